This is an optimization exercise on Yosys and OpenROAD, whose aim is small area and a short achievable clock period, not a production implementation. Only simulation tests tie the RTL to the original design; equivalence was not proved. The runs stand in the order in which they began. Some may have run side by side, so a run need not build on the results above it, and the first need not be the original design. The series may have gaps, and a smaller design here may also do less where the tests do not look. Power figures rest on the tool's default switching activity, not on a simulated workload.

File: config.mk
export PLATFORM = sky130hd
export DESIGN_NAME = gshare_predictor
export DESIGN_NICKNAME = gshare_predictor
export VERILOG_FILES = /design/flow/design.v
export SDC_FILE = /design/flow/constraint.sdc
export NUM_CORES = 4
export LEC_CHECK = 0
export CAP_MARGIN = 20
export CORE_MARGIN = 2
export CORE_UTILIZATION = 35
export SLEW_MARGIN = 20
File: constraint.sdc
create_clock -name core_clock -period 6.0 [get_ports {clk}]
set_input_delay 1.2000 -clock core_clock [delete_from_list [all_inputs] [get_ports {clk}]]
set_output_delay 1.2000 -clock core_clock [all_outputs]
set_load 0.01 [all_outputs]
File: design.v
package gshare_pkg;
    localparam int HIST_BITS = 10;
    localparam int PC_BITS = 32;
    localparam int TABLE_SIZE = 1 << HIST_BITS;
endpackage : gshare_pkg
`timescale 1ns/10ps
module pattern_table (
    input  logic       clk,
    input  logic       rst,
    input  logic [9:1] read_pair,    
    input  logic       read_odd,     
    output logic [1:0] read_ctr,
    input  logic       wr_valid,
    input  logic [9:0] wr_index,
    input  logic [1:0] wr_ctr
);
    logic [1023:0][1:0] table_q;
    logic [31:0]        row_sel;
    logic [31:0]        col_sel;
    logic [1:0]         wr_data;
    always_comb begin
        for (int r = 0; r < 32; r++) begin
            row_sel[r] = rst | (wr_valid & (wr_index[9:5] == r[4:0]));
            col_sel[r] = rst | (wr_valid & (wr_index[4:0] == r[4:0]));
        end
    end
    assign wr_data = rst ? 2'b01 : wr_ctr;
    for (genvar i = 0; i < 1024; i++) begin : g_ent
        always_ff @(posedge clk) begin
            if (row_sel[i / 32] & col_sel[i % 32]) begin
                table_q[i] <= wr_data;
            end
        end
    end
    logic [31:0]           rd_row;
    logic [15:0]           rd_col;
    logic [31:0][1:0][1:0] row_val;
    logic [1:0][1:0]       pair_val;
    always_comb begin
        for (int r = 0; r < 32; r++) begin
            rd_row[r] = (read_pair[9:5] == r[4:0]);
        end
        for (int c = 0; c < 16; c++) begin
            rd_col[c] = (read_pair[4:1] == c[3:0]);
        end
        for (int r = 0; r < 32; r++) begin
            row_val[r] = '0;
            for (int c = 0; c < 16; c++) begin
                row_val[r][0] = row_val[r][0] | (table_q[r * 32 + c * 2] & {2{rd_col[c]}});
                row_val[r][1] = row_val[r][1] | (table_q[r * 32 + c * 2 + 1] & {2{rd_col[c]}});
            end
        end
        pair_val = '0;
        for (int r = 0; r < 32; r++) begin
            pair_val[0] = pair_val[0] | (row_val[r][0] & {2{rd_row[r]}});
            pair_val[1] = pair_val[1] | (row_val[r][1] & {2{rd_row[r]}});
        end
    end
    always_ff @(posedge clk) begin
        read_ctr <= read_odd ? pair_val[1] : pair_val[0];
    end
endmodule
`timescale 1ns/10ps
module gshare_predictor (
    input  logic        clk,
    input  logic        rst,
    input  logic        req_valid,
    input  logic [31:0] req_pc,
    output logic        req_ready,
    output logic        pred_valid,
    output logic        pred_taken,
    input  logic        res_valid,
    input  logic        res_taken,
    output logic        res_ready,
    output logic        mispredict
);
    logic [9:0] hist_q;
    logic [9:1] cur_hi_q;
    logic [9:0] stage_index_q;
    logic [1:0] stage_ctr;
    logic [9:0] recover_q;
    logic [9:0] q_index [0:3];
    logic [1:0] q_ctr   [0:3];
    logic [1:0] rd_ptr_q;
    logic [1:0] wr_ptr_q;
    logic [2:0] count_q;
    logic [9:0] head_hist_q;
    logic       wr_valid_q;
    logic [9:0] wr_index_q;
    logic [1:0] wr_ctr_q;
    logic [9:0] cur_hist;
    logic       read_odd;
    logic [9:0] head_index;
    logic [1:0] head_ctr;
    logic [1:0] next_ctr;
    logic       accept;
    logic       fire;
    logic       mis_d;
    logic       pv_d;
    logic [2:0] count_d;
    logic [9:0] hist_d;
    assign pred_taken = stage_ctr[1];
    assign accept = req_valid & req_ready;
    assign fire   = res_valid & res_ready;
    assign cur_hist = pred_valid ? {hist_q[8:0], pred_taken} : hist_q;
    assign read_odd = req_pc[2] ^ cur_hist[0];
    assign head_index = q_index[rd_ptr_q];
    assign head_ctr   = q_ctr[rd_ptr_q];
    always_comb begin
        case (head_ctr)
            2'b00:   next_ctr = res_taken ? 2'b01 : 2'b00;
            2'b01:   next_ctr = res_taken ? 2'b10 : 2'b00;
            2'b10:   next_ctr = res_taken ? 2'b11 : 2'b01;
            default: next_ctr = res_taken ? 2'b11 : 2'b10;
        endcase
    end
    assign mis_d   = fire & (res_taken != head_ctr[1]);
    assign pv_d    = accept & ~mis_d;
    assign count_d = mispredict ? 3'd0
                   : count_q + {2'b00, pred_valid} - {2'b00, fire};
    assign hist_d  = mispredict ? recover_q : cur_hist;
    pattern_table u_table (
        .clk,
        .rst,
        .read_pair(req_pc[11:3] ^ cur_hi_q),
        .read_odd,
        .read_ctr(stage_ctr),
        .wr_valid(wr_valid_q),
        .wr_index(wr_index_q),
        .wr_ctr(wr_ctr_q)
    );
    always_ff @(posedge clk) begin
        if (rst) begin
            hist_q <= '0;
            cur_hi_q <= '0;
            pred_valid <= 1'b0;
            req_ready <= 1'b0;
            res_ready <= 1'b0;
            rd_ptr_q <= '0;
            wr_ptr_q <= '0;
            count_q <= '0;
            wr_valid_q <= 1'b0;
            mispredict <= 1'b0;
        end else begin
            hist_q <= hist_d;
            cur_hi_q <= pv_d ? hist_d[8:0] : hist_d[9:1];
            pred_valid <= pv_d;
            req_ready <= ~mis_d & ({1'b0, count_d} + {3'b000, pv_d} < 4'd4);
            res_ready <= ~mis_d & (count_d != 3'd0);
            count_q <= count_d;
            wr_valid_q <= fire;
            mispredict <= mis_d;
            if (mispredict) begin
                rd_ptr_q <= '0;
                wr_ptr_q <= '0;
            end else begin
                if (pred_valid) wr_ptr_q <= wr_ptr_q + 2'd1;
                if (fire) rd_ptr_q <= rd_ptr_q + 2'd1;
            end
        end
    end
    always_ff @(posedge clk) begin
        stage_index_q <= {req_pc[11:3] ^ cur_hi_q, read_odd};
        wr_index_q <= head_index;
        wr_ctr_q <= next_ctr;
        recover_q <= {head_hist_q[8:0], res_taken};
        head_hist_q <= (count_q == 3'd0) ? hist_q
                     : fire ? {head_hist_q[8:0], head_ctr[1]} : head_hist_q;
    end
    always_ff @(posedge clk) begin
        if (pred_valid) begin
            q_index[wr_ptr_q] <= stage_index_q;
            q_ctr[wr_ptr_q] <= stage_ctr;
        end
    end
endmodule
File: run.sh
#!/bin/bash
# synth_recipe.tcl (not shown) runs the flow's synth.tcl, then flattens the netlist and writes it again
# the make line also repeats each setting of config.mk as NAME=value (left out here)
make -C /OpenROAD-flow-scripts/flow DESIGN_CONFIG=/design/flow/config.mk WORK_HOME=/design/flow/orfs CLKGATE_MAP_FILE= SYNTH_SCRIPT=/design/flow/synth_recipe.tcl finish
==> summary.md, run 1 <==
| Metric | Value |
|---|---|
| First-pass GRT wire length | `440.9 mm` |
| Reg2reg path depth | `14` |
| Total track usage | `25.26%` |
| Synth Instances | `5801` |
| Vias | `58390` |
| Leak | `32.37 nW` |
| Worst reg-to-reg setup slack | `1400 ps` |
| Drt pass-1 iters | `14` |
| Max_cap viols | `0` |
| I/O Pins | `42` |
| Die H | `497.2 µm` |
| FF-to-FF Start | `cur_hi_q[2]$_SDFF_PP0_` |
| CP startpoint | `req_pc[4]` |
| CTS tree | `done` |
| CP Max Fanout | `18` |
| Residual DRC | `0` |
| Post-synth net total | `5845` |
| CP Data Arrival Time | `5810 ps` |
| Syn avg cell area | `14.68 µm²` |
| Placer Congestion | `0.9400` |
| WS Path Type | `in -> reg` |
| Number of synthesis warnings | `2` |
| DRT iter0 DRCs | `10900` |
| H-Tree Depth | `4` |
| Final Cycle Share | `84.09%` |
| Number of synthesized register bits | `2172` |
| Worst rel slew slack | `9.395%` |
| EDFF count, synth | `2105` |
| Remaining antenna violation count | `0` |
| Power, Total | `37.56 mW` |
| Clk buf depth | `3` |
| Routed length per instance | `34.45 µm` |
| Initial core utilization | `35.10%` |
| CP Capture Type | `register` |
| Slew Viols, Final | `0` |
| RSZ-0062 raised after global routing | `no` |
| Clk latency of the worst-skew pair | `900 ps` |
| Post-Synthesis Cell Area | `85140 µm²` |
| Post-CTS setup buffer count | `0` |
| GRT overflow | `0` |
| CTS buffer count | `216` |
| Final HPWL DP | `194.0 mm` |
| Measured slew at the worst slew-check pin | `1345 ps` |
| Fraction of registers with async set/reset | `0%` |
| Initial antenna violation count | `26` |
| Share of layout cells above drive strength 1 | `14.69%` |
| Root buf cell | `clkbuf_16` |
| Setup violators final | `0` |
| Hold Vio Cnt, Final | `0` |
| FF/Latch Area | `64550 µm²` |
| Yosys cell types | `76` |
| Register area share after synthesis | `75.82%` |
| Pin count of the biggest net entering global routing | `168` |
| PwrDens | `379.1 nW/µm²` |
| Hold WS | `337.4 ps` |
| Crit Reg-Reg Endpoint | `u_table.read_ctr[1]$_DFF_P_` |
| Class of the worst hold path | `reg -> reg` |
| Max frequency | `198.2 MHz` |
| CP endpoint | `u_table.read_ctr[1]$_DFF_P_` |
| Final #Nets | `6025` |
| Core Util, Final | `40.86%` |
| # hold bufs at CTS | `0` |
| Startpoint types | `input port` |
| Status | `no timing/DRC/antenna violations` |
| Wirelength, routed | `322.9 mm` |
| Number of global-route vias before repair | `55650` |
| Area of the die | `247200 µm²` |
| Die width | `497.2 µm` |
| Multi-input gate area | `19290 µm²` |
| Core area | `242500 µm²` |
| Post-route minimum period | `5045 ps` |
| Cell Rows | `181` |
| PortBufs | `19` |
| Via density | `6.229` |
| Worst Clk Skew | `50.11 ps` |
| P&R area growth vs syn | `16.39%` |
| Fillers | `21980` |
| Setup TNS | `0 ps` |
| CTS-repair resized insts | `0` |
| Clk slew on worst S/H paths | `70 ps` |
| Synth Flop Type | `edfxtp_1` |
| Max VDD drop | `0.0002602 V` |
| Req. time, crit path | `6770 ps` |
| Num Clock Sinks | `2172` |
synthesized netlist by cell type, drive strengths merged (19+ instances only):
| cell | count | area share, % |
|---|---|---|
| a21oi | 206 | 1.2 |
| a221oi | 104 | 1.1 |
| a222oi | 61 | 0.72 |
| a22o | 121 | 1.2 |
| a22oi | 436 | 3.8 |
| a31oi | 19 | 0.14 |
| buf | 186 | 1.1 |
| clkbuf | 279 | 1.2 |
| dfxtp | 67 | 1.6 |
| edfxtp | 2105 | 74 |
| inv | 20 | 0.088 |
| mux2 | 62 | 0.82 |
| mux2i | 83 | 0.98 |
| mux4 | 23 | 0.61 |
| nand2 | 269 | 1.2 |
| nand3 | 86 | 0.51 |
| nand4 | 47 | 0.35 |
| nor2 | 1173 | 5.2 |
| nor3 | 42 | 0.25 |
| nor4 | 26 | 0.24 |
| o2111ai | 34 | 0.35 |
| o211ai | 27 | 0.24 |
| o21ai | 88 | 0.52 |
| o22ai | 21 | 0.15 |
| o2bb2ai | 36 | 0.37 |
worst max-delay path, stage by stage:
cell	delay [ps]
clkdlybuf4s50_1	490
xnor2_4	840
buf_4	280
nor4_2	70
buf_4	220
buf_12	180
a22oi_1	150
nand3_1	100
o31ai_1	580
o2111ai_1	230
buf_4	220
a2111oi_0	710
buf_4	230
nand4_1	90
o41a_1	140
cell families after synthesis:
family	after synthesis	synth area share (%)
buffers and inverters	485	2.393
and+or+nand+nor	1691	8.080
xor gates and xnor gates	16	0.2263
AOI/OAI and AO/OA	1260	10.94
DFF	2172	75.82
adders and majority gates	9	0.1352
muxes	168	2.404
registers in the layout, summed over array words and instances (netlist names), named ones only:
name              count
recover_q            10
wr_index_q           10
cur_hi_q              9
q_index              40
count_q               3
u_table.read_ctr      2
rd_ptr_q              2
head_hist_q           9
wr_ctr_q              2
pred_valid            1
wr_ptr_q              2
hist_q               10
q_ctr                 8
res_ready             1
req_ready             1
mispredict            1
stage_index_q        10
wr_valid_q            1
u_table.table_q    2048
placed cells by master (no fill, tap or decap), types with 38 or more instances in the layout:
master / Yosys / layout
a21oi_1: 206 / 142
a221oi_1: 104 / 104
a222oi_1: 61 / 61
a22o_1: 121 / 121
a22oi_1: 436 / 436
buf_12: 0 / 77
buf_4: 10 / 328
clkbuf_1: 279 / 48
clkbuf_16: 0 / 217
clkinv_1: 0 / 47
clkinv_2: 0 / 44
dfxtp_1: 67 / 67
edfxtp_1: 2105 / 2105
mux2_2: 57 / 57
mux2i_1: 83 / 83
nand2_1: 269 / 267
nand3_1: 86 / 86
nand4_1: 47 / 47
nor2_1: 1173 / 1163
nor3_1: 42 / 38
o21ai_0: 87 / 87
stage by stage:
| stage | cell area, µm² | cells | setup WS, ps |
|---|---|---|---|
| finish | 99100 | 9374 | 954.5 |
| CTS | 99070 | 9364 | 1017 |
| detailed placement | 92220 | 8965 | 78.59 |
| global placement | 92120 | 8961 | 78.00 |
| global route | 99070 | 9365 | 906.1 |
| floorplan | 85170 | 5801 | -5373 |
layout make-up:
class,count,share of cell area (%)
Antenna cell,10,0.02525
Clock buffer,266,5.676
Clock inverter,133,1.237
Inverter,20,0.09848
Multi-Input combinational cell,3144,19.46
Sequential cell,2172,65.14
Tap cell,3202,4.043
Timing Repair Buffer,427,4.317
report_power, final:
| group | internal, mW | switching [mW] | total (mW) |
|---|---|---|---|
| clock network | 7.29 | 6.00 | 13.3 |
| logic | 1.40 | 3.94 | 5.34 |
| registers | 18.5 | 0.433 | 18.9 |
routing by layer:
layer	track usage [%]	part of all wire [%]	up-vias
met4	13.82	6.4	34
met5	0	0.070	-
li1	-	-	22970
met2	37.77	44	4680
met3	7.448	14	1005
met1	32.99	36	29710
how the worst min path moves through the flow:
stage,from,to,slack (ps),depth (start not counted)
6_report,head_hist_q[5]$_DFFE_PP_,recover_q[6]$_DFF_P_,340,0
5_1_grt,head_hist_q[8]$_DFFE_PP_,recover_q[9]$_DFF_P_,360,0
4_1_cts,head_hist_q[5]$_DFFE_PP_,recover_q[6]$_DFF_P_,340,0
3_5_place_dp,head_hist_q[8]$_DFFE_PP_,recover_q[9]$_DFF_P_,330,0
3_3_place_gp,head_hist_q[8]$_DFFE_PP_,recover_q[9]$_DFF_P_,320,0
2_1_floorplan,head_hist_q[8]$_DFFE_PP_,recover_q[9]$_DFF_P_,320,0
==> run 2: changes to the inputs <==
--- a/design.v
+++ b/design.v
@@ -5,9 +5,48 @@
 endpackage : gshare_pkg
 `timescale 1ns/10ps
+module g_nor2 (input logic a, b, output logic y);
+    assign y = ~(a | b);
+endmodule
+module g_ao8 (input logic [7:0] a, input logic [7:0] s, output logic y);
+    assign y = |(a & s);
+endmodule
+module g_or16 (input logic [15:0] a, output logic y);
+    assign y = |a;
+endmodule
+module read_decode (
+    input  logic [9:0]   index,
+    output logic [127:0] col,
+    output logic [7:0]   row
+);
+    logic [15:0] hi;
+    logic [7:0]  lo;
+    always_comb begin
+        for (int i = 0; i < 16; i++) hi[i] = (index[6:3] == i[3:0]);
+        for (int i = 0; i < 8; i++)  lo[i] = (index[2:0] == i[2:0]);
+        for (int i = 0; i < 8; i++)  row[i] = (index[9:7] == i[2:0]);
+        for (int c = 0; c < 128; c++) col[c] = hi[c / 8] & lo[c % 8];
+    end
+endmodule
+module read_plane (
+    input  logic [1023:0] data,
+    input  logic [127:0]  col,
+    input  logic [7:0]    row,
+    output logic          bit_out
+);
+    logic [7:0][15:0] grp;       
+    logic [7:0]       row_or;    
+    for (genvar r = 0; r < 8; r++) begin : g_row
+        for (genvar k = 0; k < 16; k++) begin : g_grp
+            g_ao8 u (.a(data[r * 128 + 8 * k +: 8]), .s(col[8 * k +: 8]), .y(grp[r][k]));
+        end
+        g_or16 u_or (.a(grp[r]), .y(row_or[r]));
+    end
+    g_ao8 u_out (.a(row_or), .s(row), .y(bit_out));
+endmodule
+`timescale 1ns/10ps
 module pattern_table (
     input  logic       clk,
     input  logic       rst,
-    input  logic [9:1] read_pair,    
-    input  logic       read_odd,     
+    input  logic [9:0] read_index,
     output logic [1:0] read_ctr,
     input  logic       wr_valid,
@@ -16,47 +55,48 @@
 );
     logic [1023:0][1:0] table_q;
-    logic [31:0]        row_sel;
-    logic [31:0]        col_sel;
+    logic [31:0]        row_sel_n;
+    logic [31:0]        col_sel_n;
+    logic [1023:0]      wr_en;
     logic [1:0]         wr_data;
     always_comb begin
         for (int r = 0; r < 32; r++) begin
-            row_sel[r] = rst | (wr_valid & (wr_index[9:5] == r[4:0]));
-            col_sel[r] = rst | (wr_valid & (wr_index[4:0] == r[4:0]));
+            row_sel_n[r] = ~(rst | (wr_valid & (wr_index[9:5] == r[4:0])));
+            col_sel_n[r] = ~(rst | (wr_valid & (wr_index[4:0] == r[4:0])));
         end
     end
     assign wr_data = rst ? 2'b01 : wr_ctr;
     for (genvar i = 0; i < 1024; i++) begin : g_ent
+        g_nor2 u_en (.a(row_sel_n[i / 32]), .b(col_sel_n[i % 32]), .y(wr_en[i]));
         always_ff @(posedge clk) begin
-            if (row_sel[i / 32] & col_sel[i % 32]) begin
+            if (wr_en[i]) begin
                 table_q[i] <= wr_data;
             end
         end
     end
-    logic [31:0]           rd_row;
-    logic [15:0]           rd_col;
-    logic [31:0][1:0][1:0] row_val;
-    logic [1:0][1:0]       pair_val;
-    always_comb begin
-        for (int r = 0; r < 32; r++) begin
-            rd_row[r] = (read_pair[9:5] == r[4:0]);
-        end
-        for (int c = 0; c < 16; c++) begin
-            rd_col[c] = (read_pair[4:1] == c[3:0]);
-        end
-        for (int r = 0; r < 32; r++) begin
-            row_val[r] = '0;
-            for (int c = 0; c < 16; c++) begin
-                row_val[r][0] = row_val[r][0] | (table_q[r * 32 + c * 2] & {2{rd_col[c]}});
-                row_val[r][1] = row_val[r][1] | (table_q[r * 32 + c * 2 + 1] & {2{rd_col[c]}});
-            end
-        end
-        pair_val = '0;
-        for (int r = 0; r < 32; r++) begin
-            pair_val[0] = pair_val[0] | (row_val[r][0] & {2{rd_row[r]}});
-            pair_val[1] = pair_val[1] | (row_val[r][1] & {2{rd_row[r]}});
-        end
-    end
-    always_ff @(posedge clk) begin
-        read_ctr <= read_odd ? pair_val[1] : pair_val[0];
+    logic [127:0]         rd_col;
+    logic [7:0]           rd_row;
+    logic [1:0][1023:0]   plane;
+    logic [1:0]           read_val;
+    always_comb begin
+        for (int i = 0; i < 1024; i++) begin
+            plane[0][i] = table_q[i][0];
+            plane[1][i] = table_q[i][1];
+        end
+    end
+    read_decode u_dec (
+        .index(read_index),
+        .col(rd_col),
+        .row(rd_row)
+    );
+    for (genvar b = 0; b < 2; b++) begin : g_bit
+        read_plane u_plane (
+            .data(plane[b]),
+            .col(rd_col),
+            .row(rd_row),
+            .bit_out(read_val[b])
+        );
+    end
+    always_ff @(posedge clk) begin
+        read_ctr <= read_val;
     end
 endmodule
@@ -123,6 +163,5 @@
         .clk,
         .rst,
-        .read_pair(req_pc[11:3] ^ cur_hi_q),
-        .read_odd,
+        .read_index({req_pc[11:3] ^ cur_hi_q, read_odd}),
         .read_ctr(stage_ctr),
         .wr_valid(wr_valid_q),
--- a/config.mk
+++ b/config.mk
@@ -9,3 +9,5 @@
 export CORE_MARGIN = 2
 export CORE_UTILIZATION = 35
+export SETUP_SLACK_MARGIN = 3.5
 export SLEW_MARGIN = 20
+export SYNTH_HIERARCHICAL = 1
==> summary.md, run 2 <==
| Metric | Value |
|---|---|
| EDFF count, synth | `2105 (unchanged)` |
| Via density | `5.774 (-7.3%)` |
| Crit-path cells | `dlygate4sd2_1 > xnor2_4 > or3_1 > buf_12 > buf_12 > nor2_1 > buf_4 > a22oi_1 > nand4_1 > nor4_2 > buf_4 > nand4_1 > a22oi_1 > nand4_1 > buf_4` |
| Syn avg cell area | `16.19 µm² (+10%)` |
| CP Max Fanout | `12 (-6)` |
| Area of the die | `235600 µm² (-4.7%)` |
| Placed cells | `8281 (-7.6%)` |
| Status | `no timing/DRC/antenna violations` |
| Final Cycle Share | `59.77% (-24 points)` |
| Setup violators final | `0 (unchanged)` |
| Setup ws final | `2414 ps (+1459 ps)` |
| DRT iter0 DRCs | `6500 (-40%)` |
| RSZ-0062 raised after global routing | `yes` |
| Final #Nets | `5642 (-6.4%)` |
| Worst Clk Skew | `47.11 ps (-2.996 ps)` |
| Remaining antenna violation count | `0 (unchanged)` |
| Yosys top cell area share | `77.93% (+3.7 points)` |
| PortBufs | `19 (unchanged)` |
| Max frequency | `278.8 MHz (+41%)` |
| CTS tree | `done` |
| I/O Pins | `42 (unchanged)` |
| Worst rel slew slack | `20.37% (+11 points)` |
| Worst path max stage delay | `380 ps (-460 ps)` |
| Routed length per instance | `27.18 µm (-21%)` |
| Measured slew at the worst slew-check pin | `1194 ps (-150.4 ps)` |
| H-Tree Depth | `4 (unchanged)` |
| Placer Congestion | `0.8395 (-11%)` |
| Worst-path cell with the longest stage delay | `nor4_2` |
| Pin count of the biggest net entering global routing | `216 (+29%)` |
| Power, Total | `35.69 mW (-5.0%)` |
| GRT overflow | `0 (unchanged)` |
| Startpoint types | `input port` |
| Core Util, Final | `42.38% (+1.5 points)` |
| Top post-synthesis cells by count | `2105 x edfxtp_1, 1143 x nor2_1, 1032 x a22oi_1, 275 x nand4_1, 67 x dfxtp_1` |
| Leak | `31.26 nW (-3.4%)` |
| Synth Flop Type | `edfxtp_1` |
| Max reg flops | `2048 (unchanged)` |
| Die width | `485.4 µm (-2.4%)` |
| Commonest non-fill, non-tap cell in the layout | `edfxtp_1` |
| CP Data Arrival Time | `4320 ps (-1490 ps)` |
| Residual DRC | `0 (unchanged)` |
| Number of synthesized register bits | `2172 (unchanged)` |
| Yosys top cell by area | `edfxtp_1` |
| Max VDD drop | `0.0003357 V (+29%)` |
| Non-filler cells, final | `8803 (-6.1%)` |
| WS Path Type | `in -> reg` |
| PwrDens | `366.0 nW/µm² (-3.5%)` |
| Clk buf depth | `3 (unchanged)` |
| Fillers | `20470 (-6.9%)` |
| Share of layout cells above drive strength 1 | `16.76% (+2.1 points)` |
| Most frequent cell after synthesis | `edfxtp_1` |
| Multi-input gate area | `17930 µm² (-7.0%)` |
| Register area share after synthesis | `79.58% (+3.8 points)` |
| Synth top area cells | `edfxtp_1 78%, a22oi_1 9.6%, nor2_1 5.3%` |
| Post-synth net total | `5055 (-14%)` |
| Number of global-route vias before repair | `50330 (-9.6%)` |
| Hold Vio Cnt, Final | `0 (unchanged)` |
| Initial antenna violation count | `10 (-62%)` |
| Most frequent cells in the layout | `2105 x edfxtp_1, 1112 x nor2_1, 995 x a22oi_1` |
| CP top delay family | `buffers and inverters` |
| Class of the worst hold path | `reg -> reg` |
| Clk slew on worst S/H paths | `60 ps (about the same)` |
| Finished Cell Area | `97530 µm² (-1.6%)` |
| Max_cap viols | `0 (unchanged)` |
| Vias | `50830 (-13%)` |
| CTS buffer count | `213 (-1.4%)` |
| Root buf cell | `clkbuf_16` |
| Yosys cell types | `57 (-25%)` |
| Biggest regs | `u_table.table_q x2048, q_index x40` |
| # hold bufs at CTS | `0 (unchanged)` |
| Post-Synthesis Cell Area | `81110 µm² (-4.7%)` |
| Placement Cell Area | `87930 µm² (-4.6%)` |
| Total track usage | `19.62% (-5.6 points)` |
| Largest register by flop count | `u_table.table_q` |
| Initial core utilization | `35.25% (+0.15 points)` |
| Worst slack, placed | `631.8 ps (+553.2 ps)` |
| Post-route minimum period | `3586 ps (-1459 ps)` |
| Cell Rows | `176 (-2.8%)` |
| Fraction of registers with async set/reset | `0% (unchanged)` |
| CP Capture Type | `register` |
| Core area | `230100 µm² (-5.1%)` |
| Slew Viols, Final | `0 (unchanged)` |
| First-pass GRT wire length | `339.2 mm (-23%)` |
| Synth Instances | `5011 (-14%)` |
| CP Buf/Inv Count | `6 (unchanged)` |
| Wirelength, routed | `239.3 mm (-26%)` |
| Num Clock Sinks | `2172 (unchanged)` |
| Req. time, crit path | `6730 ps (-40 ps)` |
| Clk latency of the worst-skew pair | `860 ps (-40 ps)` |
| Die H | `485.4 µm (-2.4%)` |
| Final HPWL DP | `138.7 mm (-29%)` |
| Number of synthesis warnings | `9 (+7)` |
| Drt pass-1 iters | `7 (-7)` |
| FF/Latch Area | `64560 µm² (about the same)` |
| P&R area growth vs syn | `20.24%` |
==> run 2: changes by cell type after synthesis, moves of 109 or more <==
cell / change
a21oi_1: -142
a22o_1: -121
a22oi_1: +596
buf_2: -109
clkbuf_1: -248
nand2_1: -251
nand4_1: +228
==> run 2: final timing paths <==
| check | from | to | slack, ps | cells past startpoint |
|---|---|---|---|---|
| max | req_pc[2] | u_table.read_ctr[1]$_DFF_P_ | 2410 | 15 |
| min | head_hist_q[8]$_DFFE_PP_ | recover_q[9]$_DFF_P_ | 350 | 0 |
| max reg2reg | pred_valid$_SDFF_PP0_ | u_table.read_ctr[1]$_DFF_P_ | 2510 | 15 |
| min reg2reg | head_hist_q[8]$_DFFE_PP_ | recover_q[9]$_DFF_P_ | 350 | 0 |
==> run 2: stage by stage <==
stage | setup TNS [ps] | hold WS (ps)
6_report | 0 | 345.3
5_1_grt | 0 | 372.0
4_1_cts | 0 | 347.0
3_5_place_dp | 0 | 333.5
3_3_place_gp | 0 | 331.6
2_1_floorplan | -9070000 | 323.3
==> run 2: layout make-up <==
class / count / area share (%)
flip-flops and latches: 2172 / 66.20
multi-input cells: 2771 / 18.38
clock buffers: 264 / 5.747
repair buffers: 419 / 4.320
well taps: 3026 / 3.882
clock inverters: 127 / 1.380
inverters: 21 / 0.08082
diodes: 3 / 0.007698
==> run 2: timing repair <==
item,CTS,global route
cloned,16,1
resized for setup,269,31
endpoints found under the hold margin,0,0
pin swaps,109,17
endpoints found under the setup margin,1569,537
setup buffers,98,7
==> run 2: where the power goes <==
part | leakage (nW) | switching, mW | internal, mW
combinational | 7.93 | 2.51 | 0.957
clock | 3.39 | 5.69 | 7.62
sequential | 19.9 | 0.423 | 18.5
==> run 2: worst reg2reg max path: cells and delay by family (launching register included) <==
family                    cells  cell delay [ps]
AOI/OAI and AO/OA             2              410
xor gates and xnor gates      1              190
buffers and inverters         5              910
DFF                           1              370
muxes                         1              290
and+or+nand+nor               6             1190
==> run 2: logic make-up after synthesis <==
family,after synthesis,synth area share [%]
compound gates,1111,10.09
xor+xnor,16,0.1820
fa+ha+maj,9,0.1419
buf+inv,73,0.4288
flops,2172,79.58
mux,40,0.6988
simple gates,1590,8.880
==> run 2: per-layer routing <==
| layer | GRT usage, % | up-vias | share of wire (%) |
|---|---|---|---|
| met3 | 3.369 | 417 | 8.7 |
| met2 | 32.07 | 2386 | 48 |
| li1 | - | 21660 | - |
| met4 | 7.672 | 2 | 3.9 |
| met1 | 26.10 | 26360 | 39 |
| met5 | 0 | - | 0.0054 |
==> run 2: Yosys stat by module (local to each module, per instance), excerpt <==
module	cell area [µm²]	flops+latches
g_ao8	36.28	0
g_nor2	3.754	0
g_or16	31.28	0
gshare_predictor	4272	122
pattern_table	62160	2050
read_decode	970.9	0
==> run 3: changes to the inputs <==
--- a/design.v
+++ b/design.v
@@ -11,36 +11,32 @@
     assign y = |(a & s);
 endmodule
-module g_or16 (input logic [15:0] a, output logic y);
+module g_ao16 (input logic [15:0] a, input logic [15:0] s, output logic y);
+    assign y = |(a & s);
+endmodule
+module g_or8 (input logic [7:0] a, output logic y);
     assign y = |a;
 endmodule
 module read_decode (
-    input  logic [9:0]   index,
-    output logic [127:0] col,
-    output logic [7:0]   row
-);
-    logic [15:0] hi;
-    logic [7:0]  lo;
-    always_comb begin
-        for (int i = 0; i < 16; i++) hi[i] = (index[6:3] == i[3:0]);
-        for (int i = 0; i < 8; i++)  lo[i] = (index[2:0] == i[2:0]);
-        for (int i = 0; i < 8; i++)  row[i] = (index[9:7] == i[2:0]);
-        for (int c = 0; c < 128; c++) col[c] = hi[c / 8] & lo[c % 8];
-    end
-endmodule
-module read_plane (
-    input  logic [1023:0] data,
-    input  logic [127:0]  col,
-    input  logic [7:0]    row,
-    output logic          bit_out
-);
-    logic [7:0][15:0] grp;       
-    logic [7:0]       row_or;    
-    for (genvar r = 0; r < 8; r++) begin : g_row
-        for (genvar k = 0; k < 16; k++) begin : g_grp
-            g_ao8 u (.a(data[r * 128 + 8 * k +: 8]), .s(col[8 * k +: 8]), .y(grp[r][k]));
-        end
-        g_or16 u_or (.a(grp[r]), .y(row_or[r]));
-    end
-    g_ao8 u_out (.a(row_or), .s(row), .y(bit_out));
+    input  logic [5:0]  index,
+    output logic [63:0] col
+);
+    logic [7:0] hi;
+    logic [7:0] lo;
+    always_comb begin
+        for (int i = 0; i < 8; i++) hi[i] = (index[5:3] == i[2:0]);
+        for (int i = 0; i < 8; i++) lo[i] = (index[2:0] == i[2:0]);
+        for (int c = 0; c < 64; c++) col[c] = hi[c / 8] & lo[c % 8];
+    end
+endmodule
+module read_row (
+    input  logic [63:0] data,
+    input  logic [63:0] col,
+    output logic        y
+);
+    logic [7:0] grp;
+    for (genvar k = 0; k < 8; k++) begin : g_grp
+        g_ao8 u (.a(data[8 * k +: 8]), .s(col[8 * k +: 8]), .y(grp[k]));
+    end
+    g_or8 u_or (.a(grp), .y(y));
 endmodule
 `timescale 1ns/10ps
@@ -48,6 +44,7 @@
     input  logic       clk,
     input  logic       rst,
-    input  logic [9:0] read_index,
-    output logic [1:0] read_ctr,
+    input  logic [8:0] read_pair,     
+    input  logic       read_odd,      
+    output logic [1:0] read_ctr,      
     input  logic       wr_valid,
     input  logic [9:0] wr_index,
@@ -74,29 +71,41 @@
         end
     end
-    logic [127:0]         rd_col;
-    logic [7:0]           rd_row;
-    logic [1:0][1023:0]   plane;
-    logic [1:0]           read_val;
-    always_comb begin
-        for (int i = 0; i < 1024; i++) begin
-            plane[0][i] = table_q[i][0];
-            plane[1][i] = table_q[i][1];
-        end
-    end
+    logic [63:0]            rd_col;
+    logic [15:0][1:0][63:0] cand_in;
+    logic [15:0][1:0]       cand_d;
+    logic [15:0][1:0]       cand_q;
+    logic [15:0]            pick_d;
+    logic [15:0]            pick_q;
+    logic [1:0][15:0]       cand_bit;
     read_decode u_dec (
-        .index(read_index),
-        .col(rd_col),
-        .row(rd_row)
+        .index(read_pair[5:0]),
+        .col(rd_col)
     );
-    for (genvar b = 0; b < 2; b++) begin : g_bit
-        read_plane u_plane (
-            .data(plane[b]),
-            .col(rd_col),
-            .row(rd_row),
-            .bit_out(read_val[b])
-        );
-    end
-    always_ff @(posedge clk) begin
-        read_ctr <= read_val;
+    always_comb begin
+        for (int s = 0; s < 16; s++) begin
+            for (int c = 0; c < 64; c++) begin
+                cand_in[s][0][c] = table_q[(s / 2) * 128 + c * 2 + (s % 2)][0];
+                cand_in[s][1][c] = table_q[(s / 2) * 128 + c * 2 + (s % 2)][1];
+            end
+            pick_d[s] = ({read_pair[8:6], read_odd} == s[3:0]);
+        end
+    end
+    for (genvar s = 0; s < 16; s++) begin : g_cand
+        for (genvar b = 0; b < 2; b++) begin : g_bit
+            read_row u_row (.data(cand_in[s][b]), .col(rd_col), .y(cand_d[s][b]));
+        end
+    end
+    always_ff @(posedge clk) begin
+        cand_q <= cand_d;
+        pick_q <= pick_d;
+    end
+    always_comb begin
+        for (int s = 0; s < 16; s++) begin
+            cand_bit[0][s] = cand_q[s][0];
+            cand_bit[1][s] = cand_q[s][1];
+        end
+    end
+    for (genvar b = 0; b < 2; b++) begin : g_out
+        g_ao16 u_pick (.a(cand_bit[b]), .s(pick_q), .y(read_ctr[b]));
     end
 endmodule
@@ -119,5 +128,4 @@
     logic [9:0] stage_index_q;
     logic [1:0] stage_ctr;
-    logic [9:0] recover_q;
     logic [9:0] q_index [0:3];
     logic [1:0] q_ctr   [0:3];
@@ -159,9 +167,10 @@
     assign count_d = mispredict ? 3'd0
                    : count_q + {2'b00, pred_valid} - {2'b00, fire};
-    assign hist_d  = mispredict ? recover_q : cur_hist;
+    assign hist_d  = mispredict ? {head_hist_q[9:1], ~head_hist_q[0]} : cur_hist;
     pattern_table u_table (
         .clk,
         .rst,
-        .read_index({req_pc[11:3] ^ cur_hi_q, read_odd}),
+        .read_pair(req_pc[11:3] ^ cur_hi_q),
+        .read_odd,
         .read_ctr(stage_ctr),
         .wr_valid(wr_valid_q),
@@ -203,5 +212,4 @@
         wr_index_q <= head_index;
         wr_ctr_q <= next_ctr;
-        recover_q <= {head_hist_q[8:0], res_taken};
         head_hist_q <= (count_q == 3'd0) ? hist_q
                      : fire ? {head_hist_q[8:0], head_ctr[1]} : head_hist_q;
--- a/config.mk
+++ b/config.mk
@@ -8,6 +8,8 @@
 export CAP_MARGIN = 20
 export CORE_MARGIN = 2
-export CORE_UTILIZATION = 35
-export SETUP_SLACK_MARGIN = 3.5
+export CORE_UTILIZATION = 55
+export CTS_CLUSTER_DIAMETER = 80
+export CTS_CLUSTER_SIZE = 20
+export SETUP_SLACK_MARGIN = 3.0
 export SLEW_MARGIN = 20
 export SYNTH_HIERARCHICAL = 1
==> summary.md, run 3 <==
| Metric | Value |
|---|---|
| Die H | `389.3 µm (-20%)` |
| Setup TNS | `0 ps (unchanged)` |
| Pin count of the biggest net entering global routing | `155 (-28%)` |
| First-pass GRT wire length | `357.4 mm (+5.4%)` |
| Cell Rows | `141 (-20%)` |
| Leak | `30.71 nW (-1.8%)` |
| Register area share after synthesis | `79.98% (+0.40 points)` |
| Worst-path cell with the longest stage delay | `dfxtp_1` |
| Crit-path cells | `a22o_1 > a221oi_2 > nand4_1 > buf_6 > buf_6` |
| Slew Viols, Final | `0 (unchanged)` |
| Crit Reg-Reg Endpoint | `u_table.cand_q[21]$_DFF_P_` |
| Final HPWL DP | `143.0 mm (+3.1%)` |
| Clk slew on worst S/H paths | `80 ps (+20 ps)` |
| Clk pwr share | `28.4% (-8.9 points)` |
| Class of the worst hold path | `reg -> reg` |
| Worst path max stage delay | `310 ps (-70 ps)` |
| Clk buf depth | `3 (unchanged)` |
| P&R area growth vs syn | `17.20%` |
| Core area | `147500 µm² (-36%)` |
| CP Data Arrival Time | `2040 ps (-2280 ps)` |
| NetSw | `8.085 mW (-6.3%)` |
| CP Capture Type | `output port` |
| Initial core utilization | `55.36% (+20 points)` |
| Number of global-route vias before repair | `50060 (-0.53%)` |
| CP startpoint | `u_table.cand_q[15]$_DFF_P_` |
| Core Util, Final | `64.88% (+22 points)` |
| Reg2reg path depth | `13 (-2)` |
| Total track usage | `33.49% (+14 points)` |
| Via density | `6.816 (+18%)` |
| Post-route minimum period | `3240 ps (-346.6 ps)` |
| Final Cycle Share | `53.99% (-5.8 points)` |
| Hold Vio Cnt, Final | `0 (unchanged)` |
| Final #Nets | `5667 (+0.44%)` |
| Routed length per instance | `34.02 µm (+25%)` |
| FF-to-FF Start | `cur_hi_q[5]$_SDFF_PP0_` |
| Most used cell, CP | `buf_6` |
| Worst reg-to-reg setup slack | `2920 ps (+410 ps)` |
| Drt pass-1 iters | `8 (+1)` |
| Max VDD drop | `0.0002810 V (-16%)` |
| Finished Cell Area | `95690 µm² (-1.9%)` |
| CP endpoint | `pred_taken` |
| Synth top area cells | `edfxtp_1 77%, a22oi_1 9.4%, nor2_1 5.1%` |
| Yosys top cell by area | `edfxtp_1` |
| PortBufs | `19 (unchanged)` |
| Share of layout cells above drive strength 1 | `17.03% (+0.27 points)` |
| Placer Congestion | `0.8939 (+6.5%)` |
| Setup violators final | `0 (unchanged)` |
| DRT iter0 DRCs | `7461 (+15%)` |
| Post-Synthesis Cell Area | `81650 µm² (+0.66%)` |
| Most frequent cell after synthesis | `edfxtp_1` |
| EDFF count, synth | `2106 (+0.048%)` |
| Number of synthesized register bits | `2209 (+1.7%)` |
| Root buf cell | `clkbuf_16` |
| Sequential Power Share | `59.5% (+6.5 points)` |
| Clk latency of the worst-skew pair | `790 ps (-70 ps)` |
| Area of the die | `151600 µm² (-36%)` |
| Num Clock Sinks | `2209 (+1.7%)` |
| Syn avg cell area | `16.33 µm² (+0.90%)` |
| Wirelength, routed | `258.9 mm (+8.2%)` |
| CP Max Fanout | `2 (-10)` |
| Biggest regs | `u_table.table_q x2048, q_index x40, u_table.cand_q x32` |
| Yosys top cell area share | `77.45% (-0.47 points)` |
| Worst rel slew slack | `13.60% (-6.8 points)` |
| Initial antenna violation count | `4 (-6)` |
| Power, Total | `32.45 mW (-9.1%)` |
| GRT overflow | `0 (unchanged)` |
| Max reg flops | `2048 (unchanged)` |
| Die width | `389.3 µm (-20%)` |
| Hold WS | `481.4 ps (+136.1 ps)` |
| Fraction of registers with async set/reset | `0% (unchanged)` |
| Max_cap viols | `0 (unchanged)` |
| PwrDens | `339.1 nW/µm² (-7.3%)` |
| Yosys cell types | `53 (-7.0%)` |
| H-Tree Depth | `4 (unchanged)` |
| Req. time, crit path | `4800 ps (-1930 ps)` |
| Commonest non-fill, non-tap cell in the layout | `edfxtp_1` |
| Top post-synthesis cells by count | `2106 x edfxtp_1, 1103 x nor2_1, 1024 x a22oi_1, 259 x nand4_1, 103 x dfxtp_1` |
| Residual DRC | `0 (unchanged)` |
| Synth Instances | `4999 (-0.24%)` |
| Status | `no timing/DRC/antenna violations` |
| Most frequent cells in the layout | `2106 x edfxtp_1, 1039 x nor2_1, 981 x a22oi_1` |
| Vias | `51860 (+2.0%)` |
| Synth Flop Type | `edfxtp_1` |
| Measured slew at the worst slew-check pin | `1293 ps (+98.70 ps)` |
| CTS tree | `done` |
| Max frequency | `308.7 MHz (+11%)` |
| HP Start | `stage_index_q[9]$_DFF_P_` |
| Post-synth net total | `5043 (-0.24%)` |
| RSZ-0062 raised after global routing | `yes` |
| Remaining antenna violation count | `0 (unchanged)` |
| CTS buffer count | `130 (-39%)` |
| Switching Fraction | `24.92% (+0.75 points)` |
| Gate power share | `12.1% (+2.4 points)` |
| I/O Pins | `42 (unchanged)` |
| WS Path Type | `reg -> out` |
| Placement Cell Area | `86830 µm² (-1.3%)` |
| Int Pwr | `24.36 mW (-10%)` |
| Startpoint types | `register` |
| # hold bufs at CTS | `0 (unchanged)` |
| Largest register by flop count | `u_table.table_q` |
| Number of synthesis warnings | `9 (unchanged)` |
| Worst Clk Skew | `31.41 ps (-15.70 ps)` |
| Hold Path Cell Cnt | `0 (unchanged)` |
-- run 3: cell count changes in the layout (fill, tap and decap cells not counted), sizes merged, moves of 16 or more --
cell	before	now
buf	408	455
clkinv	93	8
nand4	275	259
dfxtp	67	103
nand2	18	50
bufinv	23	2
clkbuf	265	177
-- run 3: per-module statistics from Yosys, one instance, submodules excluded, a selection --
| module | times used | cells inside | area (µm²) |
|---|---|---|---|
| g_ao16 | 2 | 9 | 101.3 |
| g_nor2 | 1024 | 1 | 3.754 |
| g_or8 | 32 | 3 | 16.27 |
| read_decode | 1 | 95 | 467.9 |
| gshare_predictor | 1 | 264 | 4114 |
| pattern_table | 1 | 2222 | 63210 |
| g_ao8 | 256 | 5 | 36.28 |
-- run 3: power by group through the flow --
stage | logic (mW) | clock network, mW | registers (mW)
after global routing | 4.07 | 9.82 | 19.4
after global placement | 3.27 | 0 | 19.6
final | 3.93 | 9.22 | 19.3
after floorplan | 1.57 | 0 | 19.8
after detailed placement | 3.32 | 0 | 19.6
after CTS | 3.76 | 9.30 | 19.3
-- run 3: what timing repair did --
action	CTS	global route
setup buffers	206	38
pin swaps	155	102
setup endpoints to repair	33	33
gates resized for setup	239	95
cloned	63	6
-- run 3: worst max-delay path: cells and delay by family, from the launching register on --
family | cells | cell delay, ps
compound gates | 2 | 490
buf+inv | 2 | 300
flops | 1 | 310
simple gates | 1 | 160
-- run 3: worst min path at each step --
stage	slack, ps	endpoint
global route	490	q_index[0][9]$_DFFE_PP_
global placement	450	q_index[1][2]$_DFFE_PP_
finish	480	q_index[1][9]$_DFFE_PP_
detailed placement	460	q_index[1][9]$_DFFE_PP_
floorplan	440	q_index[0][0]$_DFFE_PP_
CTS	470	q_index[0][9]$_DFFE_PP_
-- run 3: cell families (layout without fill, tap and decap cells) --
| kind of cell | count (synthesis) | in the layout | synth area share [%] |
|---|---|---|---|
| other cells | 0 | 1 | 0 |
| mux | 41 | 41 | 0.7080 |
| flops | 2209 | 2209 | 79.98 |
| buf+inv | 55 | 679 | 0.2866 |
| compound gates | 1119 | 1119 | 10.18 |
| simple gates | 1550 | 1605 | 8.520 |
| fa+ha+maj | 9 | 9 | 0.1410 |
| xor+xnor | 16 | 16 | 0.1808 |
-- run 3: final cells by class --
| class | count | area, µm² |
|---|---|---|
| Sequential cell | 2209 | 65300 |
| Fill cell | 10580 | 51800 |
| Multi-Input combinational cell | 2790 | 18620 |
| Clock buffer | 173 | 3700 |
| Timing Repair Buffer | 471 | 5443 |
| Tap cell | 1930 | 2415 |
| Inverter | 21 | 78.83 |
| Clock inverter | 14 | 127.6 |
| Antenna cell | 1 | 2.502 |
-- run 3: layer usage --
layer	track usage (%)	vias to the layer above	part of all wire, %
met2	51.86	2926	46
met3	5.249	585	9.1
met4	19.00	0	6.4
li1	-	21610	-
met1	45.75	26740	38
met5	0	-	0
-- run 3: stage by stage --
step           cells  setup slack [ps]
3_3_place_gp    7103             927.8
6_report        7609              2760
5_1_grt         7608              2659
2_1_floorplan   4999             -5193
3_5_place_dp    7107             873.7
4_1_cts         7563              2728
==> run 4: changes to the inputs <==
--- a/design.v
+++ b/design.v
@@ -11,32 +11,32 @@
     assign y = |(a & s);
 endmodule
-module g_ao16 (input logic [15:0] a, input logic [15:0] s, output logic y);
-    assign y = |(a & s);
-endmodule
-module g_or8 (input logic [7:0] a, output logic y);
+module g_or16 (input logic [15:0] a, output logic y);
     assign y = |a;
 endmodule
 module read_decode (
-    input  logic [5:0]  index,
-    output logic [63:0] col
-);
-    logic [7:0] hi;
-    logic [7:0] lo;
-    always_comb begin
-        for (int i = 0; i < 8; i++) hi[i] = (index[5:3] == i[2:0]);
-        for (int i = 0; i < 8; i++) lo[i] = (index[2:0] == i[2:0]);
-        for (int c = 0; c < 64; c++) col[c] = hi[c / 8] & lo[c % 8];
+    input  logic [6:0]   pc,
+    input  logic [6:0]   hist,
+    output logic [127:0] col
+);
+    logic [15:0] hi;
+    logic [7:0]  lo;
+    logic [6:0]  index;
+    always_comb begin
+        index = pc ^ hist;
+        for (int i = 0; i < 16; i++) hi[i] = (index[6:3] == i[3:0]);
+        for (int i = 0; i < 8; i++)  lo[i] = (index[2:0] == i[2:0]);
+        for (int c = 0; c < 128; c++) col[c] = hi[c / 8] & lo[c % 8];
     end
 endmodule
 module read_row (
-    input  logic [63:0] data,
-    input  logic [63:0] col,
-    output logic        y
-);
-    logic [7:0] grp;
-    for (genvar k = 0; k < 8; k++) begin : g_grp
+    input  logic [127:0] data,
+    input  logic [127:0] col,
+    output logic         y
+);
+    logic [15:0] grp;
+    for (genvar k = 0; k < 16; k++) begin : g_grp
         g_ao8 u (.a(data[8 * k +: 8]), .s(col[8 * k +: 8]), .y(grp[k]));
     end
-    g_or8 u_or (.a(grp), .y(y));
+    g_or16 u_or (.a(grp), .y(y));
 endmodule
 `timescale 1ns/10ps
@@ -44,5 +44,6 @@
     input  logic       clk,
     input  logic       rst,
-    input  logic [8:0] read_pair,     
+    input  logic [8:0] read_pc,       
+    input  logic [8:0] read_hist,     
     input  logic       read_odd,      
     output logic [1:0] read_ctr,      
@@ -71,25 +72,26 @@
         end
     end
-    logic [63:0]            rd_col;
-    logic [15:0][1:0][63:0] cand_in;
-    logic [15:0][1:0]       cand_d;
-    logic [15:0][1:0]       cand_q;
-    logic [15:0]            pick_d;
-    logic [15:0]            pick_q;
-    logic [1:0][15:0]       cand_bit;
+    logic [127:0]           rd_col;
+    logic [7:0][1:0][127:0] cand_in;
+    logic [7:0][1:0]        cand_d;
+    logic [7:0][1:0]        cand_q;
+    logic [7:0]             pick_d;
+    logic [7:0]             pick_q;
+    logic [1:0][7:0]        cand_bit;
     read_decode u_dec (
-        .index(read_pair[5:0]),
+        .pc(read_pc[6:0]),
+        .hist(read_hist[6:0]),
         .col(rd_col)
     );
     always_comb begin
-        for (int s = 0; s < 16; s++) begin
-            for (int c = 0; c < 64; c++) begin
-                cand_in[s][0][c] = table_q[(s / 2) * 128 + c * 2 + (s % 2)][0];
-                cand_in[s][1][c] = table_q[(s / 2) * 128 + c * 2 + (s % 2)][1];
+        for (int s = 0; s < 8; s++) begin
+            for (int c = 0; c < 128; c++) begin
+                cand_in[s][0][c] = table_q[(s / 2) * 256 + c * 2 + (s % 2)][0];
+                cand_in[s][1][c] = table_q[(s / 2) * 256 + c * 2 + (s % 2)][1];
             end
-            pick_d[s] = ({read_pair[8:6], read_odd} == s[3:0]);
-        end
-    end
-    for (genvar s = 0; s < 16; s++) begin : g_cand
+            pick_d[s] = ({read_pc[8:7] ^ read_hist[8:7], read_odd} == s[2:0]);
+        end
+    end
+    for (genvar s = 0; s < 8; s++) begin : g_cand
         for (genvar b = 0; b < 2; b++) begin : g_bit
             read_row u_row (.data(cand_in[s][b]), .col(rd_col), .y(cand_d[s][b]));
@@ -101,5 +103,5 @@
     end
     always_comb begin
-        for (int s = 0; s < 16; s++) begin
+        for (int s = 0; s < 8; s++) begin
             cand_bit[0][s] = cand_q[s][0];
             cand_bit[1][s] = cand_q[s][1];
@@ -107,5 +109,5 @@
     end
     for (genvar b = 0; b < 2; b++) begin : g_out
-        g_ao16 u_pick (.a(cand_bit[b]), .s(pick_q), .y(read_ctr[b]));
+        g_ao8 u_pick (.a(cand_bit[b]), .s(pick_q), .y(read_ctr[b]));
     end
 endmodule
@@ -171,5 +173,6 @@
         .clk,
         .rst,
-        .read_pair(req_pc[11:3] ^ cur_hi_q),
+        .read_pc(req_pc[11:3]),
+        .read_hist(cur_hi_q),
         .read_odd,
         .read_ctr(stage_ctr),
--- a/config.mk
+++ b/config.mk
@@ -11,5 +11,5 @@
 export CTS_CLUSTER_DIAMETER = 80
 export CTS_CLUSTER_SIZE = 20
-export SETUP_SLACK_MARGIN = 3.0
+export SETUP_SLACK_MARGIN = 3.4
 export SLEW_MARGIN = 20
 export SYNTH_HIERARCHICAL = 1
==> summary.md, run 4 <==
| Metric | Value |
|---|---|
| Status | `no timing/DRC/antenna violations` |
| Remaining antenna violation count | `0 (unchanged)` |
| P&R area growth vs syn | `15.50%` |
| Largest register by flop count | `u_table.table_q` |
| Slew Viols, Final | `0 (unchanged)` |
| Root buf cell | `clkbuf_16` |
| # hold bufs at CTS | `0 (unchanged)` |
| Initial core utilization | `55.22% (-0.14 points)` |
| Most frequent cells in the layout | `2106 x edfxtp_1, 1116 x nor2_1, 881 x a22oi_1` |
| H-Tree Depth | `3 (-1)` |
| Fraction of registers with async set/reset | `0% (unchanged)` |
| Setup TNS | `0 ps (unchanged)` |
| Post-synth net total | `5064 (+0.42%)` |
| Number of synthesis warnings | `9 (unchanged)` |
| WS Path Type | `in -> reg` |
| Placed cells | `7242 (+1.9%)` |
| Measured slew at the worst slew-check pin | `1244 ps (-49.56 ps)` |
| Worst rel slew slack | `17.09% (+3.5 points)` |
| Post-route minimum period | `2986 ps (-253.4 ps)` |
| Max VDD drop | `0.0003278 V (+17%)` |
| Cell Rows | `141 (unchanged)` |
| Setup ws final | `3014 ps (+253.4 ps)` |
| Num Clock Sinks | `2185 (-1.1%)` |
| Pin count of the biggest net entering global routing | `170 (+9.7%)` |
| Die width | `388.6 µm (-0.19%)` |
| CP Max Fanout | `8 (+6)` |
| Number of synthesized register bits | `2185 (-1.1%)` |
| Total track usage | `31.79% (-1.7 points)` |
| Yosys cell types | `49 (-7.5%)` |
| Final Cycle Share | `49.77% (-4.2 points)` |
| Clk slew on worst S/H paths | `90 ps (about the same)` |
| Worst Clk Skew | `35.39 ps (+3.984 ps)` |
| Yosys top cell area share | `77.75% (+0.29 points)` |
| Commonest non-fill, non-tap cell in the layout | `edfxtp_1` |
| Max frequency | `334.9 MHz (+8.5%)` |
| Core area | `147300 µm² (-0.12%)` |
| Synth Instances | `5020 (+0.42%)` |
| Wirelength, routed | `244.9 mm (-5.4%)` |
| Finished Cell Area | `93950 µm² (-1.8%)` |
| Post-Synthesis Cell Area | `81340 µm² (-0.38%)` |
| Register area share after synthesis | `79.69% (-0.29 points)` |
| Final #Nets | `5591 (-1.3%)` |
| GRT overflow | `0 (unchanged)` |
| Most frequent cell after synthesis | `edfxtp_1` |
| Final HPWL DP | `146.4 mm (+2.3%)` |
| CP Capture Type | `register` |
| CTS tree | `done` |
| Number of global-route vias before repair | `49710 (-0.70%)` |
| DRT iter0 DRCs | `7062 (-5.3%)` |
| Vias | `50940 (-1.8%)` |
| Residual DRC | `0 (unchanged)` |
| Startpoint types | `input port` |
| Core Util, Final | `63.78% (-1.1 points)` |
| Non-filler cells, final | `7552 (-0.75%)` |
| Clk buf depth | `3 (unchanged)` |
| Class of the worst hold path | `reg -> reg` |
| Power, Total | `31.03 mW (-4.4%)` |
| CP Data Arrival Time | `3620 ps (+1580 ps)` |
| Hold Vio Cnt, Final | `0 (unchanged)` |
| Routed length per instance | `32.43 µm (-4.7%)` |
| Leak | `30.01 nW (-2.3%)` |
| Synth Flop Type | `edfxtp_1` |
| Syn avg cell area | `16.20 µm² (-0.80%)` |
| Die H | `388.6 µm (-0.19%)` |
| Max reg flops | `2048 (unchanged)` |
| Hold WS | `484.6 ps (+3.212 ps)` |
| Placer Congestion | `0.8847 (-1.0%)` |
| Setup violators final | `0 (unchanged)` |
| I/O Pins | `42 (unchanged)` |
| Via density | `6.745 (-1.0%)` |
| Placement Cell Area | `86960 µm² (+0.15%)` |
| First-pass GRT wire length | `344.0 mm (-3.8%)` |
| Top post-synthesis cells by count | `2106 x edfxtp_1, 1158 x nor2_1, 1032 x a22oi_1, 290 x nand4_1, 79 x dfxtp_1` |
| RSZ-0062 raised after global routing | `yes` |
| Area of the die | `151000 µm² (-0.37%)` |
| PortBufs | `19 (unchanged)` |
| CTS buffer count | `121 (-6.9%)` |
| Initial antenna violation count | `1 (-3)` |
| Synth top area cells | `edfxtp_1 78%, a22oi_1 9.5%, nor2_1 5.3%` |
| PwrDens | `330.3 nW/µm² (-2.6%)` |
| Drt pass-1 iters | `6 (-2)` |
| Yosys top cell by area | `edfxtp_1` |
| Req. time, crit path | `6630 ps (+1830 ps)` |
| Worst slack, placed | `976.0 ps (+102.3 ps)` |
| Clk latency of the worst-skew pair | `790 ps (about the same)` |
| Max_cap viols | `0 (unchanged)` |
| EDFF count, synth | `2106 (unchanged)` |
| Biggest regs | `u_table.table_q x2048, q_index x40, u_table.cand_q x16` |
| Share of layout cells above drive strength 1 | `17.01% (-0.023 points)` |
-- run 4: cell type report --
cell class,instances,area (µm²)
flip-flops and latches,2185,64840
fillers,10670,53360
multi-input cells,2786,18760
repair buffers,432,4407
clock buffers,185,3309
well taps,1930,2415
clock inverters,12,132.6
inverters,21,78.83
diodes,1,2.502
-- run 4: logic make-up (layout without fill, tap and decap cells) --
kind of cell | Yosys count | count (layout) | synth area share, %
flip-flops | 2185 | 2185 | 79.69
other | 0 | 1 | 0
buffers and inverters | 52 | 650 | 0.3000
multiplexers | 41 | 41 | 0.7107
AND/OR/NAND/NOR | 1588 | 1589 | 8.717
AO/OA/AOI/OAI | 1111 | 1113 | 10.06
adder cells (fa/ha/maj) | 9 | 9 | 0.1415
XOR/XNOR | 34 | 34 | 0.3753
-- run 4: path summary, 6_finish.rpt --
kind,from,end,slack (ps),depth (start not counted)
worst max-delay path,req_pc[9],u_table.cand_q[6]$_DFF_P_,3010,12
worst min-delay path,stage_index_q[6]$_DFF_P_,q_index[1][6]$_DFFE_PP_,480,0
worst max register to register,cur_hi_q[7]$_SDFF_PP0_,u_table.cand_q[6]$_DFF_P_,3110,11
worst min register to register,stage_index_q[6]$_DFF_P_,q_index[1][6]$_DFFE_PP_,480,0
-- run 4: timing repair --
action / 4_1_cts / 5_1_grt
gates cloned: 17 / 7
resized for setup: 413 / 168
pin swaps: 136 / 96
endpoints found under the setup margin: 1395 / 538
setup buffers: 64 / 23
-- run 4: modules after synthesis, one instance, submodules excluded, a selection --
module	flops+latches	times used	area, µm²
pattern_table	2072	1	62750
gshare_predictor	113	1	4114
g_or16	0	16	31.28
read_decode	0	1	773.2
g_ao8	0	258	36.28
g_nor2	0	1024	3.754
-- run 4: worst max-delay path, cell delays in order --
cell and delay [ps]:
buf_12 110, xnor2_4 210, buf_12 190, buf_6 110, nand4_1 110, buf_6 210, nor2_4 80, buf_6 160
a22oi_2 180, nand4_1 310, nor4_4 560, nand4_1 160
-- run 4: layer usage --
layer	vias to the layer above	track usage, %	wire length [µm]
met2	2567	50.69	115900
met5	-	0	0
met3	430	5.854	22750
met1	26470	44.05	95580
li1	21480	-	-
met4	0	11.96	10700
-- run 4: power breakdown --
group | switching, mW | internal [mW]
clock | 4.74 | 3.81
sequential | 0.479 | 18.6
combinational | 2.48 | 0.882
==> run 5: changes to the inputs <==
--- a/config.mk
+++ b/config.mk
@@ -8,7 +8,7 @@
 export CAP_MARGIN = 20
 export CORE_MARGIN = 2
-export CORE_UTILIZATION = 55
-export CTS_CLUSTER_DIAMETER = 80
-export CTS_CLUSTER_SIZE = 20
+export CORE_UTILIZATION = 65
+export CTS_CLUSTER_DIAMETER = 90
+export CTS_CLUSTER_SIZE = 25
 export SETUP_SLACK_MARGIN = 3.4
 export SLEW_MARGIN = 20
==> summary.md, run 5 <==
| Metric | Value |
|---|---|
| Final Cycle Share | `49.38% (-0.39 points)` |
| PwrDens | `321.3 nW/µm² (-2.7%)` |
| Hold Path Cell Cnt | `0 (unchanged)` |
| Worst rel slew slack | `26.93% (+9.8 points)` |
| Largest family of logic cells by synthesized area | `compound AO/OA/AOI/OAI gates` |
| CTS buffer count | `97 (-20%)` |
| Number of global-route vias before repair | `49360 (-0.70%)` |
| Gate power share | `11.3% (+0.5 points)` |
| CP Capture Type | `register` |
| Root buf cell | `clkbuf_16` |
| Core Util, Final | `75.78% (+12 points)` |
| Sequential Power Share | `63.3% (+1.7 points)` |
| Max_cap viols | `0 (unchanged)` |
| Core area | `124000 µm² (-16%)` |
| Area of the die | `128000 µm² (-15%)` |
| Fraction of registers with async set/reset | `0% (unchanged)` |
| Wirelength, routed | `238.8 mm (-2.5%)` |
| Post-Synthesis Cell Area | `81340 µm² (unchanged)` |
| Biggest regs | `u_table.table_q x2048, q_index x40, u_table.cand_q x16` |
| Max VDD drop | `0.0003253 V (-0.76%)` |
| Reg2reg path depth | `12 (+1)` |
| Clk latency of the worst-skew pair | `750 ps (-40 ps)` |
| Startpoint types | `input port` |
| Post-synth net total | `5064 (unchanged)` |
| Hold Vio Cnt, Final | `0 (unchanged)` |
| Via density | `7.113 (+5.5%)` |
| Setup violators final | `0 (unchanged)` |
| Xor/xnor cell area share of the yosys netlist | `0.3753% (unchanged)` |
| Largest register by flop count | `u_table.table_q` |
| Mux cell area share after synthesis | `0.7107% (unchanged)` |
| WS Path Type | `in -> reg` |
| NetSw | `7.399 mW (-3.8%)` |
| DRT iter0 DRCs | `8493 (+20%)` |
| Yosys top cell by area | `edfxtp_1` |
| Final #Nets | `5641 (+0.89%)` |
| HP Start | `stage_index_q[7]$_DFF_P_` |
| Req. time, crit path | `6610 ps (-20 ps)` |
| CP Data Arrival Time | `3570 ps (-50 ps)` |
| FF-to-FF Start | `cur_hi_q[2]$_SDFF_PP0_` |
| Yosys top cell area share | `77.75% (unchanged)` |
| Number of synthesis warnings | `9 (unchanged)` |
| Int Pwr | `22.78 mW (-2.4%)` |
| Class of the worst hold path | `reg -> reg` |
| Fillers | `7501 (-30%)` |
| Leak | `30.13 nW (+0.42%)` |
| Switching Fraction | `24.52% (-0.27 points)` |
| Measured slew at the worst slew-check pin | `1094 ps (-150.0 ps)` |
| Initial antenna violation count | `4 (+3)` |
| EDFF count, synth | `2106 (unchanged)` |
| Pin count of the biggest net entering global routing | `190 (+12%)` |
| Slew Viols, Final | `0 (unchanged)` |
| First-pass GRT wire length | `331.3 mm (-3.7%)` |
| PortBufs | `19 (unchanged)` |
| Residual DRC | `0 (unchanged)` |
| CP startpoint | `req_pc[4]` |
| Clk pwr share | `25.3% (-2.3 points)` |
| Total track usage | `36.43% (+4.6 points)` |
| Simple-gate portion of the synthesized area | `8.717% (unchanged)` |
| Placed cells | `6932 (-4.3%)` |
| CTS tree | `done` |
| RSZ-0062 raised after global routing | `yes` |
| Routed length per instance | `32.76 µm (+1.0%)` |
| Most frequent cells in the layout | `2106 x edfxtp_1, 1106 x nor2_1, 871 x a22oi_1` |
| Top post-synthesis cells by count | `2106 x edfxtp_1, 1158 x nor2_1, 1032 x a22oi_1, 290 x nand4_1, 79 x dfxtp_1` |
| Adder-cell share of the synthesized area | `0.1415% (unchanged)` |
| Die H | `357.7 µm (-7.9%)` |
| Most frequent cell after synthesis | `edfxtp_1` |
| Num Clock Sinks | `2185 (unchanged)` |
| Setup ws final | `3037 ps (+23.43 ps)` |
| Status | `no timing/DRC/antenna violations` |
| GRT overflow | `0 (unchanged)` |
| Placer Congestion | `0.8652 (-2.2%)` |
| P&R area growth vs syn | `15.48% (about the same)` |
| Die width | `357.7 µm (-7.9%)` |
| Clk slew on worst S/H paths | `100 ps (about the same)` |
| Worst Clk Skew | `29.15 ps (-6.246 ps)` |
| Syn avg cell area | `16.20 µm² (unchanged)` |
| Remaining antenna violation count | `0 (unchanged)` |
| Worst slack, placed | `890.4 ps (-85.61 ps)` |
| Drt pass-1 iters | `6 (unchanged)` |
| Final HPWL DP | `141.6 mm (-3.3%)` |
| I/O Pins | `42 (unchanged)` |
| Share of layout cells above drive strength 1 | `18.09% (+1.1 points)` |
| Vias | `51850 (+1.8%)` |
| Initial core utilization | `65.62% (+10 points)` |
| Non-filler cells, final | `7289 (-3.5%)` |
| Number of synthesized register bits | `2185 (unchanged)` |
| CP Max Fanout | `7 (-1)` |
| Max frequency | `337.5 MHz (+0.79%)` |
| Commonest non-fill, non-tap cell in the layout | `edfxtp_1` |
| Post-route minimum period | `2963 ps (-23.43 ps)` |
| H-Tree Depth | `3 (unchanged)` |
| Synth top area cells | `edfxtp_1 78%, a22oi_1 9.5%, nor2_1 5.3%` |
| Synth Instances | `5020 (unchanged)` |
| Yosys cell types | `49 (unchanged)` |
| Cell Rows | `129 (-8.5%)` |
| Synth Flop Type | `edfxtp_1` |
| Clk buf depth | `3 (unchanged)` |
| Compound-Gate Fraction of Synth Area | `10.06% (unchanged)` |
| Max reg flops | `2048 (unchanged)` |
| Register area share after synthesis | `79.69% (unchanged)` |
==> run 5: cell types whose count changed in the layout (fill, tap and decap cells not counted), sizes merged <==
cell	before	now
bufbuf	0	1
nor2	1158	1159
dlygate4sd2	0	4
dlymetal6s2s	1	0
clkinvlp	1	0
nor2b	6	7
buf	422	491
or2	4	5
clkinv	4	0
a21oi	66	68
clkbuf	187	151
clkdlybuf4s15	2	0
inv	28	23
==> run 5: timing repair <==
action | CTS | global route
pin swaps | 173 | 118
gates cloned | 19 | 8
hold buffers | 0 | 0
resized for setup | 479 | 150
setup buffers | 115 | 61
endpoints found under the setup margin | 2042 | 699
hold endpoints to repair | 0 | 0
==> run 5: logic make-up (layout without fill, tap and decap cells) <==
| family | Yosys count | count (layout) |
|---|---|---|
| other | 0 | 1 |
| XOR/XNOR | 34 | 34 |
| buffers and inverters | 52 | 675 |
| adder cells (fa/ha/maj) | 9 | 9 |
| AO/OA/AOI/OAI | 1111 | 1115 |
| multiplexers | 41 | 41 |
| flip-flops | 2185 | 2185 |
| AND/OR/NAND/NOR | 1588 | 1592 |
==> run 5: per-layer routing <==
layer	up-vias	wire length [µm]	global-route usage, %
li1	21530	-	-
met3	581	26530	6.682
met4	4	14080	18.23
met2	3303	113200	57.81
met1	26430	84920	49.32
met5	-	59	0
==> run 5: Yosys stat by module (local to each module, per instance), excerpt <==
module / flops+latches / times used / cell area [µm²] / cells inside
g_ao8: 0 / 258 / 36.28 / 5
g_nor2: 0 / 1024 / 3.754 / 1
g_or16: 0 / 16 / 31.28 / 5
read_decode: 0 / 1 / 773.2 / 174
pattern_table: 2072 / 1 / 62750 / 2188
gshare_predictor: 113 / 1 / 4114 / 264
==> run 5: cell type report <==
class	instances	area (µm²)	area share (%)
diodes	1	2.502	0.002664
clock buffers	151	2758	2.936
clock inverters	2	25.02	0.02664
inverters	21	78.83	0.08392
multi-input cells	2791	18930	20.15
flip-flops and latches	2185	64840	69.03
well taps	1637	2048	2.181
repair buffers	501	5253	5.592
==> run 5: per-stage QoR <==
stage / hold WS, ps / total power [mW] / area, µm² / setup TNS (ps)
after CTS: 485.0 / 29.95 / 92600 / 0
after global routing: 513.3 / 30.95 / 93930 / 0
after global placement: 450.5 / 22.17 / 86250 / 0
after detailed placement: 462.3 / 22.29 / 86520 / 0
after floorplan: 438.3 / 21.00 / 81360 / -9120370
final: 490.8 / 30.18 / 93930 / 0
==> run 5: final timing paths <==
check / slack (ps) / to
min: 490 / q_index[1][7]$_DFFE_PP_
min reg2reg: 490 / q_index[1][7]$_DFFE_PP_
max reg2reg: 3180 / u_table.cand_q[10]$_DFF_P_
max: 3040 / u_table.cand_q[10]$_DFF_P_
==> run 5: critical path, stage by stage <==
cell and delay, ps:
buf_6 120, xnor2_4 200, nand3_2 140, buf_12 170, buf_12 120, buf_12 100
nor2_4 50, buf_6 150, a22oi_1 190, nand4_1 380, nor4_2 380, buf_4 240
nand4_1 120
==> run 5: power groups by stage <==
stage	clock network, mW	registers (mW)	logic (mW)
after floorplan	0	19.6	1.43
after global placement	0	19.3	2.83
after detailed placement	0	19.4	2.90
after CTS	7.66	19.1	3.22
after global routing	8.19	19.2	3.56
final	7.65	19.1	3.42
==> run 6: changes to the inputs <==
--- a/config.mk
+++ b/config.mk
@@ -9,6 +9,6 @@
 export CORE_MARGIN = 2
 export CORE_UTILIZATION = 65
-export CTS_CLUSTER_DIAMETER = 90
-export CTS_CLUSTER_SIZE = 25
+export CTS_CLUSTER_DIAMETER = 80
+export CTS_CLUSTER_SIZE = 20
 export SETUP_SLACK_MARGIN = 3.4
 export SLEW_MARGIN = 20
==> summary.md, run 6 <==
| Metric | Value |
|---|---|
| GRT overflow | `0 (unchanged)` |
| H-Tree Depth | `3 (unchanged)` |
| Most frequent cell after synthesis | `edfxtp_1` |
| EDFF count, synth | `2106 (unchanged)` |
| Area of the die | `128000 µm² (unchanged)` |
| Pin count of the biggest net entering global routing | `190 (unchanged)` |
| Placed cells | `6932 (unchanged)` |
| Wirelength, routed | `238.8 mm (about the same)` |
| Initial core utilization | `65.62% (unchanged)` |
| Die width | `357.7 µm (unchanged)` |
| WS Path Type | `reg -> out` |
| Vias | `51940 (+0.18%)` |
| Remaining antenna violation count | `0 (unchanged)` |
| I/O Pins | `42 (unchanged)` |
| Final #Nets | `5717 (+1.3%)` |
| Class of the worst hold path | `reg -> reg` |
| Cell Rows | `129 (unchanged)` |
| Initial antenna violation count | `1 (-3)` |
| Via density | `7.029 (-1.2%)` |
| PwrDens | `325.9 nW/µm² (+1.4%)` |
| Worst Clk Skew | `22.77 ps (-6.374 ps)` |
| Startpoint types | `register` |
| Yosys top cell by area | `edfxtp_1` |
| Reg2reg path depth | `11 (-1)` |
| Antenna diodes | `0 (-1)` |
| Status | `no timing/DRC/antenna violations` |
| Num Clock Sinks | `2185 (unchanged)` |
| CTS tree | `done` |
| Clk buf depth | `3 (unchanged)` |
| Largest register by flop count | `u_table.table_q` |
| Max reg flops | `2048 (unchanged)` |
| Top post-synthesis cells by count | `2106 x edfxtp_1, 1158 x nor2_1, 1032 x a22oi_1, 290 x nand4_1, 79 x dfxtp_1` |
| Hold Path Cell Cnt | `0 (unchanged)` |
| Number of global-route vias before repair | `49870 (+1.0%)` |
| Synth Flop Type | `edfxtp_1` |
| Fraction of registers with async set/reset | `0% (unchanged)` |
| # hold bufs at CTS | `0 (unchanged)` |
| Most frequent cells in the layout | `2106 x edfxtp_1, 1096 x nor2_1, 872 x a22oi_1` |
| Number of synthesized register bits | `2185 (unchanged)` |
| Clk latency of the worst-skew pair | `760 ps (about the same)` |
| Commonest non-fill, non-tap cell in the layout | `edfxtp_1` |
| CP Data Arrival Time | `1750 ps (-1820 ps)` |
| Yosys cell types | `49 (unchanged)` |
| Measured slew at the worst slew-check pin | `1198 ps (+104.5 ps)` |
| CP Max Fanout | `2 (-5)` |
| Residual DRC | `0 (unchanged)` |
| Syn avg cell area | `16.20 µm² (unchanged)` |
| DRT iter0 DRCs | `8414 (-0.93%)` |
| RSZ-0062 raised after global routing | `yes` |
| First-pass GRT wire length | `335.6 mm (+1.3%)` |
| Clk slew on worst S/H paths | `90 ps (about the same)` |
| CTS buffer count | `119 (+23%)` |
| Hold Vio Cnt, Final | `0 (unchanged)` |
| Max_cap viols | `0 (unchanged)` |
| CP Capture Type | `output port` |
| Biggest regs | `u_table.table_q x2048, q_index x40, u_table.cand_q x16` |
| Core area | `124000 µm² (unchanged)` |
| Share of layout cells above drive strength 1 | `19.35% (+1.3 points)` |
| Hold WS | `494.9 ps (+4.086 ps)` |
| Synth Instances | `5020 (unchanged)` |
| P&R area growth vs syn | `16.83%` |
| Register area share after synthesis | `79.69% (unchanged)` |
| Placer Congestion | `0.8652 (unchanged)` |
| Max frequency | `339.0 MHz (+0.43%)` |
| Routed length per instance | `32.31 µm (-1.4%)` |
| Yosys top cell area share | `77.75% (unchanged)` |
| Number of synthesis warnings | `9 (unchanged)` |
| Total track usage | `36.93% (+0.50 points)` |
| PortBufs | `19 (unchanged)` |
| Max VDD drop | `0.0003163 V (-2.8%)` |
| Non-filler cells, final | `7390 (+1.4%)` |
| Post-route minimum period | `2950 ps (-12.66 ps)` |
| Post-synth net total | `5064 (unchanged)` |
| Post-Synthesis Cell Area | `81340 µm² (unchanged)` |
| Root buf cell | `clkbuf_16` |
| Req. time, crit path | `4800 ps (-1810 ps)` |
| Power, Total | `30.97 mW (+2.6%)` |
| Drt pass-1 iters | `6 (unchanged)` |
| Slew Viols, Final | `0 (unchanged)` |
| Fillers | `7289 (-2.8%)` |
| Leak | `30.77 nW (+2.1%)` |
| Final Cycle Share | `49.17% (-0.21 points)` |
| Final HPWL DP | `141.6 mm (unchanged)` |
| Setup violators final | `0 (unchanged)` |
| Die H | `357.7 µm (unchanged)` |
| Synth top area cells | `edfxtp_1 78%, a22oi_1 9.5%, nor2_1 5.3%` |
| Setup TNS | `0 ps (unchanged)` |
| Worst rel slew slack | `19.94% (-7.0 points)` |
[run 6: cell counts after synthesis]
No cell type changed its count.
[run 6: modules after synthesis, one instance, submodules excluded, excerpt]
module	cells	flops+latches	cell area, µm²
pattern_table	2188	2072	62750
gshare_predictor	264	113	4114
read_decode	174	0	773.2
g_ao8	5	0	36.28
g_or16	5	0	31.28
g_nor2	1	0	3.754
[run 6: path summary, 6_finish.rpt]
check,startpoint,to,slack (ps)
max,u_table.cand_q[5]$_DFF_P_,pred_taken,3050
min,stage_index_q[6]$_DFF_P_,q_index[3][6]$_DFFE_PP_,490
max reg2reg,cur_hi_q[7]$_SDFF_PP0_,u_table.cand_q[5]$_DFF_P_,3180
min reg2reg,stage_index_q[6]$_DFF_P_,q_index[3][6]$_DFFE_PP_,490
[run 6: where the power goes]
| group | leakage, nW | switching [mW] | internal, mW |
|---|---|---|---|
| logic | 9.08 | 2.45 | 0.935 |
| registers | 20.1 | 0.469 | 18.6 |
| clock network | 1.64 | 4.64 | 3.83 |
[run 6: cells by family after synthesis]
kind of cell	after synthesis	share of synthesized area, %
buffers and inverters	52	0.3000
flip-flops	2185	79.69
adder cells (fa/ha/maj)	9	0.1415
XOR/XNOR	34	0.3753
multiplexers	41	0.7107
AO/OA/AOI/OAI	1111	10.06
AND/OR/NAND/NOR	1588	8.717
[run 6: per-stage QoR]
| stage | area [µm²] | worst slack, ps | util, % |
|---|---|---|---|
| after floorplan | 81360 | -5223 | - |
| after global placement | 86250 | 926.7 | 69.58 |
| after detailed placement | 86520 | 890.4 | 69.79 |
| after CTS | 93860 | 3090 | 75.71 |
| after global routing | 95030 | 3002 | 76.66 |
| final | 95030 | 3050 | 76.66 |
[run 6: critical path, stage by stage (launching register included)]
cell and delay [ps]:
dfxtp_2 330, a22oi_2 210, nand4_1 150, buf_6 180, buf_6 120
[run 6: layout make-up]
class                      instances  area (µm²)  share of cell area [%]
inverter                          21       78.83                 0.08295
multi-input combinational       2786       18910                   19.90
clock inverter                     5       40.04                 0.04213
sequential                      2185       64840                   68.23
tap                             1637        2048                   2.155
clock buffer                     196        3372                   3.548
timing repair buffer             560        5736                   6.036
[run 6: what timing repair did]
action                                   CTS  global route
pin swaps                                188           110
setup buffers                            156            71
endpoints found under the setup margin  1858           619
cloned                                    21             8
gates resized for setup                  535           129
[run 6: metal layers]
metal	share of wire [%]	global-route usage, %	wire length (µm)	vias to the layer above
met2	47	58.37	113300	3249
li1	-	-	-	21710
met1	36	49.88	85240	26430
met5	0.0054	0	13	-
met3	11	7.226	26460	553
met4	5.8	18.53	13780	2

afterwards: timing with drivers on the ports:
No port has a modelled driver above. Below, the same layouts with a new extraction and two added sets of constraints. Step 1 assumes that a clkbuf_16 drives the clock port and a buf_2 every other input. Step 2 adds t to the input delays and takes it off the output delays; t is the mean of the earliest and latest rising clock arrival at the registers after step 1. Input paths then give back, and output paths get back, about the clock's delay inside the block. Three values: ideal, step 1, step 2; two values: the first two.
| run | t, ns | setup slack, ns | worst setup path after step 2 |
|---|---|---|---|
| run 1 | 0.954 | 0.955 / 1.004 / 0.050 | input to register |
| run 2 | 0.922 | 2.414 / 2.444 / 1.522 | input to register |
| run 3 | 0.856 | 2.760 / 2.675 / 1.956 | input to register |
| run 4 | 0.855 | 3.014 / 2.983 / 2.184 | input to register |
| run 5 | 0.807 | 3.037 / 3.044 / 2.272 | input to register |
| run 6 | 0.835 | 3.050 / 2.968 / 2.254 | input to register |
After both steps every run listed still meets setup and hold. For run 1, which loses most, drivers alone change the setup slack by +0.049 ns; drivers and shift together by -0.905 ns.
